Source: an optimization exercise on an open RTL-to-GDS flow (aim: small area). Production flows keep margins and buffers that such runs may drop. In this exercise RTL edits were held to simulation tests only and were not proved equivalent to the original. Order is by start time. A run may have started before the one above it ended, and the first run may already hold edits. The series may have gaps, and a smaller design here may also do less where the tests do not look.

[flow/run.sh]
#!/bin/bash
# synth_recipe.tcl (not shown) runs the flow's synth.tcl, then flattens the netlist and writes it again
# the make line also repeats each setting of config.mk as NAME=value (left out here)
make -C /OpenROAD-flow-scripts/flow DESIGN_CONFIG=/design/flow/config.mk WORK_HOME=/design/flow/orfs CLKGATE_MAP_FILE= SYNTH_SCRIPT=/design/flow/synth_recipe.tcl finish
[flow/config.mk]
export PLATFORM = sky130hd
export DESIGN_NAME = exe_apb_alu_top
export DESIGN_NICKNAME = exe_apb_alu_top
export VERILOG_FILES = /design/flow/design.v
export SDC_FILE = /design/flow/constraint.sdc
export NUM_CORES = 4
export LEC_CHECK = 0
export CAP_MARGIN = 20
export CORE_MARGIN = 2
export CORE_UTILIZATION = 40
export SLEW_MARGIN = 20
[flow/constraint.sdc]
create_clock -name core_clock -period 6.0 [get_ports {i_clk}]
set_input_delay 1.2000 -clock core_clock [delete_from_list [all_inputs] [get_ports {i_clk}]]
set_output_delay 1.2000 -clock core_clock [all_outputs]
set_load 0.01 [all_outputs]
[flow/design.v]
package exe_alu_pkg;
    typedef enum logic [4:0] {
        OP_ADD  = 5'h00,
        OP_AND  = 5'h01,
        OP_OR   = 5'h02,
        OP_XOR  = 5'h03,
        OP_SLL  = 5'h04,
        OP_SRL  = 5'h05,
        OP_SRA  = 5'h06,
        OP_SUB  = 5'h10,
        OP_SLT  = 5'h17,
        OP_SLTU = 5'h18
    } alu_op_e;
    typedef struct packed {
        logic n;
        logic z;
        logic c;
        logic v;
    } alu_flags_t;
    typedef struct packed {
        logic [32-1:0] a;
        logic [32-1:0] b;
        logic [4:0]             op;    
    } alu_req_t;
endpackage
package exe_apb_pkg;
    typedef struct packed {
        logic [8-1:0] paddr;
        logic                   psel;
        logic                   penable;
        logic                   pwrite;
        logic [32-1:0] pwdata;
    } apb_req_t;
    typedef struct packed {
        logic [32-1:0] prdata;
        logic                   pready;
        logic                   pslverr;
    } apb_rsp_t;
    typedef enum logic [1:0] {
        ST_IDLE   = 2'd0,
        ST_SETUP  = 2'd1,
        ST_ACCESS = 2'd2
    } apb_state_e;
endpackage
`timescale 1ns/1ps
module exe_bk_adder (
    input  logic [32-1:0] i_a,
    input  logic [32-1:0] i_b,
    input  logic                   i_cin,
    output logic [32-1:0] o_sum,
    output logic [32-1:0] o_p,
    output logic [32-1:0] o_g,
    output logic                   o_c31,    
    output logic                   o_c32     
);
    localparam int W = 32;
    localparam int L = $clog2(W);
    logic [W-1:0] p, g;
    assign p   = i_a ^ i_b;
    assign g   = i_a & i_b;
    assign o_p = p;
    assign o_g = g;
    logic [W-1:0] gg [0:2*L];
    logic [W-1:0] pp [0:2*L];
    always_comb begin
        gg[0]    = g;
        pp[0]    = p;
        gg[0][0] = g[0] | (p[0] & i_cin);
        for (int l = 1; l <= L; l++) begin
            gg[l] = gg[l-1];
            pp[l] = pp[l-1];
            for (int i = 0; i < W; i++) begin
                if ((i + 1) % (1 << l) == 0) begin
                    gg[l][i] = gg[l-1][i] | (pp[l-1][i] & gg[l-1][i - (1 << (l-1))]);
                    pp[l][i] = pp[l-1][i] & pp[l-1][i - (1 << (l-1))];
                end
            end
        end
        for (int l = L - 1; l >= 1; l--) begin
            gg[2*L-l] = gg[2*L-l-1];
            pp[2*L-l] = pp[2*L-l-1];
            for (int i = 0; i < W; i++) begin
                if ((i + 1) % (1 << l) == (1 << (l-1)) && i >= (1 << l)) begin
                    gg[2*L-l][i] = gg[2*L-l-1][i] | (pp[2*L-l-1][i] & gg[2*L-l-1][i - (1 << (l-1))]);
                    pp[2*L-l][i] = pp[2*L-l-1][i] & pp[2*L-l-1][i - (1 << (l-1))];
                end
            end
        end
    end
    logic [W-1:0] cout;
    assign cout  = gg[2*L-1];
    assign o_sum = p ^ {cout[W-2:0], i_cin};
    assign o_c31 = cout[W-2];
    assign o_c32 = cout[W-1];
endmodule
`timescale 1ns/1ps
module exe_alu (
    input  logic [32-1:0] i_a,
    input  logic [32-1:0] i_b,
    input  logic [4:0]             i_op,
    input  logic                   i_kill,
    output logic [32-1:0] o_result,
    output logic [3:0]             o_flags     
);
    localparam int W = 32;
    logic         sub;
    logic [W-1:0] bb;
    logic [W-1:0] sum, p, g;
    logic         c31, c32;
    logic         n, z, c, v;
    assign sub = i_op[4];
    assign bb  = i_b ^ {W{sub}};
    exe_bk_adder i_adder (
        .i_a   (i_a),
        .i_b   (bb),
        .i_cin (sub),
        .o_sum (sum),
        .o_p   (p),
        .o_g   (g),
        .o_c31 (c31),
        .o_c32 (c32)
    );
    assign n = sum[W-1];
    assign z = ~|sum;
    assign c = c32;
    assign v = c31 ^ c32;
    assign o_flags = {n, z, c, v} & {4{~i_kill}};
    logic live;
    logic e_sum, e_and, e_or, e_xor, e_sll, e_srl, e_sra, e_slt, e_sltu;
    assign live   = ~i_kill;
    assign e_sum  = live & (i_op[3:0] == 4'h0);     
    assign e_and  = live & (i_op == 5'h01);
    assign e_or   = live & (i_op == 5'h02);
    assign e_xor  = live & (i_op == 5'h03);
    assign e_sll  = live & (i_op == 5'h04);
    assign e_srl  = live & (i_op == 5'h05);
    assign e_sra  = live & (i_op == 5'h06);
    assign e_slt  = live & (i_op == 5'h17);
    assign e_sltu = live & (i_op == 5'h18);
    logic [W-1:0] x;
    logic [W-1:0] st [0:5];
    logic         fill;
    logic [4:0]   sh;
    assign sh   = i_b[4:0];
    assign fill = (i_op[1] & ~i_op[0]) & i_a[W-1];    
    always_comb begin
        for (int i = 0; i < W; i++) x[i] = (i_op[1:0] == 2'b00) ? i_a[W-1-i] : i_a[i];
        st[0] = x;
        for (int k = 0; k < 5; k++) begin
            for (int i = 0; i < W; i++) begin
                if (i + (1 << k) < W) st[k+1][i] = sh[k] ? st[k][i + (1 << k)] : st[k][i];
                else                  st[k+1][i] = sh[k] ? fill : st[k][i];
            end
        end
    end
    always_comb begin
        for (int i = 0; i < W; i++) begin
            o_result[i] = (e_sum & sum[i])
                        | ((e_and | e_or) & g[i])
                        | ((e_xor | e_or) & p[i])
                        | ((e_srl | e_sra) & st[5][i])
                        | (e_sll & st[5][W-1-i]);
        end
        o_result[0] = o_result[0] | (e_slt & (n ^ v)) | (e_sltu & ~c);
    end
endmodule
`timescale 1ns/1ps
module exe_apb_regs (
    input  logic                   i_clk,
    input  logic                   i_reset,
    input  logic [8-1:0] paddr,
    input  logic                   psel,
    input  logic                   penable,
    input  logic                   pwrite,
    input  logic [32-1:0] pwdata,
    output logic [32-1:0] prdata,
    output logic                   pready,
    output logic                   pslverr,
    output logic [32-1:0] o_a,
    output logic [32-1:0] o_b,
    output logic [4:0]             o_op,
    output logic                   o_kill,
    input  logic [32-1:0] i_result,
    input  logic [3:0]             i_flags
);
    localparam int W = 32;
    logic         setup_q;
    logic [W-1:0] rs1_q, rs2_q, imm_q, result_q;
    logic [4:0]   op_q;
    logic         src_q;
    logic [3:0]   flags_q;
    logic         launch_q;
    logic access;
    always_ff @(posedge i_clk) setup_q <= ~i_reset & psel & ~penable;
    assign access = psel & penable & setup_q;
    logic       base_ok;
    logic [2:0] idx;
    logic       s_rs1, s_rs2, s_imm, s_ctrl, s_res, s_flg;
    assign base_ok = (paddr[7:5] == 3'b000) & (paddr[1:0] == 2'b00);
    assign idx     = paddr[4:2];
    assign s_rs1   = base_ok & (idx == 3'd0);
    assign s_rs2   = base_ok & (idx == 3'd1);
    assign s_imm   = base_ok & (idx == 3'd2);
    assign s_ctrl  = base_ok & (idx == 3'd3);
    assign s_res   = base_ok & (idx == 3'd4);
    assign s_flg   = base_ok & (idx == 3'd5);
    logic rw_ok, ro, bad, wr, rd;
    assign rw_ok = base_ok & ~idx[2];
    assign ro    = s_res | s_flg;
    assign bad   = ~(rw_ok | ro) | (ro & pwrite);
    assign wr    = access & pwrite & rw_ok;
    assign rd    = access & ~pwrite & (rw_ok | ro);
    assign pready  = access;
    assign pslverr = access & bad;
    always_comb begin
        prdata = ({W{rd & s_rs1}} & rs1_q)
               | ({W{rd & s_rs2}} & rs2_q)
               | ({W{rd & s_imm}} & imm_q)
               | ({W{rd & s_res}} & result_q);
        prdata[4:0] = prdata[4:0] | ({5{rd & s_ctrl}} & op_q);
        prdata[8] = prdata[8] | (rd & s_ctrl & src_q);
        prdata[3:0] = prdata[3:0] | ({4{rd & s_flg}} & flags_q);
    end
    logic [W-1:0] wd;
    assign wd = pwdata & {W{~i_reset}};
    always_ff @(posedge i_clk) begin
        if (i_reset | (wr & s_rs1)) rs1_q <= wd;
        if (i_reset | (wr & s_rs2)) rs2_q <= wd;
        if (i_reset | (wr & s_imm)) imm_q <= wd;
        if (i_reset | (wr & s_ctrl)) begin
            op_q  <= wd[4:0];
            src_q <= wd[8];
        end
        launch_q <= ~i_reset & wr & s_ctrl;
        if (i_reset | launch_q) begin
            result_q <= i_result;
            flags_q  <= i_flags;
        end
    end
    assign o_a    = rs1_q;
    assign o_b    = src_q ? imm_q : rs2_q;
    assign o_op   = op_q;
    assign o_kill = i_reset;
endmodule
`timescale 1ns/1ps
module exe_apb_alu (
    input  logic                   i_clk,
    input  logic                   i_reset,
    input  logic [8-1:0] paddr,
    input  logic                   psel,
    input  logic                   penable,
    input  logic                   pwrite,
    input  logic [32-1:0] pwdata,
    output logic [32-1:0] prdata,
    output logic                   pready,
    output logic                   pslverr
);
    logic [32-1:0] alu_a, alu_b, alu_result;
    logic [4:0]             alu_op;
    logic                   alu_kill;
    logic [3:0]             alu_flags;
    exe_apb_regs i_regs (
        .i_clk    (i_clk),
        .i_reset  (i_reset),
        .paddr    (paddr),
        .psel     (psel),
        .penable  (penable),
        .pwrite   (pwrite),
        .pwdata   (pwdata),
        .prdata   (prdata),
        .pready   (pready),
        .pslverr  (pslverr),
        .o_a      (alu_a),
        .o_b      (alu_b),
        .o_op     (alu_op),
        .o_kill   (alu_kill),
        .i_result (alu_result),
        .i_flags  (alu_flags)
    );
    exe_alu i_alu (
        .i_a      (alu_a),
        .i_b      (alu_b),
        .i_op     (alu_op),
        .i_kill   (alu_kill),
        .o_result (alu_result),
        .o_flags  (alu_flags)
    );
endmodule
`timescale 1ns/1ps
module exe_apb_alu_top (
    input  logic                   i_clk,
    input  logic                   i_reset,
    input  logic [8-1:0] paddr,
    input  logic                   psel,
    input  logic                   penable,
    input  logic                   pwrite,
    input  logic [32-1:0] pwdata,
    output logic [32-1:0] prdata,
    output logic                   pready,
    output logic                   pslverr
);
    exe_apb_alu i_core (
        .i_clk   (i_clk),
        .i_reset (i_reset),
        .paddr   (paddr),
        .psel    (psel),
        .penable (penable),
        .pwrite  (pwrite),
        .pwdata  (pwdata),
        .prdata  (prdata),
        .pready  (pready),
        .pslverr (pslverr)
    );
endmodule
==> flow_summary.json, run 1 <==
{
  "status": "finished clean",
  "grt_use_total_pct": 27.1,
  "post_drt_wl_per_cell_um": 26.8,
  "root_buffer": "clkbuf_16",
  "final_common_cell": "edfxtp_1",
  "final_cell_mix": "edfxtp_1, nand2_1, mux2i_1, clkdlybuf4s50_1, a22oi_1",
  "io_pins": 79,
  "via_per_inst": 6.42,
  "synth-seq-cells": 140,
  "grt_pass1_vias": 8978,
  "start_util_pct": 40.5,
  "cts.sink_count": 140,
  "cts_tree": "built",
  "ys.flop_type": "edfxtp_1",
  "port_buffers": 78,
  "post_cts_buffers": 0,
  "start_kind": "flip-flop",
  "core_area_sq_um": 26800,
  "cp_num_buf_inv": 4,
  "rsz0062_at_grt": "no",
  "drive_above_1_share_pct": 12.8,
  "dr.pass1.iters": 5,
  "crit_path_max_incr_delay_ns": 0.66,
  "path_cells": "mux2_1 > nand2_1 > nand2_1 > fa_1 > a211oi_1 > o211ai_1 > a32oi_1 > a21oi_1 > o21ai_0 > buf_4 > a21oi_1 > o41ai_1 > buf_4 > fa_1 > xor2_1 > buf_4 > nand4_1 > nor4_1 > nand4_1 > nor4_1 > buf_4",
  "setup-violations-final": 0,
  "drt-initial-drc-count": 947,
  "fin_crit_sh_pct": 94.9,
  "die_area_sq_um": 28500,
  "fin_skew_ns": 0.0146,
  "avgSynthCellArea_sq_um": 10.7,
  "hold_buffers": 0,
  "path_class": "reg -> reg",
  "r2r_slack_ns": 0.31,
  "cp.arrival_ns": 5.99,
  "hpwl_um": 29000,
  "die_h_um": 169,
  "yosysSeqAreaShare_pct": 38.5,
  "clk_latency_ns": 0.43,
  "worstMarginPinSlew_ns": 1.02,
  "rows": 60,
  "slew_headroom_pct": 31.8,
  "fmax_ghz": 0.176,
  "synthesis.instances": 1012,
  "drv_slew": 0,
  "async_reset_ff_share_pct": 0,
  "hold_viol": 0,
  "slowest_stage": "edfxtp_1",
  "overflow": 0,
  "htree_levels": 4,
  "ant_nets": 0,
  "ys_types": 73,
  "max_cap_viol_count": 0,
  "path_delay_family": "compound AO/OA/AOI/OAI gates",
  "min_period_ns": 5.69,
  "fin_area_sq_um": 12800,
  "crit_required_ns": 6.30,
  "post_dp_cell_area_sq_um": 12100,
  "cts_buffers": 17,
  "tns_ns": 0,
  "syn-cell-area_sq_um": 10900,
  "synth_nets": 1105,
  "vias": 9212,
  "routed_wl_um": 38400,
  "gp_congestion": 1.00,
  "final_core_utilization_pct": 47.6,
  "synth_edf_count": 138,
  "drc": 0,
  "worstHoldPathType": "reg -> reg",
  "syn2layout_area_growth_pct": 17.5,
  "endpoint_kind": "flip-flop",
  "clk_pin_slew_ns": 0.07,
  "grt_pass1_wl_um": 57100,
  "die_x_um": 169,
  "worstPathMaxFanout": 7,
  "antenna_found_initial": 2,
  "yosysWarnings": 6,
  "crit_top_cell": "buf_4",
  "clk_path_buf_depth": 2,
  "cts_resized": 0,
  "layout.nets": 1173,
  "grt_max_degree": 37
}
==> metrics by stage <==
| step | cells | hold WS [ns] | setup slack [ns] |
|---|---|---|---|
| detailed placement | 1402 | 0.876 | 0.516 |
| global placement | 1402 | 0.864 | 0.598 |
| CTS | 1434 | 0.879 | 0.470 |
| global route | 1434 | 0.952 | 0.0656 |
| floorplan | 1012 | 0.785 | 1.16 |
| finish | 1435 | 0.876 | 0.306 |
==> state kept, by name, indices dropped and copies added (netlist names) <==
signal / flops
i_core.i_regs.rs1_q: 32
i_core.i_regs.flags_q: 4
i_core.i_regs.launch_q: 1
i_core.i_regs.op_q: 5
i_core.i_regs.setup_q: 1
i_core.i_regs.imm_q: 32
i_core.i_regs.rs2_q: 32
i_core.i_regs.result_q: 32
i_core.i_regs.src_q: 1
==> cell families (layout without fill, tap and decap cells) <==
logic type / Yosys count / in the layout / synth area share [%]
AOI/OAI and AO/OA: 266 / 266 / 17.4
xor gates and xnor gates: 49 / 49 / 3.95
adders and majority gates: 48 / 48 / 6.64
buffers and inverters: 103 / 184 / 3.98
DFF: 140 / 140 / 38.5
muxes: 138 / 138 / 17.4
other: 0 / 1 / 0
and+or+nand+nor: 268 / 268 / 12.1
==> worst reg2reg max path: cells and delay by family (launching register included) <==
| kind | cells | cell delay [ns] |
|---|---|---|
| XOR/XNOR | 1 | 0.17 |
| AO/OA/AOI/OAI | 7 | 1.89 |
| flip-flops | 1 | 0.66 |
| adder cells (fa/ha/maj) | 2 | 0.67 |
| AND/OR/NAND/NOR | 6 | 1.03 |
| multiplexers | 1 | 0.40 |
| buffers and inverters | 4 | 0.75 |
==> worst paths after layout <==
kind / endpoint / depth (start not counted) / from
worst max-delay path: i_core.i_regs.flags_q[2]$_DFFE_PP_ / 21 / i_core.i_regs.src_q$_DFFE_PP_
worst min-delay path: i_core.i_regs.launch_q$_DFF_P_ / 5 / i_core.i_regs.setup_q$_DFF_P_
worst max register to register: i_core.i_regs.flags_q[2]$_DFFE_PP_ / 21 / i_core.i_regs.src_q$_DFFE_PP_
worst min register to register: i_core.i_regs.launch_q$_DFF_P_ / 5 / i_core.i_regs.setup_q$_DFF_P_
==> cell type report <==
class,instances,area (sq um)
flip-flops and latches,140,4180
diodes,1,2.50
repair buffers,121,1110
fillers,2499,14000
inverters,31,116
well taps,341,427
clock inverters,14,185
multi-input cells,769,6300
clock buffers,18,429
==> synth_stat cells, types with 12 or more instances <==
master / number / area share (%)
o221ai_1: 17 / 1.4
nor3_1: 13 / 0.60
o21ai_0: 32 / 1.5
a22oi_1: 58 / 4.0
clkbuf_1: 50 / 1.7
xnor2_1: 39 / 3.1
nor2b_1: 37 / 2.1
nor2_1: 57 / 2.0
a21oi_1: 43 / 2.0
fa_1: 16 / 3.0
buf_2: 12 / 0.55
a31oi_1: 12 / 0.69
edfxtp_1: 138 / 38
mux2i_1: 89 / 8.2
inv_1: 31 / 1.1
mux4_2: 34 / 7.1
ha_1: 32 / 3.7
a221oi_1: 15 / 1.2
nand2_1: 96 / 3.3
a21o_1: 13 / 0.90
==> metal layers <==
| layer | vias up | track usage (%) | share of wire [%] |
|---|---|---|---|
| li1 | 4102 | - | - |
| met5 | - | 0 | 0.029 |
| met3 | 55 | 4.98 | 7.5 |
| met4 | 2 | 10.0 | 3.3 |
| met1 | 4648 | 37.2 | 43 |
| met2 | 405 | 43.0 | 47 |
Power of run 1 is not shown: the default activity estimate is doubtful for this run.
==> run 2, diff against run 1 <==
==> flow/flow/run.sh (new file) <==
#!/bin/bash
# The standard layout, with two changes: the port buffers are the smallest
# buffer (buf_1) rather than the delay buffer buffer_ports picks by default,
# and CTS uses clkbuf_8 and adds no dummy load cells.
set -euo pipefail
export BUFFER_PORTS_ARGS="-buffer_cell sky130_fd_sc_hd__buf_1"
export CTS_ARGS="-sink_clustering_enable -repair_clock_nets -dont_use_dummy_load -buf_list sky130_fd_sc_hd__clkbuf_8"
bash standard.sh synth > synth.log 2>&1
bash standard.sh > layout.log 2>&1
==> flow/standard.sh (new file) <==
#!/bin/bash
# synth_recipe.tcl (not shown) runs the flow's synth.tcl, then flattens the netlist and writes it again
# the make line also repeats each setting of config.mk as NAME=value (left out here)
make -C /OpenROAD-flow-scripts/flow DESIGN_CONFIG=/design/flow/config.mk WORK_HOME=/design/flow/orfs CLKGATE_MAP_FILE= SYNTH_SCRIPT=/design/flow/synth_recipe.tcl "${@:-finish}"
--- a/flow/config.mk
+++ b/flow/config.mk
@@ -7,5 +7,7 @@
 export LEC_CHECK = 0
-export CAP_MARGIN = 20
+export CAP_MARGIN = 10
 export CORE_MARGIN = 2
 export CORE_UTILIZATION = 40
-export SLEW_MARGIN = 20
+export CTS_BUF_LIST = sky130_fd_sc_hd__clkbuf_4
+export GPL_TIMING_DRIVEN = 0
+export SLEW_MARGIN = 10
removed: flow/run.sh
==> run 2 against run 1 <==
Largest cell class unchanged. Critical path type unchanged. Hold slack improved by 0.011 ns. First-iteration DRC count increased by 3.9%. Non-clock buffer count increased by 30. Final cell count increased by 1.0%. Via count increased by 2.9%.
==> flow_summary.json, run 2 <==
{
  "path_class": "reg -> reg",
  "grt.met2_usage_pct": 48.2,
  "die_h_um": 169,
  "crit_start": "i_core.i_regs.src_q$_DFFE_PP_",
  "netlist_top_cells_count": "edfxtp_1, nand2_1, mux2i_1",
  "rsz0062_at_grt": "no",
  "antenna_found_initial": 3,
  "cts_tree": "built",
  "clk_latency_ns": 0.47,
  "crit_path_max_incr_delay_ns": 0.51,
  "hold_buffers": 0,
  "grt_max_degree": 37,
  "synth_nets": 1105,
  "drive_above_1_share_pct": 10.3,
  "via_per_inst": 6.54,
  "hpwl_um": 34800,
  "cts_buffers": 17,
  "crit_path_end": "i_core.i_regs.flags_q[2]$_DFFE_PP_",
  "cp.depth": 19,
  "ant_nets": 0,
  "fillers": 2518,
  "r2r_slack_ns": 0.24,
  "clk_pin_slew_ns": 0.09,
  "start_kind": "flip-flop",
  "min_period_ns": 5.76,
  "overflow": 0,
  "core_area_sq_um": 26800,
  "rr_startpoint": "i_core.i_regs.src_q$_DFFE_PP_",
  "slew_headroom_pct": 17.2,
  "path_cells": "buf_6 > mux2i_4 > clkbuf_2 > clkbuf_4 > xnor2_1 > ha_1 > o211ai_1 > o211ai_1 > a32oi_1 > a21oi_1 > o21ai_4 > a21oi_1 > o41ai_2 > fa_2 > xor2_2 > nand4_1 > nor4_1 > nand4_1 > nor4_2",
  "grt_pass1_vias": 9070,
  "post_drt_wl_per_cell_um": 30.8,
  "crit_required_ns": 6.26,
  "ys_types": 73,
  "worstMarginPinSlew_ns": 1.24,
  "avgSynthCellArea_sq_um": 10.7,
  "synth.area.top_cells": "edfxtp_1, mux2i_1, mux4_2",
  "worstPathMaxFanout": 10,
  "ys.flop_type": "edfxtp_1",
  "port_buffers": 76,
  "syn-cell-area_sq_um": 10900,
  "yosysWarnings": 6,
  "worst-r2r-cell-count": 19,
  "yosysSeqAreaShare_pct": 38.5,
  "gp_congestion": 1.05,
  "syn2layout_area_growth_pct": 10.2,
  "yosys.area.top_type": "edfxtp_1",
  "drt-initial-drc-count": 984,
  "hold_viol": 0,
  "async_reset_ff_share_pct": 0,
  "drc": 0,
  "synth-seq-cells": 140,
  "clk_path_buf_depth": 2,
  "fin_skew_ns": 0.0344,
  "final_cell_mix": "edfxtp_1, nand2_1, mux2i_1, buf_1, a22oi_1",
  "min_from": "i_core.i_regs.setup_q$_DFF_P_",
  "slowest_stage": "edfxtp_1",
  "final_common_cell": "edfxtp_1",
  "yosysTopAreaCellShare_pct": 38.2,
  "path_delay_family": "compound AO/OA/AOI/OAI gates",
  "rows": 60,
  "drv_slew": 0,
  "grtUsageMet3_pct": 6.36,
  "layout.nets": 1203,
  "cts.sink_count": 140,
  "status": "finished clean",
  "synth_most_common_cell": "edfxtp_1",
  "fmax_ghz": 0.174,
  "post_dp_cell_area_sq_um": 11600,
  "start_util_pct": 40.5,
  "die_area_sq_um": 28500,
  "die_x_um": 169,
  "io_pins": 79,
  "synth_edf_count": 138,
  "setup-violations-final": 0,
  "root_buffer": "clkbuf_8",
  "vias": 9481,
  "worstHoldPathType": "reg -> reg",
  "grt_most_used_layer": "met2",
  "grt_pass1_wl_um": 63800,
  "r2r-end": "i_core.i_regs.flags_q[2]$_DFFE_PP_",
  "fin_crit_sh_pct": 95.9,
  "dpl_worst_slack_ns": -1.58,
  "gr-usage-met1_pct": 43.7,
  "dr.pass1.iters": 6,
  "fin_area_sq_um": 12000,
  "max_cap_viol_count": 0,
  "synthesis.instances": 1012,
  "cp.arrival_ns": 6.02,
  "endpoint_kind": "flip-flop",
  "cp_num_buf_inv": 3,
  "grt_use_total_pct": 31.6,
  "htree_levels": 4,
  "routed_wl_um": 44700,
  "setup_ws_ns": 0.243
}
-- run 2: cell count changes in the layout (fill, tap and decap cells not counted), sizes merged --
cell,previous run,this run
clkdlybuf4s15,0,1
clkdlybuf4s50,77,0
inv,37,31
clkbuf,18,68
clkinv,3,0
clkinvlp,2,0
buf,44,99
bufinv,3,0
-- run 2: worst min-delay path by stage --
| stage | to | slack, ns | depth (start not counted) |
|---|---|---|---|
| after floorplan | i_core.i_regs.result_q[18]$_DFFE_PP_ | 0.78 | 3 |
| after global placement | i_core.i_regs.launch_q$_DFF_P_ | 0.87 | 5 |
| after detailed placement | i_core.i_regs.launch_q$_DFF_P_ | 0.87 | 5 |
| after CTS | i_core.i_regs.launch_q$_DFF_P_ | 0.89 | 5 |
| after global routing | i_core.i_regs.setup_q$_DFF_P_ | 0.95 | 2 |
| final | i_core.i_regs.launch_q$_DFF_P_ | 0.89 | 5 |
-- run 2: metrics by stage --
step	setup TNS, ns	hold slack [ns]	util, %	instances
final	0	0.887	44.6	1450
after global routing	0	0.949	44.6	1449
after CTS	0	0.889	44.5	1449
after detailed placement	-9.35	0.871	43.4	1431
after global placement	-9.47	0.866	43.2	1429
after floorplan	0	0.785	-	1012
-- run 2: cells by family (layout without fill, tap and decap cells) --
| logic type | count (synthesis) | in the layout | share of synthesized area, % |
|---|---|---|---|
| AO/OA/AOI/OAI | 266 | 266 | 17.4 |
| XOR/XNOR | 49 | 49 | 3.95 |
| adder cells (fa/ha/maj) | 48 | 48 | 6.64 |
| buffers and inverters | 103 | 199 | 3.98 |
| flip-flops | 140 | 140 | 38.5 |
| multiplexers | 138 | 138 | 17.4 |
| other | 0 | 1 | 0 |
| AND/OR/NAND/NOR | 268 | 268 | 12.1 |
-- run 2: area by class of cell --
cell class,instances,area (sq um),area share (%)
clock buffer,17,234,1.96
tap,341,427,3.57
buffer,72,348,2.91
sequential,140,4180,35.0
inverter,31,116,0.973
multi-input combinational,769,6320,52.8
antenna,1,2.50,0.0209
timing repair buffer,79,333,2.78
-- run 2: repair_timing --
item,CTS,global route
endpoints found under the setup margin,16,1
gates resized for setup,32,7
setup buffers,1,0
-- run 2: layer usage --
metal / vias to the layer above / wire length (um) / share of wire, %
li1: 4127 / - / -
met1: 4743 / 18900 / 42
met2: 498 / 20000 / 45
met3: 109 / 3760 / 8.4
met4: 4 / 2000 / 4.5
met5: - / 29 / 0.065
-- run 2: worst reg2reg max path: stages (launching register included) --
cell,delay (ns)
edfxtp_1,0.51
buf_6,0.23
mux2i_4,0.39
clkbuf_2,0.33
clkbuf_4,0.33
xnor2_1,0.11
ha_1,0.39
o211ai_1,0.26
o211ai_1,0.20
a32oi_1,0.32
a21oi_1,0.19
o21ai_4,0.29
a21oi_1,0.16
o41ai_2,0.35
fa_2,0.35
xor2_2,0.30
nand4_1,0.13
nor4_1,0.19
nand4_1,0.24
nor4_2,0.27
Power of run 2 is not shown: the default activity estimate is doubtful for this run.
==> run 3, diff against run 2 <==
--- a/flow/design.v
+++ b/flow/design.v
@@ -101,2 +101,7 @@
     input  logic                   i_kill,
+    input  logic [32-1:0] i_res,       
+    input  logic                   i_first,     
+    input  logic                   i_launch,    
+    input  logic [4:0]             i_pass_op,
+    input  logic [4:0]             i_pass_sh,
     output logic [32-1:0] o_result,
@@ -130,24 +135,37 @@
     assign live   = ~i_kill;
-    assign e_sum  = live & (i_op[3:0] == 4'h0);     
-    assign e_and  = live & (i_op == 5'h01);
-    assign e_or   = live & (i_op == 5'h02);
-    assign e_xor  = live & (i_op == 5'h03);
-    assign e_sll  = live & (i_op == 5'h04);
-    assign e_srl  = live & (i_op == 5'h05);
-    assign e_sra  = live & (i_op == 5'h06);
-    assign e_slt  = live & (i_op == 5'h17);
-    assign e_sltu = live & (i_op == 5'h18);
+    logic lv;
+    assign lv     = live & i_launch & ~i_first;
+    assign e_sum  = lv & (i_op[3:0] == 4'h0);     
+    assign e_and  = lv & (i_op == 5'h01);
+    assign e_or   = lv & (i_op == 5'h02);
+    assign e_xor  = lv & (i_op == 5'h03);
+    assign e_sll  = lv & (i_op == 5'h04);
+    assign e_srl  = lv & (i_op == 5'h05);
+    assign e_sra  = lv & (i_op == 5'h06);
+    assign e_slt  = lv & (i_op == 5'h17);
+    assign e_sltu = lv & (i_op == 5'h18);
     logic [W-1:0] x;
-    logic [W-1:0] st [0:5];
+    logic [W-1:0] st [0:3];
     logic         fill;
-    logic [4:0]   sh;
-    assign sh   = i_b[4:0];
-    assign fill = (i_op[1] & ~i_op[0]) & i_a[W-1];    
+    logic [2:0]   en, en_l, en_r;
+    logic         p_sll;
+    assign p_sll = (i_pass_op == 5'h04);
+    assign fill  = (i_pass_op == 5'h06) & i_a[W-1];
+    assign en[0] = i_first & i_pass_sh[0];
+    assign en[1] = i_first ? i_pass_sh[1] : i_pass_sh[2];
+    assign en[2] = i_first ? i_pass_sh[3] : i_pass_sh[4];
+    assign en_l  = en & {3{p_sll}};
+    assign en_r  = en & {3{~p_sll}};
     always_comb begin
-        for (int i = 0; i < W; i++) x[i] = (i_op[1:0] == 2'b00) ? i_a[W-1-i] : i_a[i];
+        x = i_first ? i_a : i_res;
         st[0] = x;
-        for (int k = 0; k < 5; k++) begin
+        for (int k = 0; k < 3; k++) begin
             for (int i = 0; i < W; i++) begin
-                if (i + (1 << k) < W) st[k+1][i] = sh[k] ? st[k][i + (1 << k)] : st[k][i];
-                else                  st[k+1][i] = sh[k] ? fill : st[k][i];
+                st[k+1][i] = ~en[k] & st[k][i];
+                if (i + ((k == 2) ? 8 : k + 1) < W)
+                    st[k+1][i] = st[k+1][i] | (en_r[k] & st[k][i + ((k == 2) ? 8 : k + 1)]);
+                else
+                    st[k+1][i] = st[k+1][i] | (en_r[k] & fill);
+                if (i - ((k == 2) ? 8 : k + 1) >= 0)
+                    st[k+1][i] = st[k+1][i] | (en_l[k] & st[k][i - ((k == 2) ? 8 : k + 1)]);
             end
@@ -155,2 +173,4 @@
     end
+    logic e_pass;
+    assign e_pass = live & (~i_launch | i_first | e_sll | e_srl | e_sra);
     always_comb begin
@@ -160,4 +180,3 @@
                         | ((e_xor | e_or) & p[i])
-                        | ((e_srl | e_sra) & st[5][i])
-                        | (e_sll & st[5][W-1-i]);
+                        | (e_pass & st[3][i]);
         end
@@ -182,2 +201,7 @@
     output logic                   o_kill,
+    output logic [32-1:0] o_res,
+    output logic                   o_first,
+    output logic                   o_launch,
+    output logic [4:0]             o_pass_op,
+    output logic [4:0]             o_pass_sh,
     input  logic [32-1:0] i_result,
@@ -214,6 +238,16 @@
     assign pslverr = access & bad;
+    logic         rd_rs2_q, rd_imm_q;
+    logic         sel_rs2, sel_imm, b_off;
+    logic [W-1:0] b_sel;
+    always_ff @(posedge i_clk) begin
+        rd_rs2_q <= ~i_reset & psel & ~penable & ~pwrite & s_rs2;
+        rd_imm_q <= ~i_reset & psel & ~penable & ~pwrite & s_imm;
+    end
+    assign sel_rs2 = launch_q ? ~src_q : rd_rs2_q;
+    assign sel_imm = launch_q ?  src_q : rd_imm_q;
+    assign b_sel   = ({W{sel_rs2}} & rs2_q) | ({W{sel_imm}} & imm_q);
+    assign b_off   = launch_q | ~access;
     always_comb begin
         prdata = ({W{rd & s_rs1}} & rs1_q)
-               | ({W{rd & s_rs2}} & rs2_q)
-               | ({W{rd & s_imm}} & imm_q)
+               | ({W{~b_off}} & b_sel)
                | ({W{rd & s_res}} & result_q);
@@ -234,9 +268,17 @@
         launch_q <= ~i_reset & wr & s_ctrl;
-        if (i_reset | launch_q) begin
-            result_q <= i_result;
-            flags_q  <= i_flags;
-        end
+        if (i_reset | launch_q) flags_q <= i_flags;
+        if (i_reset | first | (wr & s_ctrl) | launch_q) result_q <= i_result;
     end
+    logic first;
+    assign first = psel & ~penable & pwrite & s_ctrl & ~i_reset;
+    logic src_x, fin;
+    assign fin       = launch_q & ~first;
+    assign src_x     = fin ? src_q : pwdata[8];
+    assign o_pass_op = fin ? op_q : pwdata[4:0];
+    assign o_pass_sh = src_x ? imm_q[4:0] : rs2_q[4:0];
+    assign o_first   = first;
+    assign o_launch  = launch_q;
+    assign o_res     = result_q;
     assign o_a    = rs1_q;
-    assign o_b    = src_q ? imm_q : rs2_q;
+    assign o_b    = b_sel;
     assign o_op   = op_q;
@@ -261,2 +303,5 @@
     logic [3:0]             alu_flags;
+    logic [32-1:0] res_q;
+    logic                   first, launch;
+    logic [4:0]             pass_op, pass_sh;
     exe_apb_regs i_regs (
@@ -276,2 +321,7 @@
         .o_kill   (alu_kill),
+        .o_res    (res_q),
+        .o_first  (first),
+        .o_launch (launch),
+        .o_pass_op(pass_op),
+        .o_pass_sh(pass_sh),
         .i_result (alu_result),
@@ -284,2 +334,7 @@
         .i_kill   (alu_kill),
+        .i_res    (res_q),
+        .i_first  (first),
+        .i_launch (launch),
+        .i_pass_op(pass_op),
+        .i_pass_sh(pass_sh),
         .o_result (alu_result),
==> flow/flow/run.sh (replaced) <==
#!/bin/bash
# The standard layout, with three changes: ABC maps with an area-recovering
# script (flow/abc.script) in place of ORFS's speed script; the port buffers
# are the smallest buffer (buf_1) rather than the delay buffer buffer_ports
# picks by default; and CTS uses clkbuf_8 and
# adds no dummy load cells. Synthesis is otherwise the standard flow's (synth_recipe.tcl).
set -euo pipefail
here=$PWD
rm -rf "$here/scripts_mod"
cp -r "$FLOW_HOME/scripts" "$here/scripts_mod"
cp "$here/flow/abc.script" "$here/scripts_mod/abc_speed.script"
sed "s#^make -C #make SCRIPTS_DIR=$here/scripts_mod -C #" standard.sh > standard_mod.sh
grep -q "SCRIPTS_DIR=" standard_mod.sh
export BUFFER_PORTS_ARGS="-buffer_cell sky130_fd_sc_hd__buf_1"
export CTS_ARGS="-sink_clustering_enable -repair_clock_nets -dont_use_dummy_load -buf_list sky130_fd_sc_hd__clkbuf_8"
bash standard_mod.sh synth > synth.log 2>&1
bash standard_mod.sh > layout.log 2>&1
==> flow/flow/abc.script (new file) <==
strash
&get -n
&fraig -x
&put
scorr
dc2
strash
&get -n
&dch -f
&nf -D 3000
&put
buffer
upsize -D 3000
dnsize -D 3000
stime -p
==> run 3 against run 2 <==
The layout now fails its checks (negative setup slack). First-iteration DRC count grew 48%. Synthesized cell count shrank 10%. Hold slack lost 0.13 ns. Clock skew is essentially flat. Design area shrank 8.4%. Utilization grew 2.0 points. Final cell count shrank 7.0%. Die area shrank 12%. Setup slack lost 0.40 ns.
==> flow_summary.json, run 3 <==
{
  "status": "complete, but fails checks",
  "so.violations": "negative setup slack",
  "grt_pass1_wl_um": 53600,
  "fmax_ghz": 0.163,
  "drive_above_1_share_pct": 9.72,
  "root_buffer": "clkbuf_8",
  "rows": 56,
  "core_area_sq_um": 23500,
  "cts_buffers": 17,
  "worstMarginPinSlew_ns": 1.33,
  "fin_skew_ns": 0.0342,
  "syn-cell-area_sq_um": 9580,
  "synth.area.top_cells": "edfxtp_1, a222oi_1, ha_1",
  "netlist_top_cells_count": "edfxtp_1, nor2_1, nand2_1",
  "ant_nets": 0,
  "drv_slew": 0,
  "avgSynthCellArea_sq_um": 10.5,
  "final_common_cell": "edfxtp_1",
  "overflow": 0,
  "path_class": "reg -> reg",
  "syn2layout_area_growth_pct": 14.4,
  "hold_viol": 0,
  "die_h_um": 159,
  "yosysTopAreaCellShare_pct": 43.3,
  "rsz0062_at_grt": "yes",
  "grt_pass1_vias": 8500,
  "port_buffers": 77,
  "antenna_found_initial": 0,
  "r2r_slack_ns": -0.15,
  "antenna_cells": 0,
  "clk_path_buf_depth": 2,
  "routed_wl_um": 36200,
  "cp.arrival_ns": 6.38,
  "synth-seq-cells": 142,
  "cts.sink_count": 142,
  "fin_area_sq_um": 11000,
  "min_period_ns": 6.15,
  "post_drt_wl_per_cell_um": 26.8,
  "htree_levels": 4,
  "ys.flop_type": "edfxtp_1",
  "yosysWarnings": 6,
  "via_per_inst": 6.52,
  "r2r-end": "i_core.i_regs.flags_q[2]$_DFFE_PP_",
  "endpoint_kind": "flip-flop",
  "gp_congestion": 0.993,
  "crit_path_end": "i_core.i_regs.flags_q[2]$_DFFE_PP_",
  "start_kind": "flip-flop",
  "hpwl_um": 27000,
  "grt_use_total_pct": 28.4,
  "start_util_pct": 40.8,
  "yosys.area.top_type": "edfxtp_1",
  "drt-initial-drc-count": 1454,
  "ys_types": 62,
  "dr.pass1.iters": 8,
  "worstPathMaxFanout": 10,
  "grt_max_degree": 30,
  "die_x_um": 159,
  "cts_tree": "built",
  "slew_headroom_pct": 10.3,
  "final_cell_mix": "edfxtp_1, buf_1, nor2_1, nand2_1, o21ai_0",
  "clk_pin_slew_ns": 0.07,
  "vias": 8784,
  "fillers": 2255,
  "synth_edf_count": 138,
  "final_core_utilization_pct": 46.7,
  "rr_startpoint": "i_core.i_regs.op_q[4]$_DFFE_PP_",
  "yosysSeqAreaShare_pct": 44.1,
  "fin_crit_sh_pct": 103,
  "worst-r2r-cell-count": 22,
  "die_area_sq_um": 25200,
  "setup-violations-final": 1,
  "hold_depth": 1,
  "max_cap_viol_count": 0,
  "synthesis.instances": 908,
  "async_reset_ff_share_pct": 0,
  "clk_latency_ns": 0.46,
  "worstHoldPathType": "reg -> reg",
  "crit_start": "i_core.i_regs.op_q[4]$_DFFE_PP_",
  "post_dp_cell_area_sq_um": 10400,
  "synth_nets": 1001,
  "drc": 0,
  "io_pins": 79,
  "synth_most_common_cell": "edfxtp_1",
  "layout.nets": 1124,
  "setup_ws_ns": -0.152,
  "crit_required_ns": 6.23
}
-- run 3: cells by family (layout without fill, tap and decap cells) --
logic type | count (synthesis) | after routing | share of synthesized area [%]
flops | 142 | 142 | 44.1
mux | 38 | 38 | 4.05
buf+inv | 96 | 217 | 3.97
simple gates | 226 | 226 | 11.4
fa+ha+maj | 48 | 48 | 7.53
compound gates | 310 | 310 | 24.5
xor+xnor | 48 | 48 | 4.39
-- run 3: critical path, stage by stage, from the launching register on --
cell and delay, ns:
edfxtp_1 0.40, buf_2 0.38, buf_1 0.90, xnor2_1 0.21, ha_1 0.45, a21o_1 0.19
a31oi_4 0.05, o21a_1 0.20, o21a_1 0.20, o21a_1 0.20, o21a_1 0.22, o21ai_2 0.20
a31oi_4 0.13, o21ai_4 0.20, and3_4 0.23, a21oi_4 0.06, o21ai_1 0.14, inv_1 0.07
fa_2 0.54, nand4b_1 0.29, nor4_2 0.24, nand3_1 0.15, nor4_4 0.27
-- run 3: repair_timing --
action | in CTS | in global routing
pin swaps | 29 | 0
resized for setup | 46 | 1
endpoints found under the hold margin | 0 | 0
setup endpoints to repair | 18 | 1
hold buffers | 0 | 0
setup buffers | 22 | 0
gates cloned | 0 | 0
-- run 3: routing by layer --
metal / GRT usage (%) / vias to the layer above / routed length [um] / share of wire, %
met2: 42.0 / 550 / 15600 / 43
met4: 13.8 / 0 / 1720 / 4.8
met3: 5.15 / 86 / 3450 / 9.5
li1: - / 3826 / - / -
met1: 40.1 / 4322 / 15400 / 43
met5: 0 / - / 0 / 0
-- run 3: worst min path at each step --
stage	endpoint	slack, ns	from
after floorplan	i_core.i_regs.result_q[1]$_DFFE_PP_	0.68	i_core.i_regs.rs1_q[1]$_DFFE_PP_
after global placement	i_core.i_regs.result_q[1]$_DFFE_PP_	0.75	i_core.i_regs.rs1_q[1]$_DFFE_PP_
after detailed placement	i_core.i_regs.result_q[1]$_DFFE_PP_	0.77	i_core.i_regs.rs1_q[1]$_DFFE_PP_
after CTS	i_core.i_regs.flags_q[1]$_DFFE_PP_	0.76	i_core.i_regs.launch_q$_DFF_P_
after global routing	i_core.i_regs.flags_q[1]$_DFFE_PP_	0.80	i_core.i_regs.launch_q$_DFF_P_
final	i_core.i_regs.flags_q[1]$_DFFE_PP_	0.76	i_core.i_regs.launch_q$_DFF_P_
-- run 3: stage by stage --
| stage | TNS (ns) | std cells | hold WS [ns] | setup WS (ns) |
|---|---|---|---|---|
| floorplan | 0 | 908 | 0.685 | 0.155 |
| global route | -0.295 | 1348 | 0.803 | -0.295 |
| CTS | 0 | 1348 | 0.761 | 0.0136 |
| finish | -0.152 | 1348 | 0.757 | -0.152 |
| global placement | -16.25 | 1304 | 0.754 | -2.19 |
| detailed placement | -14.83 | 1309 | 0.770 | -2.06 |
-- run 3: final cells by class --
type | count | area, sq um | area share (%)
Clock buffer | 17 | 234 | 2.14
Tap cell | 319 | 399 | 3.64
Inverter | 32 | 120 | 1.10
Sequential cell | 142 | 4230 | 38.6
Multi-Input combinational cell | 670 | 5130 | 46.8
Timing Repair Buffer | 104 | 544 | 4.97
Buffer | 64 | 300 | 2.74
Power of run 3 is not shown: the default activity estimate is doubtful for this run.
==> run 4, diff against run 3 <==
--- a/flow/flow/run.sh
+++ b/flow/flow/run.sh
@@ -1,7 +1,10 @@
 #!/bin/bash
-# The standard layout, with three changes: ABC maps with an area-recovering
-# script (flow/abc.script) in place of ORFS's speed script; the port buffers
-# are the smallest buffer (buf_1) rather than the delay buffer buffer_ports
-# picks by default; and CTS uses clkbuf_8 and
-# adds no dummy load cells. Synthesis is otherwise the standard flow's (synth_recipe.tcl).
+# The standard layout (standard.sh), with these changes:
+#  - ABC maps with flow/abc.script in place of ORFS's speed script (the rest
+#    of synthesis is the standard flow's own synth_recipe.tcl, so registers keep their names);
+#  - the port buffers are the smallest buffer, buf_1, rather than the delay
+#    buffer buffer_ports picks by default (every port still gets one);
+#  - CTS uses clkbuf_8 and inserts no dummy load cells.
+# Each tool's output goes to synth.log and layout.log here, and ORFS's own
+# per-step logs under orfs/logs.
 set -euo pipefail
--- a/flow/config.mk
+++ b/flow/config.mk
@@ -10,4 +10,3 @@
 export CORE_UTILIZATION = 40
-export CTS_BUF_LIST = sky130_fd_sc_hd__clkbuf_4
-export GPL_TIMING_DRIVEN = 0
+export GPL_TIMING_DRIVEN = 1
 export SLEW_MARGIN = 10
==> run 4 against run 3 <==
The run now finishes clean. Setup slack gained 0.40 ns. Global-route usage decreased by 4.1 points. Critical path depth up 5. Design area decreased by 1.5%. Synthesized cell count unchanged. Utilization is 0.69 points lower. Flip-flop and latch count unchanged. Critical endpoint unchanged. Largest cell class unchanged.
==> flow_summary.json, run 4 <==
{
  "async_reset_ff_share_pct": 0,
  "vias": 8167,
  "core_area_sq_um": 23500,
  "hold_buffers": 0,
  "post_drt_wl_per_cell_um": 23.3,
  "io_pins": 79,
  "final_cell_mix": "edfxtp_1, buf_1, nor2_1, nand2_1",
  "ant_nets": 0,
  "grt_pass1_wl_um": 47500,
  "hold_viol": 0,
  "yosys.area.top_type": "edfxtp_1",
  "overflow": 0,
  "fin_skew_ns": 0.0295,
  "yosysWarnings": 6,
  "drc": 0,
  "setup-violations-final": 0,
  "synth-seq-cells": 142,
  "ys.flop_type": "edfxtp_1",
  "slew_headroom_pct": 29.3,
  "grt_pass1_vias": 7998,
  "synth_nets": 1001,
  "cts_tree": "built",
  "drt-initial-drc-count": 935,
  "dpl_worst_slack_ns": -0.172,
  "start_util_pct": 40.8,
  "routed_wl_um": 30700,
  "worstMarginPinSlew_ns": 1.06,
  "rows": 56,
  "antenna_found_initial": 0,
  "clk_pin_slew_ns": 0.07,
  "clk_latency_ns": 0.45,
  "endpoint_kind": "flip-flop",
  "min_period_ns": 5.75,
  "path_class": "reg -> reg",
  "worstPathMaxFanout": 7,
  "max_cap_viol_count": 0,
  "dp.cells": 1297,
  "die_h_um": 159,
  "rsz0062_at_grt": "no",
  "start_kind": "flip-flop",
  "cp.arrival_ns": 5.99,
  "cts_buffers": 17,
  "grt_max_degree": 46,
  "via_per_inst": 6.20,
  "final_common_cell": "edfxtp_1",
  "synth_most_common_cell": "edfxtp_1",
  "port_buffers": 78,
  "worstHoldPathType": "reg -> reg",
  "fillers": 2268,
  "yosysSeqAreaShare_pct": 44.1,
  "status": "finished clean",
  "setup_ws_ns": 0.252,
  "hold_depth": 3,
  "synth_edf_count": 138,
  "cts.sink_count": 142,
  "die_x_um": 159,
  "gp_congestion": 0.966,
  "fmax_ghz": 0.174,
  "antenna_cells": 0,
  "syn2layout_area_growth_pct": 12.7,
  "syn-cell-area_sq_um": 9580,
  "htree_levels": 4,
  "layout.nets": 1093,
  "synth.area.top_cells": "edfxtp_1, a222oi_1, ha_1",
  "final_core_utilization_pct": 46.0,
  "synthesis.instances": 908,
  "dr.pass1.iters": 8,
  "hpwl_um": 22300,
  "ys_types": 62,
  "stdcell_count": 1317,
  "tns_ns": 0,
  "drv_slew": 0,
  "crit_required_ns": 6.24,
  "fin_crit_sh_pct": 95.8,
  "drive_above_1_share_pct": 11.1,
  "clk_path_buf_depth": 2,
  "avgSynthCellArea_sq_um": 10.5,
  "grt_use_total_pct": 24.3,
  "root_buffer": "clkbuf_8",
  "worst-r2r-cell-count": 27,
  "die_area_sq_um": 25200,
  "yosysTopAreaCellShare_pct": 43.3,
  "netlist_top_cells_count": "edfxtp_1, nor2_1, nand2_1"
}
[run 4: worst max-delay path: stages (launching register included)]
cell and delay (ns):
dfxtp_1 0.31, buf_4 0.17, nor2_4 0.13, a21oi_4 0.05, a22oi_2 0.24, mux2_2 0.38, fa_1 0.41, a21o_1 0.17
a21o_1 0.20, a21o_1 0.19, a21oi_2 0.17, o21bai_1 0.08, a21o_1 0.20, a31oi_4 0.22, o21a_1 0.19, o21a_1 0.18
o21a_1 0.16, o21a_1 0.20, o21ai_2 0.09, a31oi_2 0.19, o21ai_2 0.12, and3_4 0.20, a21oi_2 0.16, fa_1 0.21
xnor2_1 0.10, nor4_1 0.36, nand4_1 0.16, nor4_2 0.31
[run 4: final cells by class]
type | count | area (sq um) | area share [%]
Multi-Input combinational cell | 670 | 5080 | 47.1
Tap cell | 319 | 399 | 3.70
Sequential cell | 142 | 4220 | 39.1
Inverter | 32 | 120 | 1.11
Timing Repair Buffer | 137 | 737 | 6.83
Clock buffer | 17 | 234 | 2.17
[run 4: kinds of logic after synthesis]
kind of cell / after synthesis / share of synthesized area [%]
flip-flops: 142 / 44.1
buffers and inverters: 96 / 3.97
AND/OR/NAND/NOR: 226 / 11.4
multiplexers: 38 / 4.05
XOR/XNOR: 48 / 4.39
adder cells (fa/ha/maj): 48 / 7.53
AO/OA/AOI/OAI: 310 / 24.5
[run 4: per-stage QoR]
step                hold slack, ns  area, sq um
floorplan                    0.685         9580
global placement             0.793        10500
detailed placement           0.804        10500
CTS                          0.795        10700
global route                 0.837        10800
finish                       0.790        10800
[run 4: path summary, 6_finish.rpt]
kind,end,slack (ns),startpoint
max,i_core.i_regs.flags_q[2]$_DFFE_PP_,0.25,i_core.i_regs.launch_q$_DFF_P_
min reg2reg,i_core.i_regs.result_q[29]$_DFFE_PP_,0.79,i_core.i_regs.rs1_q[29]$_DFFE_PP_
max reg2reg,i_core.i_regs.flags_q[2]$_DFFE_PP_,0.25,i_core.i_regs.launch_q$_DFF_P_
min,i_core.i_regs.result_q[29]$_DFFE_PP_,0.79,i_core.i_regs.rs1_q[29]$_DFFE_PP_
[run 4: routing by layer]
metal	global-route usage [%]	share of wire (%)	vias to the layer above
met3	3.76	6.8	46
li1	-	-	3764
met5	0	0	-
met4	8.30	2.8	0
met1	34.1	45	4024
met2	38.3	46	333
[run 4: what timing repair did]
action / CTS / global route
endpoints found under the setup margin: 1 / 2
setup buffers: 0 / 3
gates resized for setup: 9 / 5
cloned: 0 / 0
pin swaps: 1 / 8
Power of run 4 is not shown: the default activity estimate is doubtful for this run.
==> run 5, diff against run 4 <==
--- a/flow/design.v
+++ b/flow/design.v
@@ -100,3 +100,4 @@
     input  logic [4:0]             i_op,
-    input  logic                   i_kill,
+    input  logic                   i_ld_res,    
+    input  logic                   i_ld_flg,    
     input  logic [32-1:0] i_res,       
@@ -131,6 +132,6 @@
     assign v = c31 ^ c32;
-    assign o_flags = {n, z, c, v} & {4{~i_kill}};
+    assign o_flags = {n, z, c, v} & {4{i_ld_flg}};
     logic live;
     logic e_sum, e_and, e_or, e_xor, e_sll, e_srl, e_sra, e_slt, e_sltu;
-    assign live   = ~i_kill;
+    assign live   = i_ld_res;
     logic lv;
@@ -200,3 +201,4 @@
     output logic [4:0]             o_op,
-    output logic                   o_kill,
+    output logic                   o_ld_res,
+    output logic                   o_ld_flg,
     output logic [32-1:0] o_res,
@@ -257,18 +259,28 @@
     end
-    logic [W-1:0] wd;
-    assign wd = pwdata & {W{~i_reset}};
-    always_ff @(posedge i_clk) begin
-        if (i_reset | (wr & s_rs1)) rs1_q <= wd;
-        if (i_reset | (wr & s_rs2)) rs2_q <= wd;
-        if (i_reset | (wr & s_imm)) imm_q <= wd;
-        if (i_reset | (wr & s_ctrl)) begin
-            op_q  <= wd[4:0];
-            src_q <= wd[8];
-        end
-        launch_q <= ~i_reset & wr & s_ctrl;
-        if (i_reset | launch_q) flags_q <= i_flags;
-        if (i_reset | first | (wr & s_ctrl) | launch_q) result_q <= i_result;
-    end
     logic first;
     assign first = psel & ~penable & pwrite & s_ctrl & ~i_reset;
+    logic ld_rs1, ld_rs2, ld_imm, ld_ctrl, ld_res, ld_flg;
+    logic kp_rs1, kp_rs2, kp_imm, kp_ctrl, kp_res, kp_flg;
+    assign ld_rs1  = ~i_reset & wr & s_rs1;
+    assign ld_rs2  = ~i_reset & wr & s_rs2;
+    assign ld_imm  = ~i_reset & wr & s_imm;
+    assign ld_ctrl = ~i_reset & wr & s_ctrl;
+    assign kp_rs1  = ~i_reset & ~(wr & s_rs1);
+    assign kp_rs2  = ~i_reset & ~(wr & s_rs2);
+    assign kp_imm  = ~i_reset & ~(wr & s_imm);
+    assign kp_ctrl = ~i_reset & ~(wr & s_ctrl);
+    assign ld_res  = ~i_reset & (first | (wr & s_ctrl) | launch_q);
+    assign kp_res  = ~i_reset & ~(first | (wr & s_ctrl) | launch_q);
+    assign ld_flg  = ~i_reset & launch_q;
+    assign kp_flg  = ~i_reset & ~launch_q;
+    always_ff @(posedge i_clk) begin
+        rs1_q    <= ({W{ld_rs1}} & pwdata) | ({W{kp_rs1}} & rs1_q);
+        rs2_q    <= ({W{ld_rs2}} & pwdata) | ({W{kp_rs2}} & rs2_q);
+        imm_q    <= ({W{ld_imm}} & pwdata) | ({W{kp_imm}} & imm_q);
+        op_q     <= ({5{ld_ctrl}} & pwdata[4:0]) | ({5{kp_ctrl}} & op_q);
+        src_q    <= (ld_ctrl & pwdata[8]) | (kp_ctrl & src_q);
+        launch_q <= ld_ctrl;
+        flags_q  <= i_flags | ({4{kp_flg}} & flags_q);
+        result_q <= i_result | ({W{kp_res}} & result_q);
+    end
     logic src_x, fin;
@@ -284,3 +296,4 @@
     assign o_op   = op_q;
-    assign o_kill = i_reset;
+    assign o_ld_res = ld_res;
+    assign o_ld_flg = ld_flg;
 endmodule
@@ -301,3 +314,3 @@
     logic [4:0]             alu_op;
-    logic                   alu_kill;
+    logic                   alu_ld_res, alu_ld_flg;
     logic [3:0]             alu_flags;
@@ -320,3 +333,4 @@
         .o_op     (alu_op),
-        .o_kill   (alu_kill),
+        .o_ld_res (alu_ld_res),
+        .o_ld_flg (alu_ld_flg),
         .o_res    (res_q),
@@ -333,3 +347,4 @@
         .i_op     (alu_op),
-        .i_kill   (alu_kill),
+        .i_ld_res (alu_ld_res),
+        .i_ld_flg (alu_ld_flg),
         .i_res    (res_q),
==> flow/flow/abc.script (replaced) <==
strash
&get -n
&nf
&put
stime -p
==> run 5 against run 4 <==
Still clean. Wire length is 4.8% higher. Global-route usage is 2.6 points higher. Maximum frequency is 5.2% higher. Design area is 5.6% lower. Via count is 13% higher.
==> flow_summary.json, run 5 <==
{
  "status": "finished clean",
  "synth_nets": 1045,
  "endpoint_kind": "flip-flop",
  "async_reset_ff_share_pct": 0,
  "dr.pass1.iters": 8,
  "slowest_stage": "mux2_1",
  "io_pins": 79,
  "cp.arrival_ns": 5.87,
  "cts_resized": 0,
  "worstPathMaxFanout": 21,
  "yosys.area.top_type": "dfxtp_1",
  "routed_wl_um": 32200,
  "tns_ns": 0,
  "netlist_top_cells_count": "dfxtp_1, a22o_1, nor2_1",
  "min_period_ns": 5.46,
  "rr_startpoint": "i_core.i_regs.launch_q$_DFF_P_",
  "crit_path_end": "i_core.i_regs.flags_q[2]$_DFF_P_",
  "final_cell_mix": "dfxtp_1, a22o_1, buf_1, nand2_1, nor2_1",
  "ff_latch_area_sq_um": 2840,
  "post_cts_buffers": 0,
  "root_buffer": "clkbuf_8",
  "start_kind": "flip-flop",
  "rsz0062_at_grt": "no",
  "fmax_ghz": 0.183,
  "synth_most_common_cell": "dfxtp_1",
  "clk_latency_ns": 0.47,
  "drive_above_1_share_pct": 7.18,
  "synth-seq-cells": 142,
  "synth_edf_count": 0,
  "syn2layout_area_growth_pct": 14.0,
  "worst_hold_slack_ns": 0.474,
  "final_common_cell": "dfxtp_1",
  "post_drt_wl_per_cell_um": 23.5,
  "layout.nets": 1182,
  "fin_crit_sh_pct": 91.0,
  "gp_congestion": 0.962,
  "post_dp_cell_area_sq_um": 9960,
  "ant_nets": 0,
  "path_cells": "mux2_1 > a22oi_1 > mux2_1 > fa_1 > a31oi_1 > o31a_1 > o41ai_1 > buf_4 > a21boi_0 > buf_4 > nor2_1 > nor2_1 > o21a_1 > fa_1 > xnor2_1 > or4_1 > nand4b_1 > nor2_1 > a22o_1",
  "crit_path_max_incr_delay_ns": 0.73,
  "grt_pass1_vias": 8605,
  "multi_input_area_sq_um": 6070,
  "clk_pin_slew_ns": 0.08,
  "drc": 0,
  "cts.sink_count": 142,
  "drv_slew": 0,
  "ys.flop_type": "dfxtp_1",
  "synthesis.instances": 952,
  "grt_use_total_pct": 26.9,
  "worst-r2r-cell-count": 19,
  "setup-violations-final": 0,
  "htree_levels": 4,
  "fin_area_sq_um": 10200,
  "cts_tree": "built",
  "grt_max_degree": 34,
  "r2r-end": "i_core.i_regs.flags_q[2]$_DFF_P_",
  "hold_buffers": 0,
  "worstHoldPathType": "reg -> reg",
  "cts_buffers": 17,
  "yosysSeqAreaShare_pct": 31.8,
  "grt_pass1_wl_um": 50400,
  "hold_viol": 0,
  "fillers": 2180,
  "port_buffers": 78,
  "ys_types": 49,
  "path_class": "reg -> reg",
  "via_per_inst": 6.74,
  "final_core_utilization_pct": 46.6,
  "hpwl_um": 22900,
  "synth.area.top_cells": "dfxtp_1, a22o_1, a222oi_1",
  "worstMarginPinSlew_ns": 1.23,
  "vias": 9228,
  "avgSynthCellArea_sq_um": 9.39,
  "syn-cell-area_sq_um": 8940,
  "clk_path_buf_depth": 2,
  "antenna_found_initial": 1,
  "slew_headroom_pct": 17.8,
  "die_area_sq_um": 23600,
  "drt-initial-drc-count": 1289,
  "crit_start": "i_core.i_regs.launch_q$_DFF_P_",
  "die_x_um": 154,
  "fin_skew_ns": 0.0252,
  "crit_top_cell": "nor2_1",
  "max_cap_viol_count": 0,
  "core_area_sq_um": 21900,
  "yosysTopAreaCellShare_pct": 31.8,
  "start_util_pct": 40.8,
  "die_h_um": 154,
  "r2r_slack_ns": 0.54,
  "rows": 54,
  "crit_required_ns": 6.41,
  "yosysWarnings": 6,
  "overflow": 0
}
## run 5: changes by cell type after synthesis, moves of 33 or more
cell / delta
a22o_1: +101
edfxtp_1: -138
clkbuf_1: -47
o22a_1: -33
dfxtp_1: +138
nor2b_1: -34
## run 5: area by class of cell
cell class	instances	share of cell area (%)
well taps	280	3.44
diodes	2	0.0491
repair buffers	118	5.82
inverters	25	0.920
clock buffers	17	2.30
flip-flops and latches	142	27.9
multi-input cells	785	59.6
## run 5: cells by family (layout without fill, tap and decap cells)
family | Yosys count | in the layout | share of synthesized area [%]
other cells | 0 | 2 | 0
flops | 142 | 142 | 31.8
compound gates | 396 | 396 | 36.3
simple gates | 249 | 249 | 12.8
xor+xnor | 50 | 50 | 4.90
buf+inv | 25 | 160 | 1.05
fa+ha+maj | 48 | 48 | 8.06
mux | 42 | 42 | 5.04
## run 5: worst max-delay path: cells and delay by family (launching register included)
kind / cells / cell delay, ns
multiplexers: 2 / 1.11
AND/OR/NAND/NOR: 5 / 0.93
flip-flops: 1 / 0.51
XOR/XNOR: 1 / 0.09
adder cells (fa/ha/maj): 2 / 0.70
AO/OA/AOI/OAI: 7 / 1.76
buffers and inverters: 2 / 0.32
## run 5: routing by layer
metal  vias to the layer above  wire length, um  global-route usage (%)
li1                       4233                -                       -
met2                       442            13800                    39.7
met4                         0              710                    8.65
met1                      4503            15000                    38.3
met5                         -                0                       0
met3                        50             2700                    6.76
## run 5: worst min path at each step
stage / end / cells past startpoint / from / slack [ns]
5_1_grt: i_core.i_regs.result_q[24]$_DFF_P_ / 2 / i_core.i_regs.result_q[24]$_DFF_P_ / 0.50
4_1_cts: i_core.i_regs.result_q[20]$_DFF_P_ / 2 / i_core.i_regs.result_q[20]$_DFF_P_ / 0.48
3_5_place_dp: i_core.i_regs.imm_q[15]$_DFF_P_ / 1 / i_core.i_regs.imm_q[15]$_DFF_P_ / 0.46
3_3_place_gp: i_core.i_regs.flags_q[1]$_DFF_P_ / 2 / i_core.i_regs.flags_q[1]$_DFF_P_ / 0.45
6_report: i_core.i_regs.flags_q[1]$_DFF_P_ / 2 / i_core.i_regs.flags_q[1]$_DFF_P_ / 0.47
2_1_floorplan: i_core.i_regs.flags_q[0]$_DFF_P_ / 2 / i_core.i_regs.flags_q[0]$_DFF_P_ / 0.43
## run 5: through the flow
stage | std cells | setup WS [ns]
final | 1369 | 0.538
after global routing | 1367 | 0.0787
after CTS | 1367 | 0.570
after detailed placement | 1350 | 0.589
after global placement | 1350 | 0.666
after floorplan | 952 | -0.349
Power of run 5 is not shown: the default activity estimate is doubtful for this run.
==> run 6, diff against run 5 <==
--- a/flow/design.v
+++ b/flow/design.v
@@ -160,3 +160,3 @@
     always_comb begin
-        x = i_first ? i_a : i_res;
+        x = i_res;
         st[0] = x;
@@ -203,3 +203,3 @@
     output logic                   o_ld_flg,
-    output logic [32-1:0] o_res,
+    output logic [32-1:0] o_res,       
     output logic                   o_first,
@@ -240,3 +240,6 @@
     assign pslverr = access & bad;
-    logic         rd_rs2_q, rd_imm_q;
+    logic ld_ctrl;
+    assign ld_ctrl = ~i_reset & wr & s_ctrl;
+    logic first;
+    assign first = psel & ~penable & pwrite & s_ctrl & ~i_reset;
     logic         sel_rs2, sel_imm, b_off;
@@ -244,13 +247,12 @@
     always_ff @(posedge i_clk) begin
-        rd_rs2_q <= ~i_reset & psel & ~penable & ~pwrite & s_rs2;
-        rd_imm_q <= ~i_reset & psel & ~penable & ~pwrite & s_imm;
+        sel_rs2 <= ~i_reset & (ld_ctrl ? ~pwdata[8] : (psel & ~penable & ~pwrite & s_rs2));
+        sel_imm <= ~i_reset & (ld_ctrl ?  pwdata[8] : (psel & ~penable & ~pwrite & s_imm));
     end
-    assign sel_rs2 = launch_q ? ~src_q : rd_rs2_q;
-    assign sel_imm = launch_q ?  src_q : rd_imm_q;
     assign b_sel   = ({W{sel_rs2}} & rs2_q) | ({W{sel_imm}} & imm_q);
     assign b_off   = launch_q | ~access;
+    logic [W-1:0] m_sel;
+    assign m_sel = (first | (rd & s_rs1)) ? rs1_q : result_q;
     always_comb begin
-        prdata = ({W{rd & s_rs1}} & rs1_q)
-               | ({W{~b_off}} & b_sel)
-               | ({W{rd & s_res}} & result_q);
+        prdata = ({W{rd & (s_rs1 | s_res)}} & m_sel)
+               | ({W{~b_off}} & b_sel);
         prdata[4:0] = prdata[4:0] | ({5{rd & s_ctrl}} & op_q);
@@ -259,5 +261,3 @@
     end
-    logic first;
-    assign first = psel & ~penable & pwrite & s_ctrl & ~i_reset;
-    logic ld_rs1, ld_rs2, ld_imm, ld_ctrl, ld_res, ld_flg;
+    logic ld_rs1, ld_rs2, ld_imm, ld_res, ld_flg;
     logic kp_rs1, kp_rs2, kp_imm, kp_ctrl, kp_res, kp_flg;
@@ -266,3 +266,2 @@
     assign ld_imm  = ~i_reset & wr & s_imm;
-    assign ld_ctrl = ~i_reset & wr & s_ctrl;
     assign kp_rs1  = ~i_reset & ~(wr & s_rs1);
@@ -292,3 +291,3 @@
     assign o_launch  = launch_q;
-    assign o_res     = result_q;
+    assign o_res     = m_sel;
     assign o_a    = rs1_q;
==> run 6 against run 5 <==
Still clean. Via count shrank 4.7%. Hold slack worse by 0.024 ns. Critical path depth shrank 10. Count of clock-buffer cells in the layout is the same. Non-clock buffer count down 2. Largest cell class unchanged.
==> flow_summary.json, run 6 <==
{
  "post_cts_buffers": 0,
  "wl_met3_um": 1980,
  "via_per_inst": 6.66,
  "die_area_sq_um": 22900,
  "min_period_ns": 5.19,
  "core_area_sq_um": 21200,
  "final_cell_mix": "dfxtp_1, a22o_1, buf_1, nand2_1, a222oi_1",
  "netlist_top_cells_count": "dfxtp_1, a22o_1, nand2_1",
  "worst-r2r-cell-count": 17,
  "grt_use_total_pct": 26.3,
  "drt-initial-drc-count": 1150,
  "start_kind": "primary input",
  "wl_met2_um": 13200,
  "rsz0062_at_grt": "no",
  "rows": 53,
  "dr.pass1.iters": 10,
  "slew_headroom_pct": 22.2,
  "avgSynthCellArea_sq_um": 9.53,
  "crit_start": "paddr[7]",
  "rr_startpoint": "i_core.i_regs.sel_rs2$_DFF_P_",
  "fin_crit_sh_pct": 86.6,
  "antenna_found_initial": 0,
  "gp_congestion": 0.944,
  "yosysWarnings": 6,
  "endpoint_kind": "primary output",
  "yosysTopAreaCellShare_pct": 32.7,
  "vias": 8797,
  "cts_tree": "built",
  "drive_above_1_share_pct": 6.79,
  "clk_path_buf_depth": 2,
  "overflow": 0,
  "ys_types": 48,
  "r2r_slack_ns": 0.98,
  "synthesis.instances": 913,
  "hold_depth": 2,
  "synth_nets": 1006,
  "fmax_ghz": 0.193,
  "crit_required_ns": 4.80,
  "routed_wl_um": 29600,
  "ant_nets": 0,
  "synth_most_common_cell": "dfxtp_1",
  "worstMarginPinSlew_ns": 1.17,
  "fin_area_sq_um": 9940,
  "syn2layout_area_growth_pct": 14.3,
  "port_buffers": 78,
  "root_buffer": "clkbuf_8",
  "status": "finished clean",
  "post_dp_cell_area_sq_um": 9710,
  "post_drt_wl_per_cell_um": 22.4,
  "async_reset_ff_share_pct": 0,
  "stdcell_count": 1321,
  "grt_pass1_wl_um": 47000,
  "syn-cell-area_sq_um": 8700,
  "final_common_cell": "dfxtp_1",
  "cts.sink_count": 142,
  "ys.flop_type": "dfxtp_1",
  "setup-violations-final": 0,
  "fin_skew_ns": 0.0246,
  "cp.arrival_ns": 3.99,
  "worst_hold_slack_ns": 0.451,
  "cts_buffers": 17,
  "yosysSeqAreaShare_pct": 32.7,
  "grt_max_degree": 36,
  "hold_buffers": 0,
  "antenna_cells": 0,
  "clk_latency_ns": 0.46,
  "worstPathMaxFanout": 19,
  "path_class": "in -> out",
  "start_util_pct": 41.1,
  "die_h_um": 151,
  "routedLengthMet1_um": 13900,
  "layout.nets": 1141,
  "die_x_um": 151,
  "io_pins": 79,
  "drc": 0,
  "drv_slew": 0,
  "synth_edf_count": 0,
  "synth.area.top_cells": "dfxtp_1, a22o_1, a222oi_1",
  "clk_pin_slew_ns": 0.07,
  "topRoutingLayerUsed": "met4",
  "whs_endpoint": "i_core.i_regs.result_q[16]$_DFF_P_",
  "synth-seq-cells": 142,
  "hpwl_um": 21100,
  "grt_pass1_vias": 8465,
  "htree_levels": 4,
  "cts_resized": 0,
  "r2r-end": "i_core.i_regs.flags_q[2]$_DFF_P_",
  "setup_ws_ns": 0.806,
  "dpl_worst_slack_ns": 0.783,
  "yosys.area.top_type": "dfxtp_1",
  "hold_viol": 0,
  "dp.cells": 1304,
  "max_cap_viol_count": 0,
  "worstHoldPathType": "reg -> reg",
  "min_from": "i_core.i_regs.result_q[16]$_DFF_P_"
}
run 6: how the worst max path moves through the flow:
| stage | end | slack, ns |
|---|---|---|
| floorplan | i_core.i_regs.result_q[0]$_DFF_P_ | -0.09 |
| global placement | i_core.i_regs.result_q[16]$_DFF_P_ | 0.83 |
| detailed placement | i_core.i_regs.result_q[16]$_DFF_P_ | 0.78 |
| CTS | prdata[1] | 0.89 |
| global route | i_core.i_regs.flags_q[2]$_DFF_P_ | 0.67 |
| finish | prdata[1] | 0.81 |
run 6: per-stage QoR:
stage,setup TNS [ns],util (%)
4_1_cts,0,47.0
2_1_floorplan,-1.07,-
3_5_place_dp,0,45.9
6_report,0,47.0
5_1_grt,0,47.0
3_3_place_gp,0,45.9
run 6: layer usage:
metal | track usage [%] | up-vias
li1 | - | 4107
met4 | 6.96 | 0
met2 | 41.1 | 377
met1 | 37.8 | 4291
met3 | 4.10 | 22
met5 | 0 | -
run 6: final cells by class:
type,instances,area (sq um)
Inverter,23,86.3
Tap cell,275,344
Sequential cell,142,2840
Fill cell,2071,11200
Clock buffer,17,234
Timing Repair Buffer,116,578
Multi-Input combinational cell,748,5860
run 6: cell families (layout without fill, tap and decap cells):
kind of cell    after synthesis  after routing  share of synthesized area [%]
simple gates                208            208                           11.3
flops                       142            142                           32.7
compound gates              397            397                           36.3
buf+inv                      23            156                          0.992
fa+ha+maj                    48             48                           8.29
xor+xnor                     50             50                           5.03
mux                          45             45                           5.39
run 6: critical path: stages:
cell and delay (ns):
buf_1 0.07, nor3_1 0.23, nand2_1 0.22, a2111o_1 0.42, or4_1 0.79, buf_4 0.38, o22ai_1 0.33, a221o_1 0.19
buf_1 0.15
Power of run 6 is not shown: the default activity estimate is doubtful for this run.
==> run 7, diff against run 6 <==
--- a/flow/flow/run.sh
+++ b/flow/flow/run.sh
@@ -2,3 +2,4 @@
 # The standard layout (standard.sh), with these changes:
-#  - ABC maps with flow/abc.script in place of ORFS's speed script (the rest
+#  - no full-adder extraction before ABC (ADDER_MAP_FILE empty), and ABC
+#    maps with flow/abc.script in place of ORFS's speed script (the rest
 #    of synthesis is the standard flow's own synth_recipe.tcl, so registers keep their names);
@@ -16,2 +17,3 @@
 grep -q "SCRIPTS_DIR=" standard_mod.sh
+export ADDER_MAP_FILE=
 export BUFFER_PORTS_ARGS="-buffer_cell sky130_fd_sc_hd__buf_1"
==> run 7 against run 6 <==
Design area down 0.63%. Flip-flop and latch count unchanged. Critical path depth up 5. Count of clock-buffer cells in the layout unchanged. Global-route usage up 0.16 points. Synthesized cell count up 4.3%. Die area down 0.81%. Register-to-register slack worse by 0.22 ns. Sequential share of layout area up 0.18 points. Critical path type is now reg -> reg. Maximum frequency down 0.90%. Hold slack better by 0.0069 ns. Final cell count up 3.0%.
==> flow_summary.json, run 7 <==
{
  "status": "finished clean",
  "synth-seq-cells": 142,
  "antenna_found_initial": 0,
  "die_area_sq_um": 22800,
  "multi_input_area_sq_um": 5810,
  "clk_latency_ns": 0.47,
  "crit_required_ns": 6.34,
  "layout.nets": 1133,
  "fillers": 2148,
  "grt_max_degree": 35,
  "yosys.area.top_type": "dfxtp_1",
  "ant_nets": 0,
  "cts.sink_count": 142,
  "cts_buffers": 17,
  "yosysSeqAreaShare_pct": 33.0,
  "fin_crit_sh_pct": 87.4,
  "antenna_cells": 0,
  "hold_viol": 0,
  "final_common_cell": "dfxtp_1",
  "routedLengthMet1_um": 14300,
  "htree_levels": 4,
  "rsz0062_at_grt": "no",
  "cp.arrival_ns": 5.58,
  "topRoutingLayerUsed": "met4",
  "dp.cells": 1343,
  "path_cells": "buf_4 > mux2i_1 > maj3_1 > o221ai_1 > a221oi_1 > buf_4 > o221ai_1 > a21oi_1 > o21ai_0 > a21oi_1 > o21ai_0 > xnor2_1 > nand4b_1 > o41ai_1",
  "final_cell_mix": "dfxtp_1, a22o_1, nand2_1, xnor2_1, buf_1",
  "io_pins": 79,
  "stdcell_count": 1361,
  "endpoint_kind": "flip-flop",
  "cts_resized": 0,
  "grt_pass1_vias": 8356,
  "grt_pass1_wl_um": 46900,
  "grt_use_total_pct": 26.5,
  "yosysWarnings": 6,
  "drv_slew": 0,
  "via_per_inst": 6.52,
  "avgSynthCellArea_sq_um": 9.06,
  "tns_ns": 0,
  "rows": 53,
  "netlist_top_cells_count": "dfxtp_1, a22o_1, nand2_1",
  "ys.flop_type": "dfxtp_1",
  "die_h_um": 151,
  "synth_most_common_cell": "dfxtp_1",
  "syn2layout_area_growth_pct": 14.5,
  "die_x_um": 151,
  "synth_nets": 997,
  "wl_met3_um": 1870,
  "drc": 0,
  "clk_pin_slew_ns": 0.07,
  "yosysTopAreaCellShare_pct": 33.0,
  "post_drt_wl_per_cell_um": 22.1,
  "post_cts_buffers": 0,
  "wl_met2_um": 13300,
  "overflow": 0,
  "min_period_ns": 5.24,
  "cts_tree": "built",
  "synth_edf_count": 0,
  "routed_wl_um": 30000,
  "fin_skew_ns": 0.0318,
  "worstMarginPinSlew_ns": 1.10,
  "root_buffer": "clkbuf_8",
  "max_cap_viol_count": 0,
  "slowest_stage": "dfxtp_2",
  "fmax_ghz": 0.191,
  "worstPathMaxFanout": 22,
  "gp_congestion": 0.998,
  "slew_headroom_pct": 26.4,
  "dr.pass1.iters": 11,
  "port_buffers": 78,
  "hpwl_um": 21600,
  "drt-initial-drc-count": 1016,
  "synth.area.top_cells": "dfxtp_1, a22o_1, xnor2_1",
  "crit_path_max_incr_delay_ns": 0.74,
  "clk_path_buf_depth": 2,
  "synthesis.instances": 952,
  "start_kind": "flip-flop",
  "setup-violations-final": 0,
  "ff_latch_area_sq_um": 2840,
  "ys_types": 46,
  "vias": 8875,
  "path_class": "reg -> reg",
  "drive_above_1_share_pct": 6.35,
  "async_reset_ff_share_pct": 0,
  "syn-cell-area_sq_um": 8630,
  "start_util_pct": 40.9,
  "core_area_sq_um": 21100,
  "hold_buffers": 0,
  "worstHoldPathType": "reg -> reg"
}
==> run 7: final timing paths <==
check / startpoint / to / slack (ns) / cells past startpoint
setup / recovery: i_core.i_regs.op_q[4]$_DFF_P_ / i_core.i_regs.flags_q[2]$_DFF_P_ / 0.76 / 14
hold / removal: i_core.i_regs.result_q[0]$_DFF_P_ / i_core.i_regs.result_q[0]$_DFF_P_ / 0.46 / 2
setup reg to reg: i_core.i_regs.op_q[4]$_DFF_P_ / i_core.i_regs.flags_q[2]$_DFF_P_ / 0.76 / 14
hold reg to reg: i_core.i_regs.result_q[0]$_DFF_P_ / i_core.i_regs.result_q[0]$_DFF_P_ / 0.46 / 2
==> run 7: cell families after synthesis <==
group,share of synthesized area (%)
DFF,33.0
xor gates and xnor gates,11.3
and+or+nand+nor,11.2
AOI/OAI and AO/OA,38.4
buffers and inverters,0.435
adders and majority gates,0.696
muxes,5.03
==> run 7: metal layers <==
layer,track usage (%),vias up
met2,41.0,359
met3,4.10,39
met5,0,-
met4,8.18,0
li1,-,4179
met1,37.8,4298
==> run 7: through the flow <==
stage          cell area (sq um)  worst slack (ns)  util (%)  hold slack (ns)
2_1_floorplan               8640             0.218         -            0.420
3_3_place_gp                9640             0.516      45.7            0.435
3_5_place_dp                9640             0.519      45.7            0.442
4_1_cts                     9870             0.744      46.8            0.458
5_1_grt                     9880             0.384      46.9            0.479
6_report                    9880             0.759      46.9            0.458
==> run 7: layout make-up <==
cell class                 instances  area share, %
sequential                       142           28.8
multi-input combinational        800           58.8
inverter                          10          0.380
timing repair buffer             117           6.18
tap                              275           3.48
clock buffer                      17           2.37
==> run 7: worst max-delay path: cells and delay by family, from the launching register on <==
kind,cells,cell delay (ns)
buf+inv,2,0.65
compound gates,8,2.61
simple gates,1,0.21
mux,1,0.20
fa+ha+maj,1,0.44
xor+xnor,1,0.28
flops,1,0.74
Power of run 7 is not shown: the default activity estimate is doubtful for this run.
==> run 8, diff against run 7 <==
--- a/flow/design.v
+++ b/flow/design.v
@@ -100,9 +100,3 @@
     input  logic [4:0]             i_op,
-    input  logic                   i_ld_res,    
-    input  logic                   i_ld_flg,    
-    input  logic [32-1:0] i_res,       
-    input  logic                   i_first,     
-    input  logic                   i_launch,    
-    input  logic [4:0]             i_pass_op,
-    input  logic [4:0]             i_pass_sh,
+    input  logic                   i_ld,        
     output logic [32-1:0] o_result,
@@ -132,41 +126,28 @@
     assign v = c31 ^ c32;
-    assign o_flags = {n, z, c, v} & {4{i_ld_flg}};
+    assign o_flags = {n, z, c, v} & {4{i_ld}};
     logic live;
     logic e_sum, e_and, e_or, e_xor, e_sll, e_srl, e_sra, e_slt, e_sltu;
-    assign live   = i_ld_res;
-    logic lv;
-    assign lv     = live & i_launch & ~i_first;
-    assign e_sum  = lv & (i_op[3:0] == 4'h0);     
-    assign e_and  = lv & (i_op == 5'h01);
-    assign e_or   = lv & (i_op == 5'h02);
-    assign e_xor  = lv & (i_op == 5'h03);
-    assign e_sll  = lv & (i_op == 5'h04);
-    assign e_srl  = lv & (i_op == 5'h05);
-    assign e_sra  = lv & (i_op == 5'h06);
-    assign e_slt  = lv & (i_op == 5'h17);
-    assign e_sltu = lv & (i_op == 5'h18);
+    assign live   = i_ld;
+    assign e_sum  = live & (i_op[3:0] == 4'h0);     
+    assign e_and  = live & (i_op == 5'h01);
+    assign e_or   = live & (i_op == 5'h02);
+    assign e_xor  = live & (i_op == 5'h03);
+    assign e_sll  = live & (i_op == 5'h04);
+    assign e_srl  = live & (i_op == 5'h05);
+    assign e_sra  = live & (i_op == 5'h06);
+    assign e_slt  = live & (i_op == 5'h17);
+    assign e_sltu = live & (i_op == 5'h18);
     logic [W-1:0] x;
-    logic [W-1:0] st [0:3];
+    logic [W-1:0] st [0:5];
     logic         fill;
-    logic [2:0]   en, en_l, en_r;
-    logic         p_sll;
-    assign p_sll = (i_pass_op == 5'h04);
-    assign fill  = (i_pass_op == 5'h06) & i_a[W-1];
-    assign en[0] = i_first & i_pass_sh[0];
-    assign en[1] = i_first ? i_pass_sh[1] : i_pass_sh[2];
-    assign en[2] = i_first ? i_pass_sh[3] : i_pass_sh[4];
-    assign en_l  = en & {3{p_sll}};
-    assign en_r  = en & {3{~p_sll}};
+    logic [4:0]   sh;
+    assign sh   = i_b[4:0];
+    assign fill = (i_op[1] & ~i_op[0]) & i_a[W-1];    
     always_comb begin
-        x = i_res;
+        for (int i = 0; i < W; i++) x[i] = (i_op[1:0] == 2'b00) ? i_a[W-1-i] : i_a[i];
         st[0] = x;
-        for (int k = 0; k < 3; k++) begin
+        for (int k = 0; k < 5; k++) begin
             for (int i = 0; i < W; i++) begin
-                st[k+1][i] = ~en[k] & st[k][i];
-                if (i + ((k == 2) ? 8 : k + 1) < W)
-                    st[k+1][i] = st[k+1][i] | (en_r[k] & st[k][i + ((k == 2) ? 8 : k + 1)]);
-                else
-                    st[k+1][i] = st[k+1][i] | (en_r[k] & fill);
-                if (i - ((k == 2) ? 8 : k + 1) >= 0)
-                    st[k+1][i] = st[k+1][i] | (en_l[k] & st[k][i - ((k == 2) ? 8 : k + 1)]);
+                if (i + (1 << k) < W) st[k+1][i] = sh[k] ? st[k][i + (1 << k)] : st[k][i];
+                else                  st[k+1][i] = sh[k] ? fill : st[k][i];
             end
@@ -174,4 +155,2 @@
     end
-    logic e_pass;
-    assign e_pass = live & (~i_launch | i_first | e_sll | e_srl | e_sra);
     always_comb begin
@@ -181,3 +160,4 @@
                         | ((e_xor | e_or) & p[i])
-                        | (e_pass & st[3][i]);
+                        | ((e_srl | e_sra) & st[5][i])
+                        | (e_sll & st[5][W-1-i]);
         end
@@ -201,9 +181,3 @@
     output logic [4:0]             o_op,
-    output logic                   o_ld_res,
-    output logic                   o_ld_flg,
-    output logic [32-1:0] o_res,       
-    output logic                   o_first,
-    output logic                   o_launch,
-    output logic [4:0]             o_pass_op,
-    output logic [4:0]             o_pass_sh,
+    output logic                   o_ld,
     input  logic [32-1:0] i_result,
@@ -240,19 +214,7 @@
     assign pslverr = access & bad;
-    logic ld_ctrl;
-    assign ld_ctrl = ~i_reset & wr & s_ctrl;
-    logic first;
-    assign first = psel & ~penable & pwrite & s_ctrl & ~i_reset;
-    logic         sel_rs2, sel_imm, b_off;
-    logic [W-1:0] b_sel;
-    always_ff @(posedge i_clk) begin
-        sel_rs2 <= ~i_reset & (ld_ctrl ? ~pwdata[8] : (psel & ~penable & ~pwrite & s_rs2));
-        sel_imm <= ~i_reset & (ld_ctrl ?  pwdata[8] : (psel & ~penable & ~pwrite & s_imm));
-    end
-    assign b_sel   = ({W{sel_rs2}} & rs2_q) | ({W{sel_imm}} & imm_q);
-    assign b_off   = launch_q | ~access;
-    logic [W-1:0] m_sel;
-    assign m_sel = (first | (rd & s_rs1)) ? rs1_q : result_q;
     always_comb begin
-        prdata = ({W{rd & (s_rs1 | s_res)}} & m_sel)
-               | ({W{~b_off}} & b_sel);
+        prdata = ({W{rd & s_rs1}} & rs1_q)
+               | ({W{rd & s_rs2}} & rs2_q)
+               | ({W{rd & s_imm}} & imm_q)
+               | ({W{rd & s_res}} & result_q);
         prdata[4:0] = prdata[4:0] | ({5{rd & s_ctrl}} & op_q);
@@ -261,4 +223,4 @@
     end
-    logic ld_rs1, ld_rs2, ld_imm, ld_res, ld_flg;
-    logic kp_rs1, kp_rs2, kp_imm, kp_ctrl, kp_res, kp_flg;
+    logic ld_rs1, ld_rs2, ld_imm, ld_ctrl, ld_res;
+    logic kp_rs1, kp_rs2, kp_imm, kp_ctrl, kp_res;
     assign ld_rs1  = ~i_reset & wr & s_rs1;
@@ -266,2 +228,3 @@
     assign ld_imm  = ~i_reset & wr & s_imm;
+    assign ld_ctrl = ~i_reset & wr & s_ctrl;
     assign kp_rs1  = ~i_reset & ~(wr & s_rs1);
@@ -270,6 +233,4 @@
     assign kp_ctrl = ~i_reset & ~(wr & s_ctrl);
-    assign ld_res  = ~i_reset & (first | (wr & s_ctrl) | launch_q);
-    assign kp_res  = ~i_reset & ~(first | (wr & s_ctrl) | launch_q);
-    assign ld_flg  = ~i_reset & launch_q;
-    assign kp_flg  = ~i_reset & ~launch_q;
+    assign ld_res  = ~i_reset & launch_q;
+    assign kp_res  = ~i_reset & ~launch_q;
     always_ff @(posedge i_clk) begin
@@ -281,18 +242,9 @@
         launch_q <= ld_ctrl;
-        flags_q  <= i_flags | ({4{kp_flg}} & flags_q);
         result_q <= i_result | ({W{kp_res}} & result_q);
+        flags_q  <= i_flags | ({4{kp_res}} & flags_q);
     end
-    logic src_x, fin;
-    assign fin       = launch_q & ~first;
-    assign src_x     = fin ? src_q : pwdata[8];
-    assign o_pass_op = fin ? op_q : pwdata[4:0];
-    assign o_pass_sh = src_x ? imm_q[4:0] : rs2_q[4:0];
-    assign o_first   = first;
-    assign o_launch  = launch_q;
-    assign o_res     = m_sel;
     assign o_a    = rs1_q;
-    assign o_b    = b_sel;
+    assign o_b    = src_q ? imm_q : rs2_q;
     assign o_op   = op_q;
-    assign o_ld_res = ld_res;
-    assign o_ld_flg = ld_flg;
+    assign o_ld   = ld_res;
 endmodule
@@ -313,7 +265,4 @@
     logic [4:0]             alu_op;
-    logic                   alu_ld_res, alu_ld_flg;
+    logic                   alu_ld;
     logic [3:0]             alu_flags;
-    logic [32-1:0] res_q;
-    logic                   first, launch;
-    logic [4:0]             pass_op, pass_sh;
     exe_apb_regs i_regs (
@@ -332,9 +281,3 @@
         .o_op     (alu_op),
-        .o_ld_res (alu_ld_res),
-        .o_ld_flg (alu_ld_flg),
-        .o_res    (res_q),
-        .o_first  (first),
-        .o_launch (launch),
-        .o_pass_op(pass_op),
-        .o_pass_sh(pass_sh),
+        .o_ld     (alu_ld),
         .i_result (alu_result),
@@ -346,9 +289,3 @@
         .i_op     (alu_op),
-        .i_ld_res (alu_ld_res),
-        .i_ld_flg (alu_ld_flg),
-        .i_res    (res_q),
-        .i_first  (first),
-        .i_launch (launch),
-        .i_pass_op(pass_op),
-        .i_pass_sh(pass_sh),
+        .i_ld     (alu_ld),
         .o_result (alu_result),
==> run 8 against run 7 <==
Utilization decreased by 0.22 points. Design area increased by 7.8%. Register-to-register slack improved by 0.43 ns. Wire length increased by 10%. Die area increased by 8.4%. Hold slack got worse by 0.013 ns. Global-route usage increased by 0.58 points. Synthesized cell count increased by 8.3%. First-iteration DRC count increased by 10%. Largest cell class unchanged. Non-clock buffer count decreased by 6. Maximum frequency increased by 8.9%.
==> flow_summary.json, run 8 <==
{
  "fin_skew_ns": 0.0275,
  "worstMarginPinSlew_ns": 1.19,
  "drt-initial-drc-count": 1121,
  "crit_start": "i_core.i_regs.src_q$_DFF_P_",
  "grt_most_used_layer": "met2",
  "layout.nets": 1206,
  "yosys.area.top_type": "dfxtp_1",
  "worstPathMaxFanout": 7,
  "synth-seq-cells": 140,
  "ant_nets": 0,
  "stdcell_count": 1472,
  "root_buffer": "clkbuf_8",
  "clk_pin_slew_ns": 0.07,
  "drc": 0,
  "drv_slew": 0,
  "clk_path_buf_depth": 2,
  "port_buffers": 78,
  "netlist_top_cells_count": "nand2_1, mux2i_1, dfxtp_1",
  "slew_headroom_pct": 20.5,
  "tns_ns": 0,
  "synth_nets": 1076,
  "cts.sink_count": 140,
  "r2r_slack_ns": 1.19,
  "grt_pass1_vias": 8702,
  "hold_buffers": 0,
  "ys_types": 51,
  "status": "finished clean",
  "syn2layout_area_growth_pct": 13.7,
  "via_per_inst": 6.38,
  "post_drt_wl_per_cell_um": 22.5,
  "setup-violations-final": 0,
  "slowest_stage": "mux2i_1",
  "final_common_cell": "nand2_1",
  "grtUsageMet3_pct": 4.13,
  "start_util_pct": 41.0,
  "path_class": "reg -> reg",
  "cts_buffers": 17,
  "rr_startpoint": "i_core.i_regs.src_q$_DFF_P_",
  "gr-usage-met1_pct": 39.7,
  "core_area_sq_um": 22800,
  "syn-cell-area_sq_um": 9370,
  "vias": 9384,
  "fmax_ghz": 0.208,
  "ys.flop_type": "dfxtp_1",
  "synth_most_common_cell": "nand2_1",
  "cts_resized": 0,
  "antenna_cells": 0,
  "rsz0062_at_grt": "no",
  "gp_congestion": 0.959,
  "yosysSeqAreaShare_pct": 29.9,
  "grt_pass1_wl_um": 51600,
  "grt.met2_usage_pct": 40.5,
  "fin_crit_sh_pct": 80.2,
  "die_x_um": 157,
  "overflow": 0,
  "path_cells": "mux2i_1 > xnor2_1 > maj3_1 > a311o_1 > a221o_1 > a221oi_1 > buf_4 > o21ai_0 > a21oi_1 > o21ai_0 > a21boi_0 > xnor2_1 > nand4b_1 > o41ai_1",
  "grt_use_total_pct": 27.0,
  "worst_hold_slack_ns": 0.445,
  "yosysTopAreaCellShare_pct": 29.9,
  "hold_viol": 0,
  "grt_max_degree": 37,
  "worstHoldPathType": "reg -> reg",
  "yosysWarnings": 6,
  "endpoint_kind": "flip-flop",
  "synth_edf_count": 0,
  "synthesis.instances": 1031,
  "start_kind": "flip-flop",
  "die_area_sq_um": 24700,
  "die_h_um": 157,
  "antenna_found_initial": 0,
  "avgSynthCellArea_sq_um": 9.08,
  "io_pins": 79,
  "rows": 55,
  "dr.pass1.iters": 7,
  "crit_path_max_incr_delay_ns": 0.49,
  "htree_levels": 4,
  "final_core_utilization_pct": 46.6,
  "final_cell_mix": "nand2_1, mux2i_1, dfxtp_1, a22o_1, buf_1",
  "drive_above_1_share_pct": 6.47,
  "hpwl_um": 24100,
  "min_period_ns": 4.81,
  "cp.arrival_ns": 5.17,
  "min_from": "i_core.i_regs.result_q[21]$_DFF_P_",
  "post_cts_buffers": 0,
  "crit_required_ns": 6.35,
  "routed_wl_um": 33100,
  "dp.cells": 1455,
  "max_cap_viol_count": 0,
  "cts_tree": "built",
  "synth.area.top_cells": "dfxtp_1, mux2i_1, a22o_1",
  "clk_latency_ns": 0.46,
  "async_reset_ff_share_pct": 0
}
[run 8: per-layer routing]
metal | share of wire (%) | wire length [um]
met5 | 0 | 0
met4 | 2.3 | 772
met3 | 6.7 | 2220
met2 | 43 | 14300
met1 | 48 | 15800
[run 8: per-stage QoR]
step                      setup slack, ns  area [sq um]
after floorplan                   0.00123          9390
after global placement               1.48         10400
after detailed placement             1.28         10400
final                                1.19         10700
after global routing                0.818         10700
after CTS                            1.24         10700
[run 8: final timing paths]
kind | end | depth (start not counted)
max | i_core.i_regs.flags_q[2]$_DFF_P_ | 14
min | i_core.i_regs.result_q[21]$_DFF_P_ | 2
max reg2reg | i_core.i_regs.flags_q[2]$_DFF_P_ | 14
min reg2reg | i_core.i_regs.result_q[21]$_DFF_P_ | 2
[run 8: layout make-up]
class | count | area [sq um]
clock buffer | 17 | 234
fill | 2320 | 12200
inverter | 17 | 63.8
multi-input combinational | 874 | 6620
sequential | 140 | 2810
tap | 313 | 392
timing repair buffer | 111 | 541
[run 8: cell families (layout without fill, tap and decap cells)]
family                     after synthesis  after routing  share of synthesized area (%)
xor gates and xnor gates               103            103                           9.78
AOI/OAI and AO/OA                      328            328                           27.9
muxes                                  179            179                           19.6
buffers and inverters                   17            145                          0.681
DFF                                    140            140                           29.9
and+or+nand+nor                        263            263                           12.1
adders and majority gates                1              1                          0.107
[run 8: worst max-delay path, delay by kind of cell (launching register included)]
family / cells / cell delay (ns)
buf+inv: 1 / 0.22
fa+ha+maj: 1 / 0.45
flops: 1 / 0.48
mux: 1 / 0.49
compound gates: 8 / 2.49
xor+xnor: 2 / 0.37
simple gates: 1 / 0.20
Power of run 8 is not shown: the default activity estimate is doubtful for this run.
==> run 9, diff against run 8 <==
==> flow/design.v: back to that of run 6 <==
--- a/flow/config.mk
+++ b/flow/config.mk
@@ -9,3 +9,3 @@
 export CORE_MARGIN = 2
-export CORE_UTILIZATION = 40
+export CORE_UTILIZATION = 50
 export GPL_TIMING_DRIVEN = 1
==> run 9 against run 8 <==
Largest cell class unchanged. First-iteration DRC count decreased by 11%. Area after synthesis decreased by 7.9%. Clock skew decreased by 0.0063 ns. Count of clock-buffer cells in the layout unchanged. Final cell count decreased by 11%. Via count decreased by 4.9%. Non-clock buffer count increased by 6. Hold slack improved by 0.011 ns. Critical path type is now in -> out. Flip-flop and latch count increased by 2. Register-to-register slack got worse by 0.17 ns.
==> flow_summary.json, run 9 <==
{
  "drive_above_1_share_pct": 6.35,
  "final_cell_mix": "dfxtp_1, a22o_1, nand2_1, xnor2_1, buf_1",
  "hold_depth": 2,
  "synth-seq-cells": 142,
  "cts.sink_count": 142,
  "ys_types": 46,
  "worstMarginPinSlew_ns": 1.19,
  "async_reset_ff_share_pct": 0,
  "path_class": "in -> out",
  "min_period_ns": 5.28,
  "cts_buffers": 17,
  "syn-cell-area_sq_um": 8630,
  "endpoint_kind": "primary output",
  "post_cts_buffers": 0,
  "worst-r2r-cell-count": 14,
  "htree_levels": 4,
  "yosysWarnings": 6,
  "setup-violations-final": 0,
  "gp_congestion": 0.966,
  "post_drt_wl_per_cell_um": 23.0,
  "ys.flop_type": "dfxtp_1",
  "start_util_pct": 50.6,
  "synth_comb_area_leader": "compound AO/OA/AOI/OAI gates",
  "fin_crit_sh_pct": 88.1,
  "layout.nets": 1133,
  "hpwl_um": 21200,
  "max_cap_viol_count": 0,
  "yosysSeqAreaShare_pct": 33.0,
  "hold_viol": 0,
  "synth_xor_area_share_pct": 11.3,
  "netlist_top_cells_count": "dfxtp_1, a22o_1, nand2_1",
  "die_h_um": 135,
  "syn2layout_area_growth_pct": 13.4,
  "clk_latency_ns": 0.48,
  "worstHoldPathType": "reg -> reg",
  "hold_buffers": 0,
  "status": "finished clean",
  "cts_resized": 0,
  "yosys.area_share.simple_pct": 11.2,
  "cp.arrival_ns": 4.08,
  "rows": 48,
  "drc": 0,
  "routed_wl_um": 30200,
  "fin_skew_ns": 0.0212,
  "crit_required_ns": 4.80,
  "dr.pass1.iters": 9,
  "rsz0062_at_grt": "no",
  "grt_pass1_vias": 8270,
  "antenna_cells": 0,
  "drv_slew": 0,
  "io_pins": 79,
  "yosysTopAreaCellShare_pct": 33.0,
  "clk_pin_slew_ns": 0.07,
  "worstPathMaxFanout": 15,
  "tns_ns": 0,
  "ant_nets": 0,
  "grt_pass1_wl_um": 47300,
  "vias": 8920,
  "overflow": 0,
  "grt_max_degree": 41,
  "synth_most_common_cell": "dfxtp_1",
  "start_kind": "primary input",
  "fmax_ghz": 0.189,
  "final_common_cell": "dfxtp_1",
  "die_x_um": 135,
  "yosys.area.top_type": "dfxtp_1",
  "via_per_inst": 6.80,
  "clk_path_buf_depth": 2,
  "core_area_sq_um": 17100,
  "synth_compound_area_share_pct": 38.4,
  "grt_use_total_pct": 33.1,
  "drt-initial-drc-count": 1000,
  "muxShareOfSynthArea_pct": 5.03,
  "port_buffers": 78,
  "avgSynthCellArea_sq_um": 9.06,
  "slew_headroom_pct": 20.9,
  "antenna_found_initial": 1,
  "die_area_sq_um": 18300,
  "synth_edf_count": 0,
  "synthesis.instances": 952,
  "synth.area.top_cells": "dfxtp_1, a22o_1, xnor2_1",
  "cts_tree": "built",
  "synth_fa_ha_area_share_pct": 0.696,
  "synth_nets": 997,
  "root_buffer": "clkbuf_8"
}
## run 9: cell type report
class,count,area [sq um]
flip-flops and latches,142,2840
well taps,225,282
clock buffers,17,234
repair buffers,117,586
inverters,10,37.5
fillers,1671,7280
multi-input cells,800,5800
## run 9: metal layers
metal  track usage (%)  share of wire [%]
met5                 0              0.043
met4              10.1                2.3
met1              47.7                 46
met2              49.9                 43
met3              6.96                8.4
## run 9: worst paths after layout
kind | endpoint | from | slack, ns
hold / removal | i_core.i_regs.result_q[11]$_DFF_P_ | i_core.i_regs.result_q[11]$_DFF_P_ | 0.46
hold reg to reg | i_core.i_regs.result_q[11]$_DFF_P_ | i_core.i_regs.result_q[11]$_DFF_P_ | 0.46
setup / recovery | prdata[8] | paddr[7] | 0.72
setup reg to reg | i_core.i_regs.flags_q[2]$_DFF_P_ | i_core.i_regs.op_q[4]$_DFF_P_ | 1.02
## run 9: worst max-delay path, cell delays in order
cell and delay (ns):
buf_1 0.07, nor3_1 0.23, nand2_1 0.22, or4_1 0.55
o21bai_4 0.61, buf_4 0.38, mux2i_1 0.42, o221ai_1 0.21
buf_1 0.19
## run 9: metrics by stage
step | worst slack (ns) | instance area [sq um] | hold slack (ns) | util (%) | std cells
finish | 0.717 | 9780 | 0.456 | 57.3 | 1311
global route | 0.481 | 9780 | 0.487 | 57.3 | 1311
CTS | 0.783 | 9780 | 0.458 | 57.3 | 1311
detailed placement | 0.549 | 9540 | 0.443 | 56.0 | 1294
global placement | 0.588 | 9540 | 0.434 | 56.0 | 1294
floorplan | 0.218 | 8640 | 0.420 | - | 952
## run 9: kinds of logic after synthesis
group / after synthesis
adders and majority gates: 6
muxes: 42
and+or+nand+nor: 213
AOI/OAI and AO/OA: 437
xor gates and xnor gates: 102
DFF: 142
buffers and inverters: 10
Power of run 9 is not shown: the default activity estimate is doubtful for this run.
==> run 10, diff against run 9 <==
--- a/flow/flow/run.sh
+++ b/flow/flow/run.sh
@@ -7,5 +7,2 @@
 #    buffer buffer_ports picks by default (every port still gets one);
-#  - CTS uses clkbuf_8 and inserts no dummy load cells.
-# Each tool's output goes to synth.log and layout.log here, and ORFS's own
-# per-step logs under orfs/logs.
 set -euo pipefail
@@ -19,3 +16,3 @@
 export BUFFER_PORTS_ARGS="-buffer_cell sky130_fd_sc_hd__buf_1"
-export CTS_ARGS="-sink_clustering_enable -repair_clock_nets -dont_use_dummy_load -buf_list sky130_fd_sc_hd__clkbuf_8"
+export CTS_ARGS="-sink_clustering_enable -repair_clock_nets -dont_use_dummy_load -buf_list sky130_fd_sc_hd__buf_6"
 bash standard_mod.sh synth > synth.log 2>&1
==> run 10 against run 9 <==
Register-to-register slack lost 0.04 ns. Critical path depth is the same. Maximum frequency shrank 0.28%. Area after synthesis is the same. Final cell count is the same. Hold slack gained 0.00085 ns. Still clean. Highest routed layer unchanged. Flip-flop and latch count is the same. Critical endpoint unchanged. Critical path type unchanged. Clock skew grew 0.0063 ns. Largest cell class unchanged. Utilization shrank 0.25 points. Setup slack lost 0.015 ns. Count of clock-buffer cells in the layout is the same. Sequential share of layout area grew 0.13 points.
==> flow_summary.json, run 10 <==
{
  "start_util_pct": 50.6,
  "final_common_cell": "dfxtp_1",
  "status": "finished clean",
  "clk_pin_slew_ns": 0.08,
  "clk_path_buf_depth": 2,
  "tns_ns": 0,
  "cts_buffers": 17,
  "slew_headroom_pct": 22.7,
  "min_period_ns": 5.30,
  "grt_pass1_wl_um": 47300,
  "yosysSeqAreaShare_pct": 33.0,
  "worstHoldPathType": "reg -> reg",
  "crit_path_max_incr_delay_ns": 0.63,
  "rows": 48,
  "slowest_stage": "o21bai_4",
  "drc": 0,
  "grt_use_total_pct": 33.0,
  "antenna_cells": 0,
  "rsz0062_at_grt": "no",
  "ys.flop_type": "dfxtp_1",
  "ys_types": 46,
  "via_per_inst": 6.84,
  "path_cells": "buf_1 > nor3_1 > nand2_1 > or4_1 > o21bai_4 > buf_4 > mux2i_1 > o221ai_1 > buf_1",
  "layout.nets": 1133,
  "cts.sink_count": 142,
  "crit_top_cell": "buf_1",
  "drv_slew": 0,
  "yosysWarnings": 6,
  "async_reset_ff_share_pct": 0,
  "overflow": 0,
  "yosysTopAreaCellShare_pct": 33.0,
  "synth-seq-cells": 142,
  "routed_wl_um": 30200,
  "grt_pass1_vias": 8225,
  "fin_skew_ns": 0.0275,
  "antenna_found_initial": 1,
  "setup-violations-final": 0,
  "max_cap_viol_count": 0,
  "die_area_sq_um": 18300,
  "crit_required_ns": 4.80,
  "synth.area.top_cells": "dfxtp_1, a22o_1, xnor2_1",
  "vias": 8971,
  "post_cts_buffers": 0,
  "cts_tree": "built",
  "worstMarginPinSlew_ns": 1.16,
  "post_drt_wl_per_cell_um": 23.0,
  "netlist_top_cells_count": "dfxtp_1, a22o_1, nand2_1",
  "path_class": "in -> out",
  "die_h_um": 135,
  "worstPathMaxFanout": 15,
  "fillers": 1672,
  "io_pins": 79,
  "grt_max_degree": 41,
  "hpwl_um": 21200,
  "syn2layout_area_growth_pct": 12.9,
  "fin_crit_sh_pct": 88.3,
  "drt-initial-drc-count": 974,
  "cts_resized": 0,
  "port_buffers": 78,
  "yosys.area.top_type": "dfxtp_1",
  "hold_viol": 0,
  "final_cell_mix": "dfxtp_1, a22o_1, nand2_1, xnor2_1, buf_1",
  "fmax_ghz": 0.189,
  "root_buffer": "buf_6",
  "syn-cell-area_sq_um": 8630,
  "synth_edf_count": 0,
  "hold_buffers": 0,
  "endpoint_kind": "primary output",
  "cp.arrival_ns": 4.10,
  "dr.pass1.iters": 10,
  "start_kind": "primary input",
  "gp_congestion": 0.966,
  "htree_levels": 4,
  "core_area_sq_um": 17100,
  "synthesis.instances": 952,
  "clk_latency_ns": 0.44,
  "drive_above_1_share_pct": 6.35,
  "avgSynthCellArea_sq_um": 9.06,
  "die_x_um": 135,
  "synth_most_common_cell": "dfxtp_1",
  "ant_nets": 0,
  "synth_nets": 997
}
run 10: cell counts after synthesis:
Identical to the previous run, type by type.
run 10: layout make-up:
class,count,area [sq um],share of cell area [%]
inverter,10,37.5,0.386
timing repair buffer,117,586,6.01
sequential,142,2840,29.2
multi-input combinational,800,5800,59.5
clock buffer,17,191,1.97
tap,225,282,2.89
run 10: routing by layer:
layer  wire [um]  GRT usage [%]  vias up
met3        2470           6.66       55
met2       13100           50.0      431
met4         535           8.33        2
met1       14000           48.1     4306
met5          13              0        -
li1            -              -     4177
run 10: cell families (layout without fill, tap and decap cells):
logic type                 after synthesis  after routing  share of synthesized area, %
muxes                                   42             42                          5.03
and+or+nand+nor                        213            213                          11.2
DFF                                    142            142                          33.0
buffers and inverters                   10            144                         0.435
xor gates and xnor gates               102            102                          11.3
adders and majority gates                6              6                         0.696
AOI/OAI and AO/OA                      437            437                          38.4
run 10: worst max-delay path: cells and delay by family:
family	cells	cell delay (ns)
and+or+nand+nor	3	0.99
AOI/OAI and AO/OA	2	0.84
buffers and inverters	3	0.64
muxes	1	0.42
run 10: final timing paths:
kind	start	endpoint	slack, ns	cells after the start
setup reg to reg	i_core.i_regs.op_q[4]$_DFF_P_	i_core.i_regs.flags_q[2]$_DFF_P_	0.98	14
hold reg to reg	i_core.i_regs.result_q[11]$_DFF_P_	i_core.i_regs.result_q[11]$_DFF_P_	0.46	2
hold / removal	i_core.i_regs.result_q[11]$_DFF_P_	i_core.i_regs.result_q[11]$_DFF_P_	0.46	2
setup / recovery	paddr[7]	prdata[8]	0.70	9
run 10: per-stage QoR:
stage                     instances  hold WS, ns  setup slack (ns)  utilization (%)  cell area [sq um]
after global placement         1294        0.434             0.588             56.0               9540
after floorplan                 952        0.420             0.218                -               8640
after CTS                      1311        0.459             0.783             57.1               9740
after global routing           1311        0.488             0.487             57.1               9740
after detailed placement       1294        0.443             0.549             56.0               9540
final                          1311        0.457             0.702             57.1               9740
Power of run 10 is not shown: the default activity estimate is doubtful for this run.
==> run 11, diff against run 10 <==
--- a/flow/flow/run.sh
+++ b/flow/flow/run.sh
@@ -7,2 +7,6 @@
 #    buffer buffer_ports picks by default (every port still gets one);
+#  - after global routing, ORFS's power recovery (RECOVER_POWER) downsizes
+#    gates on paths with positive slack.
+# Each tool's output goes to synth.log and layout.log here, and ORFS's own
+# per-step logs under orfs/logs.
 set -euo pipefail
@@ -15,2 +19,3 @@
 export ADDER_MAP_FILE=
+export RECOVER_POWER=100
 export BUFFER_PORTS_ARGS="-buffer_cell sky130_fd_sc_hd__buf_1"
==> run 11 against run 10 <==
The layout now fails its checks (max-capacitance violations, max-slew violations). Design area down 0.42%. Non-clock buffer count unchanged. Final cell count unchanged. Flip-flop and latch count stayed put. Utilization down 0.24 points. Area after synthesis unchanged. Sequential share of layout area up 0.12 points. Register-to-register slack got worse by 0.18 ns. Wire length is 0.11% higher. Via count is 0.48% higher. Synthesized cell count stayed put. Die area unchanged. Critical endpoint is now prdata[27].
==> flow_summary.json, run 11 <==
{
  "cts_resized": 0,
  "crit_start": "paddr[7]",
  "slew_headroom_pct": -17.4,
  "synth_edf_count": 0,
  "die_area_sq_um": 18300,
  "layout.nets": 1133,
  "tns_ns": 0,
  "yosysWarnings": 6,
  "die_h_um": 135,
  "final_common_cell": "dfxtp_1",
  "overflow": 0,
  "clk_latency_ns": 0.44,
  "min_period_ns": 5.33,
  "via_per_inst": 6.88,
  "post_cts_buffers": 0,
  "worst-r2r-cell-count": 14,
  "netlist_top_cells_count": "dfxtp_1, a22o_1, nand2_1",
  "endpoint_kind": "primary output",
  "worstMarginPinSlew_ns": 1.76,
  "gp_congestion": 0.966,
  "hpwl_um": 21200,
  "drv_slew": 34,
  "r2r_slack_ns": 0.80,
  "root_buffer": "buf_6",
  "yosys.area.top_type": "dfxtp_1",
  "synth_nets": 997,
  "hold_buffers": 0,
  "grt_pass1_vias": 8225,
  "grt_use_total_pct": 33.0,
  "worstPathMaxFanout": 15,
  "worstHoldPathType": "reg -> reg",
  "whs_endpoint": "i_core.i_regs.result_q[11]$_DFF_P_",
  "hold_depth": 2,
  "port_buffers": 78,
  "cts_buffers": 17,
  "rr_startpoint": "i_core.i_regs.op_q[4]$_DFF_P_",
  "routed_wl_um": 30200,
  "synth_most_common_cell": "dfxtp_1",
  "antenna_found_initial": 1,
  "cts.sink_count": 142,
  "multi_input_area_sq_um": 5790,
  "cts_tree": "built",
  "rsz0062_at_grt": "no",
  "drc": 0,
  "io_pins": 79,
  "start_kind": "primary input",
  "status": "complete, but fails checks",
  "final_cell_mix": "dfxtp_1, a22o_1, nand2_1, xnor2_1, buf_1",
  "grt_pass1_wl_um": 47300,
  "path_class": "in -> out",
  "synth-seq-cells": 142,
  "max_cap_viol_count": 2,
  "ys.flop_type": "dfxtp_1",
  "syn2layout_area_growth_pct": 12.4,
  "drive_above_1_share_pct": 5.25,
  "min_from": "i_core.i_regs.result_q[11]$_DFF_P_",
  "synth.area.top_cells": "dfxtp_1, a22o_1, xnor2_1",
  "antenna_cells": 0,
  "r2r-end": "i_core.i_regs.flags_q[2]$_DFF_P_",
  "grt_max_degree": 41,
  "yosysSeqAreaShare_pct": 33.0,
  "clk_path_buf_depth": 2,
  "async_reset_ff_share_pct": 0,
  "so.violations": "max-capacitance violations, max-slew violations",
  "dr.pass1.iters": 9,
  "fin_crit_sh_pct": 88.8,
  "ys_types": 46,
  "crit_required_ns": 4.80,
  "syn-cell-area_sq_um": 8630,
  "die_x_um": 135,
  "ant_nets": 0,
  "ff_latch_area_sq_um": 2840,
  "post_drt_wl_per_cell_um": 23.0,
  "clk_pin_slew_ns": 0.08,
  "avgSynthCellArea_sq_um": 9.06,
  "fin_skew_ns": 0.0276,
  "htree_levels": 4,
  "hold_viol": 0,
  "cp.arrival_ns": 4.13,
  "yosysTopAreaCellShare_pct": 33.0,
  "vias": 9014,
  "fillers": 1676,
  "core_area_sq_um": 17100,
  "fmax_ghz": 0.188,
  "dpl_worst_slack_ns": 0.549,
  "rows": 48,
  "synthesis.instances": 952,
  "start_util_pct": 50.6,
  "setup_ws_ns": 0.673,
  "setup-violations-final": 0,
  "drt-initial-drc-count": 975
}
[run 11: cell count changes in the layout (fill, tap and decap cells not counted), sizes merged]
cell,previous run,this run
clkbuf,0,9
buf,134,125
[run 11: through the flow]
| stage | hold WS [ns] | util (%) | area, sq um | instances |
|---|---|---|---|---|
| floorplan | 0.420 | - | 8640 | 952 |
| global placement | 0.434 | 56.0 | 9540 | 1294 |
| detailed placement | 0.443 | 56.0 | 9540 | 1294 |
| CTS | 0.459 | 57.1 | 9740 | 1311 |
| global route | 0.488 | 56.8 | 9690 | 1311 |
| finish | 0.456 | 56.8 | 9690 | 1311 |
[run 11: routing by layer]
layer  part of all wire (%)  track usage, %  up-vias
met2                     43            50.0      483
met3                    8.3            6.66       55
li1                       -               -     4185
met5                  0.043               0        -
met4                    1.7            8.33        2
met1                     47            48.1     4289
[run 11: layout make-up]
type	instances	share of cell area [%]
multi-input combinational	800	59.7
sequential	142	29.3
timing repair buffer	117	5.69
tap	225	2.90
clock buffer	17	1.97
inverter	10	0.387
[run 11: worst max path at each step]
| stage | end | cells past startpoint | slack, ns |
|---|---|---|---|
| finish | prdata[27] | 9 | 0.67 |
| global route | prdata[27] | 9 | 0.43 |
| CTS | prdata[4] | 9 | 0.78 |
| detailed placement | i_core.i_regs.result_q[26]$_DFF_P_ | 12 | 0.55 |
| global placement | i_core.i_regs.result_q[25]$_DFF_P_ | 12 | 0.59 |
| floorplan | i_core.i_regs.result_q[22]$_DFF_P_ | 11 | 0.22 |
[run 11: worst max-delay path, stage by stage]
cell,delay [ns]
buf_1,0.07
nor3_1,0.23
nand2_1,0.21
or4_1,0.54
o21bai_4,0.62
clkbuf_1,0.45
mux2i_1,0.49
o22ai_1,0.14
buf_1,0.18
[run 11: cells by family (layout without fill, tap and decap cells)]
kind of cell    Yosys count  count (layout)  share of synthesized area [%]
fa+ha+maj                 6               6                          0.696
simple gates            213             213                           11.2
flops                   142             142                           33.0
xor+xnor                102             102                           11.3
compound gates          437             437                           38.4
mux                      42              42                           5.03
buf+inv                  10             144                          0.435
Power of run 11 is not shown: the default activity estimate is doubtful for this run.

==> static timing again, ports no longer ideal <==
No port has a modelled driver above. Below, the same layouts with a new extraction and two added sets of constraints.
Step 1: set_driving_cell puts a clkbuf_16 on i_clk and a buf_2 on each other input, an assumption about the parent block.
Step 2 times the ports against the registers' clock, not the clock port: input delays grow and output delays shrink by t, the midpoint of the rising clock arrivals with the driver on.
Slacks: ideal / step 1 / step 2; pairs: ideal / step 1.
run	t (ns)	setup WS [ns]	hold WS [ns]	clock arrival spread, ns	worst slew at a driven data input, ns
run 1	0.476	0.306 / 0.306 / 0.306	0.876 / 0.876 / 0.876	0.014 / 0.015	0.04
run 2	0.500	0.243 / 0.243 / 0.243	0.887 / 0.887 / 0.887	0.035 / 0.034	0.04
run 3	0.489	-0.152 / -0.152 / -0.338	0.757 / 0.757 / 0.757	0.034 / 0.034	0.03
run 4	0.473	0.252 / 0.252 / 0.252	0.790 / 0.790 / 0.790	0.029 / 0.030	0.04
run 5	0.496	0.538 / 0.538 / 0.511	0.474 / 0.474 / 0.474	0.025 / 0.025	0.04
run 6	0.490	0.806 / 0.786 / 0.663	0.451 / 0.451 / 0.451	0.025 / 0.025	0.04
run 7	0.495	0.759 / 0.745 / 0.307	0.458 / 0.458 / 0.458	0.034 / 0.034	0.03
run 8	0.496	1.189 / 1.189 / 1.189	0.445 / 0.445 / 0.445	0.028 / 0.028	0.03
run 9	0.508	0.717 / 0.696 / 0.435	0.456 / 0.456 / 0.456	0.021 / 0.021	0.03
run 10	0.471	0.702 / 0.681 / 0.391	0.457 / 0.457 / 0.457	0.028 / 0.028	0.03
run 11	0.469	0.673 / 0.652 / 0.400	0.456 / 0.456 / 0.456	0.028 / 0.028	0.03
For run 7, which loses most, drivers alone change the setup slack by -0.014 ns; drivers and shift together by -0.452 ns.
